Context: an optimization exercise on an open-source flow, tuned for small area and few clock cycles per item. The choices shown serve that exercise and are no tape-out recipe.
Where RTL was checked, it was by simulation tests only, not by an equivalence proof against the original.
Runs are listed by start time; runs that overlapped did not see each other's results, and the first one shown may already differ from the original design.
Not every run is shown, and edits may drop behaviour that the tests do not exercise.
The RTL of runs 4 to 6 was laid out without a check of its function.
Power and IR drop assume default switching activity.

==> flow/design.v <==
`default_nettype none
package pfcm_pkg;
	localparam int PIXEL_BITS_DEF = 16;
	localparam int FRAC_BITS_DEF  = 8;
	localparam int PIX_W      = 16;
	localparam int CH_W       = 8;
	localparam int DEPTH_W    = 5;
	localparam int MODE_W     = 2;
	localparam int CFG_IDX_W  = 1;
	localparam int CFG_DATA_W = 5;
	localparam logic [CFG_IDX_W-1:0] REG_BIT_DEPTH  = 1'b0;
	localparam logic [CFG_IDX_W-1:0] REG_COLOR_MODE = 1'b1;
	localparam logic [MODE_W-1:0] MODE_GREY = 2'd0;
	localparam logic [MODE_W-1:0] MODE_SAT  = 2'd1;
	localparam logic [MODE_W-1:0] MODE_HEAT = 2'd2;
	localparam logic [DEPTH_W-1:0] DEPTH_RESET = 5'd8;
	localparam int CH_RED   = 0;
	localparam int CH_GREEN = 1;
	localparam int CH_BLUE  = 2;
	typedef logic [CH_W-1:0] chan_t;
	typedef logic signed [CH_W:0] delta_t;
endpackage
`default_nettype wire
`default_nettype none
module pfcm_chan #(
	parameter int FRAC_BITS = pfcm_pkg::FRAC_BITS_DEF
) (
	input  wire [pfcm_pkg::CH_W-1:0]  lo,
	input  wire signed [pfcm_pkg::CH_W:0] delta,
	input  wire [FRAC_BITS:0]     frac,
	output logic [pfcm_pkg::CH_W-1:0] value
);
	localparam int PRW = pfcm_pkg::CH_W + FRAC_BITS + 3;
	logic signed [PRW-1:0] d_ext;
	logic signed [PRW-1:0] f_ext;
	logic signed [PRW-1:0] prod;
	logic signed [PRW-1:0] half;
	logic signed [PRW-1:0] sum;
	logic signed [PRW-1:0] q;
	logic signed [PRW-1:0] res;
	always_comb begin
		d_ext = PRW'(delta);
		f_ext = $signed(PRW'(frac));
		half  = $signed(PRW'(1) << (FRAC_BITS - 1));
		prod  = d_ext * f_ext;
		sum   = prod + half;
		q     = sum >>> FRAC_BITS;
		res   = q + $signed(PRW'(lo));
		value = res[pfcm_pkg::CH_W-1:0];
	end
endmodule
`default_nettype wire
`default_nettype none
import pfcm_pkg::*;
module pixel_false_color_mapper #(
	parameter int PIXEL_BITS = pfcm_pkg::PIXEL_BITS_DEF,
	parameter int FRAC_BITS  = pfcm_pkg::FRAC_BITS_DEF
) (
	input  wire                              clk,
	input  wire                              arst_n,
	input  wire                              cfg_valid,
	output logic                             cfg_ready,
	input  wire [pfcm_pkg::CFG_IDX_W-1:0]    cfg_index,
	input  wire [pfcm_pkg::CFG_DATA_W-1:0]   cfg_data,
	input  wire                              s_axis_tvalid,
	output logic                             s_axis_tready,
	input  wire [pfcm_pkg::PIX_W-1:0]        s_axis_tdata,    
	output logic                             m_axis_tvalid,
	input  wire                              m_axis_tready,
	output logic [3*pfcm_pkg::CH_W-1:0]      m_axis_tdata     
);
	localparam int PW   = PIXEL_BITS;
	localparam int DW   = $clog2(PW + 1);
	localparam int XW   = PW + FRAC_BITS + 4;
	localparam int SHW  = $clog2(XW + 1);
	localparam int NDBL = $clog2(XW);
	localparam int HDBL = NDBL / 2;
	localparam int SAW  = DW + NDBL;
	localparam int UW   = FRAC_BITS + 4;
	localparam int GW   = XW + 9;
	function automatic logic [3*CH_W-1:0] heat_rgb(input logic [3:0] idx);
		case (idx)
			4'd0: heat_rgb = {8'd0,   8'd0,   8'd0};
			4'd1: heat_rgb = {8'd140, 8'd50,  8'd47};
			4'd2: heat_rgb = {8'd255, 8'd196, 8'd0};
			4'd3: heat_rgb = {8'd34,  8'd190, 8'd90};
			4'd4: heat_rgb = {8'd0,   8'd225, 8'd255};
			4'd5: heat_rgb = {8'd11,  8'd140, 8'd240};
			4'd6: heat_rgb = {8'd0,   8'd0,   8'd255};
			4'd7: heat_rgb = {8'd142, 8'd19,  8'd236};
			4'd8: heat_rgb = {8'd255, 8'd255, 8'd255};
			default: heat_rgb = '0;
		endcase
	endfunction
	logic [DEPTH_W-1:0] bit_depth_q;
	logic [MODE_W-1:0]  color_mode_q;
	assign cfg_ready = 1'b1;
	always_ff @(posedge clk or negedge arst_n) begin
		if (!arst_n) begin
			bit_depth_q  <= DEPTH_RESET;
			color_mode_q <= MODE_GREY;
		end else if (cfg_valid && cfg_ready) begin
			case (cfg_index)
				REG_BIT_DEPTH:  bit_depth_q  <= cfg_data[DEPTH_W-1:0];
				REG_COLOR_MODE: color_mode_q <= cfg_data[MODE_W-1:0];
				default: ;
			endcase
		end
	end
	logic v_s1, v_s2, v_s3, v_s4, v_s5;
	logic rdy1, rdy2, rdy3, rdy4, rdy5;
	assign rdy5 = !v_s5 || m_axis_tready;
	assign rdy4 = !v_s4 || rdy5;
	assign rdy3 = !v_s3 || rdy4;
	assign rdy2 = !v_s2 || rdy3;
	assign rdy1 = !v_s1 || rdy2;
	assign s_axis_tready = rdy1;
	always_ff @(posedge clk or negedge arst_n) begin
		if (!arst_n) begin
			v_s1 <= 1'b0;
			v_s2 <= 1'b0;
			v_s3 <= 1'b0;
			v_s4 <= 1'b0;
			v_s5 <= 1'b0;
		end else begin
			if (rdy1) v_s1 <= s_axis_tvalid;
			if (rdy2) v_s2 <= v_s1;
			if (rdy3) v_s3 <= v_s2;
			if (rdy4) v_s4 <= v_s3;
			if (rdy5) v_s5 <= v_s4;
		end
	end
	logic [DW-1:0] d_eff;
	logic [PW-1:0] maxv;
	logic [PW-1:0] p_cl;
	logic          sat;
	always_comb begin
		if (bit_depth_q == '0)
			d_eff = DW'(1);
		else if (bit_depth_q > DEPTH_W'(PW))
			d_eff = DW'(PW);
		else
			d_eff = bit_depth_q[DW-1:0];
		maxv = {PW{1'b1}} >> (DW'(PW) - d_eff);
		p_cl = (s_axis_tdata > PIX_W'(maxv)) ? maxv : s_axis_tdata[PW-1:0];
		sat  = (p_cl >= maxv - PW'(1));
	end
	logic [PW-1:0] p_s1;
	logic [DW-1:0] d_s1;
	logic          heat_s1, red_s1;
	always_ff @(posedge clk) begin
		if (rdy1) begin
			p_s1    <= p_cl;
			d_s1    <= d_eff;
			heat_s1 <= (color_mode_q == MODE_HEAT);
			red_s1  <= (color_mode_q == MODE_SAT) && sat;
		end
	end
	logic [XW-1:0] y_a;
	always_comb begin
		y_a = XW'(p_s1) << (SHW'(XW) - SHW'(d_s1));
		for (int k = 0; k < HDBL; k++)
			y_a = y_a | (y_a >> (SAW'(d_s1) << k));
	end
	logic [XW-1:0] y_s2;
	logic [DW-1:0] d_s2;
	logic          heat_s2, red_s2;
	always_ff @(posedge clk) begin
		if (rdy2) begin
			y_s2    <= y_a;
			d_s2    <= d_s1;
			heat_s2 <= heat_s1;
			red_s2  <= red_s1;
		end
	end
	logic [XW-1:0] y_b;
	always_comb begin
		y_b = y_s2;
		for (int k = HDBL; k < NDBL; k++)
			y_b = y_b | (y_b >> (SAW'(d_s2) << k));
	end
	logic [XW-1:0] x_s3;
	logic          heat_s3, red_s3;
	always_ff @(posedge clk) begin
		if (rdy3) begin
			x_s3    <= y_b;
			heat_s3 <= heat_s2;
			red_s3  <= red_s2;
		end
	end
	logic [GW-1:0]        gv;
	logic [UW-1:0]        xh;
	logic [UW:0]          xh1;
	logic [UW-1:0]        u;
	logic [UW-1:0]        um1;
	logic [2:0]           seg;
	logic [UW-1:0]        f_full;
	logic [3*CH_W-1:0]    lo_rgb;
	logic [3*CH_W-1:0]    hi_rgb;
	logic [CH_W-1:0]                lo_c [0:2];
	logic [CH_W-1:0]                hi_c [0:2];
	logic signed [CH_W:0]               dl_c [0:2];
	always_comb begin
		gv     = (GW'(x_s3) << 8) - GW'(x_s3) + (GW'(1) << (XW - 1));
		xh     = x_s3[XW-1 -: UW];
		xh1    = {1'b0, xh} + (UW + 1)'(1);
		u      = xh1[UW:1];
		um1    = u - UW'(1);
		seg    = (u == '0) ? 3'd0 : um1[FRAC_BITS+2:FRAC_BITS];
		f_full = u - (UW'(seg) << FRAC_BITS);
		lo_rgb = heat_rgb({1'b0, seg});
		hi_rgb = heat_rgb({1'b0, seg} + 4'd1);
		for (int c = 0; c < 3; c++) begin
			lo_c[c] = lo_rgb[c*CH_W +: CH_W];
			hi_c[c] = hi_rgb[c*CH_W +: CH_W];
			dl_c[c] = $signed({1'b0, hi_c[c]}) - $signed({1'b0, lo_c[c]});
		end
	end
	logic [CH_W-1:0]              grey_s4;
	logic [CH_W-1:0]              lo_s4 [0:2];
	logic signed [CH_W:0]             dl_s4 [0:2];
	logic [FRAC_BITS:0] fr_s4;
	logic               heat_s4, red_s4;
	always_ff @(posedge clk) begin
		if (rdy4) begin
			grey_s4 <= gv[XW+CH_W-1:XW];
			fr_s4   <= f_full[FRAC_BITS:0];
			heat_s4 <= heat_s3;
			red_s4  <= red_s3;
			for (int c = 0; c < 3; c++) begin
				lo_s4[c] <= lo_c[c];
				dl_s4[c] <= dl_c[c];
			end
		end
	end
	logic [CH_W-1:0] hv [0:2];
	for (genvar c = 0; c < 3; c++) begin : g_chan
		pfcm_chan #(
			.FRAC_BITS (FRAC_BITS)
		) u_chan (
			.lo    (lo_s4[c]),
			.delta (dl_s4[c]),
			.frac  (fr_s4),
			.value (hv[c])
		);
	end
	logic [3*CH_W-1:0] rgb_n;
	logic [3*CH_W-1:0] rgb_s5;
	always_comb begin
		if (heat_s4)
			rgb_n = {hv[CH_BLUE], hv[CH_GREEN], hv[CH_RED]};
		else if (red_s4)
			rgb_n = {CH_W'(0), CH_W'(0), {CH_W{1'b1}}};
		else
			rgb_n = {grey_s4, grey_s4, grey_s4};
	end
	always_ff @(posedge clk) begin
		if (rdy5)
			rgb_s5 <= rgb_n;
	end
	assign m_axis_tvalid = v_s5;
	assign m_axis_tdata  = rgb_s5;
endmodule
`default_nettype wire
==> flow/run.sh <==
#!/bin/bash
# synth_recipe.tcl (not shown) runs the flow's synth.tcl, then flattens the netlist and writes it again
# the make line also repeats each setting of config.mk as NAME=value (left out here)
make -C /OpenROAD-flow-scripts/flow DESIGN_CONFIG=/design/flow/config.mk WORK_HOME=/design/flow/orfs CLKGATE_MAP_FILE= SYNTH_SCRIPT=/design/flow/synth_recipe.tcl finish
==> flow/config.mk <==
export PLATFORM = sky130hd
export DESIGN_NAME = pixel_false_color_mapper
export DESIGN_NICKNAME = pixel_false_color_mapper
export VERILOG_FILES = /design/flow/design.v
export SDC_FILE = /design/flow/constraint.sdc
export NUM_CORES = 4
export LEC_CHECK = 0
export CAP_MARGIN = 20
export CORE_MARGIN = 2
export CORE_UTILIZATION = 40
export SLEW_MARGIN = 20
==> flow/constraint.sdc <==
create_clock -name core_clock -period 8.0 [get_ports {clk}]
set_input_delay 1.6000 -clock core_clock [delete_from_list [all_inputs] [get_ports {clk}]]
set_output_delay 1.6000 -clock core_clock [all_outputs]
set_load 0.01 [all_outputs]
==> metrics.csv, run 1 <==
metric,value,unit
cts_hold_buf,0,
cts_buffers,17,
wl,62000,µm
multi_input_area,0.0154,mm²
cp-start-kind,flop,
status,"complete, no violations",
cp_max_fo,16,
synth_cell_types,95,
grt_pass1_wl,101000,µm
fin_crit,6.91,ns
hp-class,reg2reg,
ys_ff_latch,190,
worst_slew_pin_slew,1.01,ns
initial_utilization,40.4,%
die_x,242,µm
area_delta_synth_final,8.12,%
rr_endpoint,rgb_s5[23],
dr_wl_met2,29000,µm
whs_endpoint,red_s2,
reg2reg_from,fr_s4[4],
grt_max_degree,68,
grt.overflow.total,0,
num-nets-final,2851,
cts_tree,done,
synthTopCellsByCount,"inv_1 (303), nand2_1 (266), ha_1 (242)",
cp_data_required_time,8.24,ns
crit_arrival,7.15,ns
clk_pin_slew,0.07,ns
synth_edf_count,178,
drc,0,
rsz0062_at_grt,false,
rrSetupSlack,1.09,ns
synth_area_leaders,"edfxtp_1 (23%), fa_1 (14%), ha_1 (13%)",
clock.fmax,0.145,GHz
num_vias,18000,
clk_path_buf_depth,2,
worstHoldStart,red_s1,
core_area,0.0563,mm²
dr.pass1.iters,5,
place_congestion,0.963,
die_height,242,µm
antenna_cells,0,
finalHoldViolCount,0,
yosysMostFrequentCell,inv_1,
io_pins,54,
grt_pass1_vias,18400,
portBuffers,52,
avgViaCountPerCell,5.63,
cts.sinks,190,
synth_top_area_share,23.5,%
ys_seq_area_share,24.8,%
drtAntennaViolNets,0,
num-fill-cells,5438,
synth.cell_area,0.0227,mm²
final.setup_skew,0.0129,ns
post-cts-setup-buffers,0,
setup_viol,0,
synth_cells,2446,
antenna_found_initial,0,
crit_type,reg2reg,
cts_resized,0,
drive_gt1_share,6.97,%
track_usage,21.6,%
async_reset_ff_share,6.32,%
drt_iter0_markers,1412,
crit_path_end_kind,flop,
die_area,0.0588,mm²
worstSkewPairLatency,0.49,ns
wl_per_cell,19.4,µm
syn_nets,2871,
h-tree-depth,4,
yosysTopAreaCell,edfxtp_1,
top_layer,met4,
wirelength_met1,27700,µm
maxSlewViolCount,0,
area.sequential,0.00565,mm²
slew_headroom,32.9,%
drv_cap,0,
row_count,87,
setup_tns,0,ns
post-dp-hpwl,48300,µm
holdPathStages,0,
hold-worst-slack,0.425,ns
worst-r2r-cell-count,26,
syn_area_per_cell,9.30,µm²
period_share,86.4,%
synthFlopType,edfxtp_1,
cts_root_buf,clkbuf_16,
met3_wirelength,3620,µm
ys_warn_count,13,
## layer usage
| metal | GRT usage, % | vias to the layer above |
|---|---|---|
| met1 | 29.3 | 8778 |
| met2 | 34.7 | 609 |
| li1 | - | 8473 |
| met4 | 7.72 | 0 |
| met3 | 3.51 | 118 |
| met5 | 0 | - |
## area by class of cell
| cell class | count | area share, % |
|---|---|---|
| Inverter | 308 | 4.70 |
| Tap cell | 756 | 3.85 |
| Timing Repair Buffer | 87 | 3.27 |
| Clock inverter | 14 | 0.712 |
| Clock buffer | 18 | 1.74 |
| Sequential cell | 190 | 23.0 |
| Multi-Input combinational cell | 1822 | 62.8 |
## flip-flops by register name, indices dropped and copies added (netlist names), 2 cells and up
name	flops
color_mode_q	2
fr_s4	9
lo_s4	21
rgb_s5	24
d_s2	5
grey_s4	8
x_s3	28
bit_depth_q	5
y_s2	28
d_s1	5
dl_s4	26
p_s1	16
## metrics by stage
stage,util [%],std cells,setup slack (ns),cell area (µm²)
2_1_floorplan,-,2446,0.858,22700
3_3_place_gp,42.6,3162,1.26,24000
3_5_place_dp,42.6,3162,1.12,24000
4_1_cts,43.7,3194,1.09,24600
5_1_grt,43.7,3195,0.601,24600
6_report,43.7,3195,1.09,24600
## cell usage in the layout, fill, tap and decap left out, types with 11 or more instances in the layout
| master | netlist | final |
|---|---|---|
| a21o_1 | 60 | 60 |
| a21oi_1 | 136 | 136 |
| a22o_1 | 19 | 19 |
| a22oi_1 | 19 | 19 |
| and2_1 | 62 | 62 |
| buf_4 | 5 | 34 |
| clkbuf_16 | 0 | 17 |
| clkdlybuf4s50_1 | 0 | 52 |
| dfrtp_1 | 11 | 11 |
| edfxtp_1 | 178 | 178 |
| fa_1 | 156 | 156 |
| ha_1 | 242 | 242 |
| inv_1 | 303 | 302 |
| mux2_2 | 45 | 45 |
| mux2i_1 | 55 | 55 |
| mux4_2 | 22 | 22 |
| nand2_1 | 266 | 265 |
| nand2b_1 | 52 | 52 |
| nand3_1 | 29 | 29 |
| nor2_1 | 146 | 145 |
| nor2b_1 | 17 | 17 |
| nor3_1 | 22 | 22 |
| o211ai_1 | 25 | 25 |
| o21a_1 | 15 | 15 |
| o21ai_0 | 81 | 81 |
| o21bai_1 | 17 | 17 |
| o221ai_1 | 12 | 12 |
| o22ai_1 | 13 | 13 |
| or3_1 | 13 | 13 |
| xnor2_1 | 66 | 66 |
| xor2_1 | 34 | 34 |
## kinds of logic (layout without fill, tap and decap cells)
group / count (synthesis) / after routing / share of synthesized area, %
AOI/OAI and AO/OA: 535 / 535 / 16.1
xor gates and xnor gates: 106 / 106 / 4.28
adders and majority gates: 398 / 398 / 27.0
buffers and inverters: 434 / 427 / 7.35
DFF: 190 / 190 / 24.8
muxes: 123 / 123 / 6.87
other: 1 / 1 / 0.0165
and+or+nand+nor: 659 / 659 / 13.5
## worst max-delay path by stage
stage	from	endpoint	slack, ns	cells after the start
2_1_floorplan	bit_depth_q[3]	red_s1	0.86	36
3_3_place_gp	fr_s4[4]	rgb_s5[23]	1.26	26
3_5_place_dp	fr_s4[4]	rgb_s5[23]	1.12	26
4_1_cts	fr_s4[4]	rgb_s5[23]	1.09	26
5_1_grt	fr_s4[4]	rgb_s5[23]	0.60	26
6_report	fr_s4[4]	rgb_s5[23]	1.09	26
## worst max-delay path: stages (launching register included)
cell	delay [ns]
edfxtp_1	0.74
buf_4	0.28
nand2_1	0.09
fa_1	0.54
inv_1	0.05
fa_1	0.49
inv_1	0.05
fa_1	0.46
fa_1	0.51
fa_1	0.55
inv_1	0.04
ha_1	0.27
a21oi_1	0.22
o21bai_1	0.15
a21o_1	0.23
a21o_1	0.20
a21oi_1	0.29
inv_1	0.07
a21oi_1	0.18
xnor2_1	0.16
ha_1	0.28
inv_1	0.09
o21bai_1	0.08
a21oi_1	0.18
xnor2_1	0.15
xnor2_1	0.11
a22o_1	0.20
Testbench counts, summed over its fixed seeds: cycles 16,110, items 16,000.
Power of run 1 is not shown: default switching activity piles up to over one toggle a cycle in this logic, so the estimate is an artifact.
==> run 2: changes to the inputs <==
==> flow/design.v (replaced) <==
`default_nettype none
package pfcm_pkg;
	localparam int PIX_W      = 16;
	localparam int CH_W       = 8;
	localparam int DEPTH_W    = 5;
	localparam int MODE_W     = 2;
	localparam int CFG_IDX_W  = 1;
	localparam int CFG_DATA_W = 5;
	localparam logic [CFG_IDX_W-1:0] REG_BIT_DEPTH  = 1'b0;
	localparam logic [CFG_IDX_W-1:0] REG_COLOR_MODE = 1'b1;
	localparam logic [MODE_W-1:0] MODE_GREY = 2'd0;
	localparam logic [MODE_W-1:0] MODE_SAT  = 2'd1;
	localparam logic [MODE_W-1:0] MODE_HEAT = 2'd2;
	localparam logic [3:0] DM1_RESET = 4'd7;
endpackage
`default_nettype wire
`default_nettype none
module pfcm_chan_red (
	input  wire [2:0]  s,
	input  wire [7:0]  f,
	input  wire        x12,
	output logic [7:0] value
);
	function automatic logic [7:0] mag(input logic [2:0] i);
		case (i)
			3'd0: mag = 8'd47;
			3'd1: mag = 8'd47;
			3'd2: mag = 8'd90;
			3'd3: mag = 8'd165;
			3'd4: mag = 8'd15;
			3'd5: mag = 8'd15;
			3'd6: mag = 8'd19;
			3'd7: mag = 8'd19;
			default: mag = '0;
		endcase
	endfunction
	function automatic logic [0:0] neg(input logic [2:0] i);
		case (i)
			3'd0: neg = 1'd0;
			3'd1: neg = 1'd1;
			3'd2: neg = 1'd0;
			3'd3: neg = 1'd0;
			3'd4: neg = 1'd1;
			3'd5: neg = 1'd0;
			3'd6: neg = 1'd1;
			3'd7: neg = 1'd0;
			default: neg = '0;
		endcase
	endfunction
	function automatic logic [15:0] cc(input logic [3:0] i);
		case (i)
			4'd0: cc = 16'd128;
			4'd1: cc = 16'd175;
			4'd2: cc = 16'd175;
			4'd3: cc = 16'd128;
			4'd4: cc = 16'd128;
			4'd5: cc = 16'd218;
			4'd6: cc = 16'd23168;
			4'd7: cc = 16'd23333;
			4'd8: cc = 16'd61583;
			4'd9: cc = 16'd61568;
			4'd10: cc = 16'd61568;
			4'd11: cc = 16'd61583;
			4'd12: cc = 16'd60563;
			4'd13: cc = 16'd60544;
			4'd14: cc = 16'd60544;
			4'd15: cc = 16'd60563;
			default: cc = '0;
		endcase
	endfunction
	logic [15:0] z;
	logic [7:0]  m;
	logic [7:0]  fp;
	always_comb begin
		m  = mag(s);
		fp = f ^ {8{neg(s)}};
		z  = cc({s, x12});
		for (int j = 0; j < 8; j++)
			z = z + (fp[j] ? (16'(m) << j) : 16'd0);
		value = z[15:8];
	end
endmodule
module pfcm_chan_green (
	input  wire [2:0]  s,
	input  wire [7:0]  f,
	input  wire        x12,
	output logic [7:0] value
);
	function automatic logic [7:0] mag(input logic [2:0] i);
		case (i)
			3'd0: mag = 8'd50;
			3'd1: mag = 8'd146;
			3'd2: mag = 8'd6;
			3'd3: mag = 8'd35;
			3'd4: mag = 8'd85;
			3'd5: mag = 8'd140;
			3'd6: mag = 8'd19;
			3'd7: mag = 8'd236;
			default: mag = '0;
		endcase
	endfunction
	function automatic logic [0:0] neg(input logic [2:0] i);
		case (i)
			3'd0: neg = 1'd0;
			3'd1: neg = 1'd0;
			3'd2: neg = 1'd1;
			3'd3: neg = 1'd0;
			3'd4: neg = 1'd1;
			3'd5: neg = 1'd1;
			3'd6: neg = 1'd0;
			3'd7: neg = 1'd0;
			default: neg = '0;
		endcase
	endfunction
	function automatic logic [15:0] cc(input logic [3:0] i);
		case (i)
			4'd0: cc = 16'd128;
			4'd1: cc = 16'd178;
			4'd2: cc = 16'd12928;
			4'd3: cc = 16'd13074;
			4'd4: cc = 16'd48774;
			4'd5: cc = 16'd48768;
			4'd6: cc = 16'd48768;
			4'd7: cc = 16'd48803;
			4'd8: cc = 16'd36053;
			4'd9: cc = 16'd35968;
			4'd10: cc = 16'd268;
			4'd11: cc = 16'd128;
			4'd12: cc = 16'd128;
			4'd13: cc = 16'd147;
			4'd14: cc = 16'd4992;
			4'd15: cc = 16'd5228;
			default: cc = '0;
		endcase
	endfunction
	logic [15:0] z;
	logic [7:0]  m;
	logic [7:0]  fp;
	always_comb begin
		m  = mag(s);
		fp = f ^ {8{neg(s)}};
		z  = cc({s, x12});
		for (int j = 0; j < 8; j++)
			z = z + (fp[j] ? (16'(m) << j) : 16'd0);
		value = z[15:8];
	end
endmodule
module pfcm_chan_blue (
	input  wire [2:0]  s,
	input  wire [7:0]  f,
	input  wire        x12,
	output logic [7:0] value
);
	function automatic logic [7:0] mag(input logic [2:0] i);
		case (i)
			3'd0: mag = 8'd140;
			3'd1: mag = 8'd115;
			3'd2: mag = 8'd221;
			3'd3: mag = 8'd34;
			3'd4: mag = 8'd11;
			3'd5: mag = 8'd11;
			3'd6: mag = 8'd142;
			3'd7: mag = 8'd113;
			default: mag = '0;
		endcase
	endfunction
	function automatic logic [0:0] neg(input logic [2:0] i);
		case (i)
			3'd0: neg = 1'd0;
			3'd1: neg = 1'd0;
			3'd2: neg = 1'd1;
			3'd3: neg = 1'd1;
			3'd4: neg = 1'd0;
			3'd5: neg = 1'd1;
			3'd6: neg = 1'd0;
			3'd7: neg = 1'd0;
			default: neg = '0;
		endcase
	endfunction
	function automatic logic [15:0] cc(input logic [3:0] i);
		case (i)
			4'd0: cc = 16'd128;
			4'd1: cc = 16'd268;
			4'd2: cc = 16'd35968;
			4'd3: cc = 16'd36083;
			4'd4: cc = 16'd9053;
			4'd5: cc = 16'd8832;
			4'd6: cc = 16'd162;
			4'd7: cc = 16'd128;
			4'd8: cc = 16'd128;
			4'd9: cc = 16'd139;
			4'd10: cc = 16'd139;
			4'd11: cc = 16'd128;
			4'd12: cc = 16'd128;
			4'd13: cc = 16'd270;
			4'd14: cc = 16'd36480;
			4'd15: cc = 16'd36593;
			default: cc = '0;
		endcase
	endfunction
	logic [15:0] z;
	logic [7:0]  m;
	logic [7:0]  fp;
	always_comb begin
		m  = mag(s);
		fp = f ^ {8{neg(s)}};
		z  = cc({s, x12});
		for (int j = 0; j < 8; j++)
			z = z + (fp[j] ? (16'(m) << j) : 16'd0);
		value = z[15:8];
	end
endmodule
`default_nettype wire
`default_nettype none
import pfcm_pkg::*;
module pixel_false_color_mapper (
	input  wire                              clk,
	input  wire                              arst_n,
	input  wire                              cfg_valid,
	output logic                             cfg_ready,
	input  wire [pfcm_pkg::CFG_IDX_W-1:0]    cfg_index,
	input  wire [pfcm_pkg::CFG_DATA_W-1:0]   cfg_data,
	input  wire                              s_axis_tvalid,
	output logic                             s_axis_tready,
	input  wire [pfcm_pkg::PIX_W-1:0]        s_axis_tdata,    
	output logic                             m_axis_tvalid,
	input  wire                              m_axis_tready,
	output logic [3*pfcm_pkg::CH_W-1:0]      m_axis_tdata     
);
	logic [3:0] dm1_q;
	logic       heat_q, satm_q;
	assign cfg_ready = 1'b1;
	always_ff @(posedge clk or negedge arst_n) begin
		if (!arst_n) begin
			dm1_q  <= DM1_RESET;
			heat_q <= 1'b0;
			satm_q <= 1'b0;
		end else if (cfg_valid) begin
			if (cfg_index == REG_BIT_DEPTH) begin
				if (cfg_data == 5'd0)
					dm1_q <= 4'd0;
				else if (cfg_data[4])
					dm1_q <= 4'd15;
				else
					dm1_q <= cfg_data[3:0] - 4'd1;
			end else begin
				heat_q <= (cfg_data[1:0] == MODE_HEAT);
				satm_q <= (cfg_data[1:0] == MODE_SAT);
			end
		end
	end
	logic v_q;
	assign s_axis_tready = !v_q || m_axis_tready;
	assign m_axis_tvalid = v_q;
	always_ff @(posedge clk or negedge arst_n) begin
		if (!arst_n)
			v_q <= 1'b0;
		else if (s_axis_tready)
			v_q <= s_axis_tvalid;
	end
	logic [15:0] pix;
	logic [15:0] msk;
	logic        over;
	logic [25:1] xp;
	logic [25:1] x;
	logic        sat;
	logic [15:0] w1, w2;
	logic        inc, dec;
	logic [7:0]  g;
	logic [11:0] val_n;
	always_comb begin
		pix = s_axis_tdata;
		for (int i = 0; i < 16; i++)
			msk[i] = (4'(i) <= dm1_q);
		over = |(pix & ~msk);
		for (int k = 1; k <= 25; k++) begin
			xp[k] = 1'b0;
			for (int dd = 1; dd <= 16; dd++)
				if (dm1_q == 4'(dd - 1))
					xp[k] = pix[dd - 1 - ((k - 1) % dd)];
		end
		x = over ? '1 : xp;
		sat = over;
		if (!over) begin
			sat = 1'b1;
			for (int i = 1; i < 16; i++)
				if (msk[i] && !pix[i]) sat = 1'b0;
		end
		for (int j = 0; j < 16; j++) begin
			w1[15 - j] = x[10 + j];
			w2[15 - j] = x[2 + j];
		end
		inc = !x[1] && x[9] && (w1 >= w2);
		dec = x[1] && !x[9] && (w2 > w1);
		g = {x[1], x[2], x[3], x[4], x[5], x[6], x[7], x[8]} + 8'(inc) - 8'(dec);
		if (heat_q)
			val_n = {x[12], x[1], x[2], x[3], x[4], x[5], x[6], x[7], x[8], x[9], x[10], x[11]};
		else
			val_n = {3'b000, satm_q && sat, g};
	end
	logic [11:0] val_q;
	logic        hm_q;
	always_ff @(posedge clk) begin
		if (s_axis_tready) begin
			val_q <= val_n;
			hm_q  <= heat_q;
		end
	end
	logic [7:0] hv [0:2];
	pfcm_chan_red   u_red   (.s(val_q[10:8]), .f(val_q[7:0]), .x12(val_q[11]), .value(hv[0]));
	pfcm_chan_green u_green (.s(val_q[10:8]), .f(val_q[7:0]), .x12(val_q[11]), .value(hv[1]));
	pfcm_chan_blue  u_blue  (.s(val_q[10:8]), .f(val_q[7:0]), .x12(val_q[11]), .value(hv[2]));
	always_comb begin
		if (hm_q)
			m_axis_tdata = {hv[2], hv[1], hv[0]};
		else if (val_q[8])
			m_axis_tdata = 24'h0000ff;
		else
			m_axis_tdata = {3{val_q[7:0]}};
	end
endmodule
`default_nettype wire
--- a/flow/config.mk
+++ b/flow/config.mk
@@ -7,2 +7,3 @@
 export LEC_CHECK = 0
+export ABC_AREA = 1
 export CAP_MARGIN = 20
@@ -10,2 +11,3 @@
 export CORE_UTILIZATION = 40
+export SETUP_SLACK_MARGIN = 0.15
 export SLEW_MARGIN = 20
==> metrics.csv, run 2 <==
metric,value,unit
yosysMostFrequentCell,nand2_1,
synthFlopType,edfxtp_1,
syn_nets,1893,
wl,36000,µm
drc,0,
yosysTopAreaCell,fa_1,
holdPathStages,1,
avgViaCountPerCell,5.38,
cp_max_fo,16,
portBuffers,52,
synth_edf_count,13,
row_count,60,
slew_headroom,33.9,%
whs_endpoint,satm_q,
syn_area_per_cell,6.85,µm²
worstHoldStart,satm_q,
cp-start-kind,flop,
synth_cells,1597,
cts.sinks,20,
drive_gt1_share,7.12,%
die_height,169,µm
finalHoldViolCount,0,
num_vias,10800,
wl_per_cell,17.9,µm
grt_max_degree,23,
antenna_found_initial,0,
area_delta_synth_final,14.7,%
grt_use_met3,2.47,%
worst-r2r-cell-count,37,
clk_path_buf_depth,2,
post-dp-hpwl,31000,µm
core_area,0.0269,mm²
async_reset_ff_share,35.0,%
antenna_cells,0,
largest_register_ffs,12,
largest_register,val_q,
cts_buffers,3,
dpl-instance-area,0.0120,mm²
rrSetupSlack,1.69,ns
synth_area_leaders,"fa_1 (27%), ha_1 (14%), nand2_1 (13%)",
cts_hold_buf,0,
setup_viol,0,
cp_data_required_time,6.40,ns
reg_top3,"val_q: 12 flops, dm1_q: 4 flops",
maxSlewViolCount,0,
grtUsageMet1,36.9,%
ys_seq_area_share,5.20,%
cts_root_buf,clkbuf_16,
synth_cell_types,58,
place_congestion,0.973,
clock.fmax,0.131,GHz
period_share,95.4,%
drt_iter0_markers,960,
cts_tree,done,
layout_common_cells,"nand2_1 (359), inv_1 (287), nor2_1 (217)",
grt_pass1_wl,58400,µm
crit_arrival,6.04,ns
use_met2,42.3,%
synth_top_area_share,26.9,%
mostFrequentLayoutCell,nand2_1,
drtAntennaViolNets,0,
worstSkewPairLatency,0.25,ns
rsz0062_at_grt,true,
dr.pass1.iters,6,
drv_cap,0,
status,"complete, no violations",
worst_slew_pin_slew,0.992,ns
h-tree-depth,1,
design_area,0.0126,mm²
rr_endpoint,val_q[7],
die_area,0.0287,mm²
fin_crit,7.64,ns
crit_type,reg2out,
num-nets-final,1968,
die_x,169,µm
synth.cell_area,0.0109,mm²
final.setup_skew,0.00286,ns
track_usage,25.7,%
grt.overflow.total,0,
crit_path_end_kind,primary output,
hold-worst-slack,0.577,ns
synthTopCellsByCount,"nand2_1 (365), inv_1 (288), nor2_1 (223)",
io_pins,54,
clk_pin_slew,0.06,ns
ys_ff_latch,20,
hp-class,reg2reg,
busiest_layer,met2,
ys_warn_count,5,
grt_pass1_vias,11000,
initial_utilization,40.7,%
reg2reg_from,dm1_q[3],
run 2: per-stage QoR:
| step | worst slack, ns | util (%) | instances | setup TNS, ns |
|---|---|---|---|---|
| 2_1_floorplan | 0.793 | - | 1597 | 0 |
| 3_3_place_gp | 0.400 | 44.8 | 1999 | 0 |
| 3_5_place_dp | 0.314 | 44.8 | 1999 | 0 |
| 4_1_cts | 0.154 | 45.3 | 2003 | 0 |
| 5_1_grt | -0.0809 | 46.7 | 2012 | -0.119 |
| 6_report | 0.364 | 46.7 | 2012 | 0 |
run 2: cells by family (layout without fill, tap and decap cells):
group / Yosys count / in the layout / share of synthesized area [%]
XOR/XNOR: 37 / 37 / 3.30
buffers and inverters: 324 / 398 / 11.4
flip-flops: 20 / 20 / 5.20
other: 1 / 1 / 0.0343
AO/OA/AOI/OAI: 168 / 168 / 8.72
multiplexers: 1 / 1 / 0.103
AND/OR/NAND/NOR: 777 / 777 / 30.4
adder cells (fa/ha/maj): 269 / 269 / 40.8
run 2: how the worst max path moves through the flow:
stage	end	start	cells past startpoint
after global placement	m_axis_tdata[6]	val_q[8]	21
after CTS	m_axis_tdata[21]	val_q[8]	29
final	m_axis_tdata[15]	val_q[9]	26
after detailed placement	m_axis_tdata[6]	val_q[8]	23
after floorplan	m_axis_tdata[12]	val_q[8]	24
after global routing	m_axis_tdata[15]	val_q[9]	26
run 2: final cells by class:
class	count	area, µm²
clock inverters	1	30.0
flip-flops and latches	20	569
clock buffers	3	75.1
inverters	297	1120
multi-input cells	1253	9450
well taps	341	427
fillers	2802	14300
repair buffers	97	881
run 2: routing by layer:
metal	vias up	share of wire, %	wire length, µm
met3	70	6.1	2210
li1	5201	-	-
met4	0	2.3	844
met5	-	0	0
met2	391	46	16400
met1	5158	46	16500
run 2: critical path, cell delays in order (launching register included):
cell,delay (ns)
edfxtp_1,0.39
buf_4,0.21
ha_1,0.20
inv_1,0.08
nand2_2,0.14
nand2_8,0.18
xor2_1,0.17
buf_4,0.18
nand2_1,0.08
fa_1,0.55
inv_1,0.06
fa_1,0.50
fa_1,0.52
fa_1,0.54
ha_4,0.31
nand4_1,0.19
inv_1,0.11
nand2_1,0.05
o21ai_1,0.25
nand2_1,0.11
nand2_1,0.09
nand2_1,0.07
nand2_1,0.07
a21oi_1,0.06
o21ai_0,0.12
nand2_1,0.07
clkdlybuf4s50_1,0.48
run 2: timing repair:
action / 4_1_cts / 5_1_grt
pin swaps: 1 / 7
setup buffers: 0 / 9
endpoints found under the setup margin: 7 / 18
gates resized for setup: 8 / 58
Testbench counts for the RTL of run 2, summed over its fixed seeds: cycles 16,078, items 16,000.
Power of run 2 is left out for the same reason.
==> run 3: changes to the inputs <==
--- a/flow/config.mk
+++ b/flow/config.mk
@@ -7,3 +7,2 @@
 export LEC_CHECK = 0
-export ABC_AREA = 1
 export CAP_MARGIN = 20
==> metrics.csv, run 3 <==
metric,value,unit
status,"complete, no violations",
grt_pass1_vias,11000,
antenna_found_initial,0,
multi_input_area,0.0101,mm²
clk_pin_slew,0.06,ns
drv_cap,0,
num_vias,10800,
reg_top3,"val_q: 12 flops, dm1_q: 4 flops",
ys_warn_count,5,
drc,0,
synth_area_leaders,"fa_1 (26%), ha_1 (14%), nand2_1 (7.9%)",
syn_nets,1722,
avgViaCountPerCell,5.71,
layout_common_cells,"nand2_1 (233), fa_1 (145), inv_1 (143)",
setup_viol,0,
wirelength_met1,15300,µm
largest_register,val_q,
place_congestion,0.989,
dr_wl_met2,18300,µm
grt.overflow.total,0,
drive_gt1_share,14.4,%
yosysMostFrequentCell,nand2_1,
final.setup_skew,0.00683,ns
portBuffers,52,
cts_tree,done,
wl,37600,µm
cp-start-kind,flop,
cts_buffers,3,
crit_arrival,6.10,ns
synth_cells,1426,
synth_cell_types,89,
cp_data_required_time,6.40,ns
io_pins,54,
slew_headroom,25.1,%
rsz0062_at_grt,true,
worst_slew_pin_slew,1.12,ns
num-fill-cells,2744,
yosysTopAreaCell,fa_1,
core_area,0.0276,mm²
largest_register_ffs,12,
die_area,0.0292,mm²
fin_crit,7.70,ns
ys_ff_latch,20,
top_layer,met4,
area.sequential,569,µm²
track_usage,25.8,%
cts_root_buf,clkbuf_16,
cp_max_fo,21,
row_count,61,
async_reset_ff_share,35.0,%
ys_seq_area_share,5.11,%
h-tree-depth,1,
die_height,171,µm
cts_hold_buf,0,
synth.cell_area,0.0111,mm²
dr.pass1.iters,6,
die_x,171,µm
crit_path_end_kind,primary output,
clock.fmax,0.130,GHz
initial_utilization,40.3,%
period_share,96.2,%
grt_pass1_wl,59000,µm
synth_top_area_share,26.4,%
hp-class,reg2reg,
num-nets-final,1801,
synth_edf_count,13,
worstSkewPairLatency,0.26,ns
finalHoldViolCount,0,
fin_util,47.7,%
area_delta_synth_final,18.2,%
clk_path_buf_depth,2,
mostFrequentLayoutCell,nand2_1,
wl_per_cell,20.0,µm
syn_area_per_cell,7.82,µm²
grt_max_degree,51,
crit_type,reg2out,
synthFlopType,edfxtp_1,
synthTopCellsByCount,"nand2_1 (234), fa_1 (147), inv_1 (144)",
post-dp-hpwl,30400,µm
met3_wirelength,2220,µm
maxSlewViolCount,0,
antenna_cells,0,
cts.sinks,20,
drtAntennaViolNets,0,
drt_iter0_markers,1095,
-- run 3: kinds of logic (layout without fill, tap and decap cells) --
kind of cell / Yosys count / count (layout) / share of synthesized area, %
and+or+nand+nor: 532 / 532 / 22.3
DFF: 20 / 20 / 5.11
adders and majority gates: 269 / 269 / 40.1
AOI/OAI and AO/OA: 284 / 284 / 16.4
muxes: 15 / 15 / 1.43
other: 1 / 1 / 0.0336
buffers and inverters: 232 / 310 / 8.72
xor gates and xnor gates: 73 / 73 / 5.86
-- run 3: critical path: stages (launching register included) --
cell	delay, ns
edfxtp_1	0.43
buf_8	0.19
ha_2	0.23
mux2i_2	0.24
buf_4	0.23
xor2_1	0.10
or2_2	0.33
fa_1	0.49
fa_1	0.52
inv_1	0.05
fa_1	0.47
fa_1	0.50
ha_1	0.32
and3_1	0.15
o211ai_1	0.16
o31a_1	0.38
xnor2_1	0.14
o21ai_0	0.29
clkdlybuf4s50_1	0.62
-- run 3: repair_timing --
action / in CTS / in global routing
pin swaps: 8 / 19
resized for setup: 57 / 58
setup buffers: 3 / 6
gates cloned: 1 / 1
endpoints found under the setup margin: 21 / 23
-- run 3: per-stage QoR --
step	std cells	hold slack, ns	setup TNS, ns	cell area, µm²	setup slack (ns)
final	1882	0.511	0	13200	0.304
after floorplan	1426	0.423	0	11100	0.177
after global placement	1867	0.495	0	12500	0.0369
after detailed placement	1867	0.495	-0.0668	12500	-0.0543
after CTS	1875	0.511	0	12900	0.0411
after global routing	1882	0.550	0	13200	0.0764
-- run 3: worst paths after layout --
path | startpoint | to | slack (ns) | cells after the start
max | val_q[8] | m_axis_tdata[16] | 0.30 | 18
min | satm_q | satm_q | 0.51 | 1
max reg2reg | dm1_q[1] | val_q[7] | 1.28 | 24
min reg2reg | satm_q | satm_q | 0.51 | 1
max in group asynchronous | arst_n | dm1_q[2] | 6.13 | 1
min in group asynchronous | arst_n | v_q | 1.59 | 1
-- run 3: area by class of cell --
class | instances | share of cell area (%)
Sequential cell | 20 | 4.32
Clock buffer | 3 | 0.570
Inverter | 146 | 4.16
Tap cell | 378 | 3.59
Multi-Input combinational cell | 1174 | 76.3
Timing Repair Buffer | 160 | 10.8
Clock inverter | 1 | 0.228
-- run 3: metal layers --
metal / vias to the layer above / global-route usage, %
met4: 0 / 10.8
met2: 469 / 44.9
met1: 5198 / 32.3
met5: - / 0
met3: 122 / 3.05
li1: 4966 / -
Power of run 3 is left out for the same reason.
==> run 4: changes to the inputs <==
--- a/flow/design.v
+++ b/flow/design.v
@@ -36,2 +36,15 @@
 	endfunction
+	function automatic logic [9:0] mag3(input logic [2:0] i);
+		case (i)
+			3'd0: mag3 = 10'd141;
+			3'd1: mag3 = 10'd141;
+			3'd2: mag3 = 10'd270;
+			3'd3: mag3 = 10'd495;
+			3'd4: mag3 = 10'd45;
+			3'd5: mag3 = 10'd45;
+			3'd6: mag3 = 10'd57;
+			3'd7: mag3 = 10'd57;
+			default: mag3 = '0;
+		endcase
+	endfunction
 	function automatic logic [0:0] neg(input logic [2:0] i);
@@ -70,13 +83,23 @@
 	endfunction
-	logic [15:0] z;
-	logic [7:0]  m;
-	logic [7:0]  fp;
+	logic [9:0] m1, m2, m3;
+	logic [7:0] fp;
+	logic [15:0] cc_v;
+	logic [9:0] rw [0:3];
 	always_comb begin
-		m  = mag(s);
+		m1 = 10'(mag(s));
+		m2 = m1 << 1;
+		m3 = mag3(s);
 		fp = f ^ {8{neg(s)}};
-		z  = cc({s, x12});
-		for (int j = 0; j < 8; j++)
-			z = z + (fp[j] ? (16'(m) << j) : 16'd0);
-		value = z[15:8];
+		cc_v = cc({s, x12});
+		for (int k = 0; k < 4; k++)
+			case (fp[2*k +: 2])
+				2'd0: rw[k] = 10'd0;
+				2'd1: rw[k] = m1;
+				2'd2: rw[k] = m2;
+				default: rw[k] = m3;
+			endcase
 	end
+	logic [15:0] z;
+	assign z = cc_v + 16'(rw[0]) + (16'(rw[1]) << 2) + (16'(rw[2]) << 4) + (16'(rw[3]) << 6);
+	assign value = z[15:8];
 endmodule
@@ -101,2 +124,15 @@
 	endfunction
+	function automatic logic [9:0] mag3(input logic [2:0] i);
+		case (i)
+			3'd0: mag3 = 10'd150;
+			3'd1: mag3 = 10'd438;
+			3'd2: mag3 = 10'd18;
+			3'd3: mag3 = 10'd105;
+			3'd4: mag3 = 10'd255;
+			3'd5: mag3 = 10'd420;
+			3'd6: mag3 = 10'd57;
+			3'd7: mag3 = 10'd708;
+			default: mag3 = '0;
+		endcase
+	endfunction
 	function automatic logic [0:0] neg(input logic [2:0] i);
@@ -135,13 +171,23 @@
 	endfunction
-	logic [15:0] z;
-	logic [7:0]  m;
-	logic [7:0]  fp;
+	logic [9:0] m1, m2, m3;
+	logic [7:0] fp;
+	logic [15:0] cc_v;
+	logic [9:0] rw [0:3];
 	always_comb begin
-		m  = mag(s);
+		m1 = 10'(mag(s));
+		m2 = m1 << 1;
+		m3 = mag3(s);
 		fp = f ^ {8{neg(s)}};
-		z  = cc({s, x12});
-		for (int j = 0; j < 8; j++)
-			z = z + (fp[j] ? (16'(m) << j) : 16'd0);
-		value = z[15:8];
+		cc_v = cc({s, x12});
+		for (int k = 0; k < 4; k++)
+			case (fp[2*k +: 2])
+				2'd0: rw[k] = 10'd0;
+				2'd1: rw[k] = m1;
+				2'd2: rw[k] = m2;
+				default: rw[k] = m3;
+			endcase
 	end
+	logic [15:0] z;
+	assign z = cc_v + 16'(rw[0]) + (16'(rw[1]) << 2) + (16'(rw[2]) << 4) + (16'(rw[3]) << 6);
+	assign value = z[15:8];
 endmodule
@@ -166,2 +212,15 @@
 	endfunction
+	function automatic logic [9:0] mag3(input logic [2:0] i);
+		case (i)
+			3'd0: mag3 = 10'd420;
+			3'd1: mag3 = 10'd345;
+			3'd2: mag3 = 10'd663;
+			3'd3: mag3 = 10'd102;
+			3'd4: mag3 = 10'd33;
+			3'd5: mag3 = 10'd33;
+			3'd6: mag3 = 10'd426;
+			3'd7: mag3 = 10'd339;
+			default: mag3 = '0;
+		endcase
+	endfunction
 	function automatic logic [0:0] neg(input logic [2:0] i);
@@ -200,13 +259,23 @@
 	endfunction
-	logic [15:0] z;
-	logic [7:0]  m;
-	logic [7:0]  fp;
+	logic [9:0] m1, m2, m3;
+	logic [7:0] fp;
+	logic [15:0] cc_v;
+	logic [9:0] rw [0:3];
 	always_comb begin
-		m  = mag(s);
+		m1 = 10'(mag(s));
+		m2 = m1 << 1;
+		m3 = mag3(s);
 		fp = f ^ {8{neg(s)}};
-		z  = cc({s, x12});
-		for (int j = 0; j < 8; j++)
-			z = z + (fp[j] ? (16'(m) << j) : 16'd0);
-		value = z[15:8];
+		cc_v = cc({s, x12});
+		for (int k = 0; k < 4; k++)
+			case (fp[2*k +: 2])
+				2'd0: rw[k] = 10'd0;
+				2'd1: rw[k] = m1;
+				2'd2: rw[k] = m2;
+				default: rw[k] = m3;
+			endcase
 	end
+	logic [15:0] z;
+	assign z = cc_v + 16'(rw[0]) + (16'(rw[1]) << 2) + (16'(rw[2]) << 4) + (16'(rw[3]) << 6);
+	assign value = z[15:8];
 endmodule
@@ -262,7 +331,10 @@
 	logic [15:0] msk;
+	logic [15:0] pm;
 	logic        over;
-	logic [25:1] xp;
-	logic [25:1] x;
+	logic [12:1] xp;
+	logic [12:1] x;
 	logic        sat;
-	logic [15:0] w1, w2;
+	logic [15:0] r8;
+	logic [16:0] y;
+	logic        yb;
 	logic        inc, dec;
@@ -274,4 +346,5 @@
 			msk[i] = (4'(i) <= dm1_q);
+		pm   = pix & msk;
 		over = |(pix & ~msk);
-		for (int k = 1; k <= 25; k++) begin
+		for (int k = 1; k <= 12; k++) begin
 			xp[k] = 1'b0;
@@ -288,8 +361,17 @@
 		end
-		for (int j = 0; j < 16; j++) begin
-			w1[15 - j] = x[10 + j];
-			w2[15 - j] = x[2 + j];
+		r8[15:8] = pix[7:0] & msk[15:8];
+		r8[7:0]  = 8'd0;
+		if (dm1_q >= 4'd7) begin
+			for (int j = 0; j < 8; j++)
+				r8[7 - j] = xp[1 + j];
+		end else begin
+			for (int dd = 1; dd <= 7; dd++)
+				if (dm1_q == 4'(dd - 1))
+					for (int i = 0; i < dd; i++)
+						r8[i] = pix[(i + 8 * dd - 8) % dd];
 		end
-		inc = !x[1] && x[9] && (w1 >= w2);
-		dec = x[1] && !x[9] && (w2 > w1);
+		y   = {1'b0, r8} - {1'b0, pm};
+		yb  = y[dm1_q];
+		inc = !over && !y[16] && yb;
+		dec = !over && y[16] && !yb;
 		g = {x[1], x[2], x[3], x[4], x[5], x[6], x[7], x[8]} + 8'(inc) - 8'(dec);
==> flow/flow/run.sh (new file) <==
#!/bin/bash
# Standard layout flow, logged.
bash standard.sh > standard.log 2>&1
==> flow/standard.sh (new file) <==
#!/bin/bash
# synth_recipe.tcl (not shown) runs the flow's synth.tcl, then flattens the netlist and writes it again
# the make line also repeats each setting of config.mk as NAME=value (left out here)
make -C /OpenROAD-flow-scripts/flow DESIGN_CONFIG=/design/flow/config.mk WORK_HOME=/design/flow/orfs CLKGATE_MAP_FILE= SYNTH_SCRIPT=/design/flow/synth_recipe.tcl "${@:-finish}"
--- a/flow/config.mk
+++ b/flow/config.mk
@@ -7,2 +7,3 @@
 export LEC_CHECK = 0
+export ABC_AREA = 1
 export CAP_MARGIN = 20
removed: flow/run.sh
==> metrics.csv, run 4 <==
metric,value,unit
status,"complete, no violations",
async_reset_ff_share,35.0,%
crit_buf_inv,5,
antenna_cells,0,
core_area,0.0252,mm²
hold-worst-slack,0.563,ns
synth_area_leaders,"ha_1 (14%), nand2_1 (14%), fa_1 (14%)",
worst_slew_pin_slew,1.11,ns
die_height,164,µm
synthFlopType,edfxtp_1,
final.setup_skew,0.00311,ns
place_congestion,1.00,
drtAntennaViolNets,0,
crit_chain,buf_4 > buf_4 > ha_1 > inv_1 > nor2_1 > inv_2 > o21ai_0 > a22oi_1 > fa_1 > fa_1 > fa_1 > ha_1 > nand2_1 > o21ai_0 > a21oi_1 > o21ai_2 > nand2_1 > nand2_1 > nand2_1 > nand3_1 > nand2_1 > o21ai_1 > clkdlybuf4s50_1,
cts_tree,done,
clk_pin_slew,0.06,ns
hp-class,reg2reg,
num_vias,11600,
num-fill-cells,2639,
worst-r2r-cell-count,36,
cts.sinks,20,
grt_pass1_vias,10700,
cp_max_fo,13,
critical_path.most_common_cell,nand2_1,
cts_root_buf,clkbuf_16,
maxSlewViolCount,0,
ys_warn_count,8,
crit_arrival,6.00,ns
clock.fmax,0.132,GHz
worstSkewPairLatency,0.25,ns
cp_top_family,adder cells,
drive_gt1_share,9.00,%
drt_iter0_markers,1155,
synthTopCellsByCount,"nand2_1 (376), inv_1 (244), nor2_1 (170)",
synth_edf_count,13,
finalHoldViolCount,0,
cp.depth,23,
worst_path_max_delay_cell,clkdlybuf4s50_1,
synth_cells,1618,
cp_data_required_time,6.40,ns
ys_ff_latch,20,
largest_register,val_q,
reg_top3,"val_q: 12 flops, dm1_q: 4 flops",
drc,0,
slew_headroom,25.1,%
synth_cell_types,62,
die_area,0.0270,mm²
num-nets-final,1894,
post-dp-hpwl,30700,µm
drv_cap,0,
wl_per_cell,18.2,µm
yosysTopAreaCell,ha_1,
syn_nets,1833,
crit_type,reg2out,
row_count,58,
fin_crit,7.60,ns
crit_path_end_kind,primary output,
rsz0062_at_grt,true,
mostFrequentLayoutCell,nand2_1,
cts_hold_buf,0,
cp_slowest_stage_delay,0.55,ns
yosysMostFrequentCell,nand2_1,
largest_register_ffs,12,
cp-start-kind,flop,
setup_tns,0,ns
avgViaCountPerCell,5.76,
synth.cell_area,0.0103,mm²
clk_path_buf_depth,2,
syn_area_per_cell,6.35,µm²
portBuffers,52,
track_usage,27.0,%
h-tree-depth,1,
dr.pass1.iters,7,
setup_viol,0,
antenna_found_initial,0,
period_share,94.9,%
ys_seq_area_share,5.54,%
grt_max_degree,22,
layout_common_cells,"nand2_1 (373), inv_1 (237), nor2_1 (159)",
io_pins,54,
cts_buffers,3,
grt.overflow.total,0,
initial_utilization,40.8,%
wl,36500,µm
holdPathStages,1,
die_x,164,µm
synth_top_area_share,14.4,%
area_delta_synth_final,13.5,%
grt_pass1_wl,57500,µm
-- run 4: changes by cell type after synthesis, sizes merged, moves of 42 or more --
cell	before	now
nor2	124	187
o21ai	79	124
o22ai	8	50
fa	147	70
a21oi	74	119
inv	145	255
nand2	236	393
-- run 4: cells by family (layout without fill, tap and decap cells) --
| family | after synthesis | after routing | share of synthesized area (%) |
|---|---|---|---|
| simple gates | 691 | 691 | 28.8 |
| compound gates | 388 | 388 | 22.7 |
| fa+ha+maj | 188 | 188 | 28.0 |
| xor+xnor | 36 | 36 | 3.65 |
| other cells | 1 | 1 | 0.0365 |
| flops | 20 | 20 | 5.54 |
| mux | 1 | 1 | 0.110 |
| buf+inv | 293 | 353 | 11.2 |
-- run 4: worst reg2reg max path: cells and delay by family (launching register included) --
| kind | cells | cell delay, ns |
|---|---|---|
| and+or+nand+nor | 19 | 2.21 |
| AOI/OAI and AO/OA | 11 | 1.95 |
| adders and majority gates | 3 | 1.03 |
| buffers and inverters | 3 | 0.37 |
| DFF | 1 | 0.64 |
-- run 4: final cells by class --
cell class	instances	area (µm²)	area share, %
Multi-Input combinational cell	1305	8780	75.3
Inverter	259	986	8.45
Timing Repair Buffer	90	812	6.96
Sequential cell	20	569	4.88
Tap cell	330	413	3.54
Clock buffer	3	75.1	0.644
Clock inverter	1	30.0	0.258
-- run 4: per-stage QoR --
| step | cells | utilization (%) | cell area, µm² | setup slack (ns) |
|---|---|---|---|---|
| after global placement | 1998 | 44.8 | 11300 | 0.228 |
| after CTS | 2005 | 45.3 | 11400 | 0.0672 |
| after global routing | 2008 | 46.3 | 11700 | 0.0933 |
| final | 2008 | 46.3 | 11700 | 0.405 |
| after detailed placement | 1998 | 44.8 | 11300 | 0.233 |
| after floorplan | 1618 | - | 10300 | 1.04 |
-- run 4: repair_timing --
item,4_1_cts,5_1_grt
setup buffers,3,3
endpoints found under the setup margin,6,23
pin swaps,0,1
gates resized for setup,1,54
-- run 4: worst paths after layout --
| check | start | end | slack (ns) |
|---|---|---|---|
| hold reg to reg | satm_q | satm_q | 0.56 |
| max in group asynchronous | arst_n | dm1_q[2] | 6.08 |
| setup reg to reg | dm1_q[3] | val_q[6] | 1.55 |
| min in group asynchronous | arst_n | heat_q | 1.62 |
| setup / recovery | val_q[9] | m_axis_tdata[14] | 0.40 |
| hold / removal | satm_q | satm_q | 0.56 |
-- run 4: layer usage --
| metal | track usage (%) | wire length [µm] | vias up |
|---|---|---|---|
| li1 | - | - | 5544 |
| met1 | 39.3 | 16700 | 5405 |
| met2 | 41.1 | 15600 | 548 |
| met3 | 4.32 | 3200 | 78 |
| met4 | 7.38 | 973 | 0 |
| met5 | 0 | 0 | - |
Power of run 4 is not shown: the default activity estimate is doubtful for this run.
==> run 5: changes to the inputs <==
--- a/flow/design.v
+++ b/flow/design.v
@@ -62,21 +62,69 @@
 	endfunction
-	function automatic logic [15:0] cc(input logic [3:0] i);
+	function automatic logic [15:0] t0(input logic [5:0] i);
 		case (i)
-			4'd0: cc = 16'd128;
-			4'd1: cc = 16'd175;
-			4'd2: cc = 16'd175;
-			4'd3: cc = 16'd128;
-			4'd4: cc = 16'd128;
-			4'd5: cc = 16'd218;
-			4'd6: cc = 16'd23168;
-			4'd7: cc = 16'd23333;
-			4'd8: cc = 16'd61583;
-			4'd9: cc = 16'd61568;
-			4'd10: cc = 16'd61568;
-			4'd11: cc = 16'd61583;
-			4'd12: cc = 16'd60563;
-			4'd13: cc = 16'd60544;
-			4'd14: cc = 16'd60544;
-			4'd15: cc = 16'd60563;
-			default: cc = '0;
+			6'd0: t0 = 16'd128;
+			6'd1: t0 = 16'd175;
+			6'd2: t0 = 16'd222;
+			6'd3: t0 = 16'd269;
+			6'd4: t0 = 16'd175;
+			6'd5: t0 = 16'd222;
+			6'd6: t0 = 16'd269;
+			6'd7: t0 = 16'd316;
+			6'd8: t0 = 16'd316;
+			6'd9: t0 = 16'd269;
+			6'd10: t0 = 16'd222;
+			6'd11: t0 = 16'd175;
+			6'd12: t0 = 16'd269;
+			6'd13: t0 = 16'd222;
+			6'd14: t0 = 16'd175;
+			6'd15: t0 = 16'd128;
+			6'd16: t0 = 16'd128;
+			6'd17: t0 = 16'd218;
+			6'd18: t0 = 16'd308;
+			6'd19: t0 = 16'd398;
+			6'd20: t0 = 16'd218;
+			6'd21: t0 = 16'd308;
+			6'd22: t0 = 16'd398;
+			6'd23: t0 = 16'd488;
+			6'd24: t0 = 16'd23168;
+			6'd25: t0 = 16'd23333;
+			6'd26: t0 = 16'd23498;
+			6'd27: t0 = 16'd23663;
+			6'd28: t0 = 16'd23333;
+			6'd29: t0 = 16'd23498;
+			6'd30: t0 = 16'd23663;
+			6'd31: t0 = 16'd23828;
+			6'd32: t0 = 16'd61628;
+			6'd33: t0 = 16'd61613;
+			6'd34: t0 = 16'd61598;
+			6'd35: t0 = 16'd61583;
+			6'd36: t0 = 16'd61613;
+			6'd37: t0 = 16'd61598;
+			6'd38: t0 = 16'd61583;
+			6'd39: t0 = 16'd61568;
+			6'd40: t0 = 16'd61568;
+			6'd41: t0 = 16'd61583;
+			6'd42: t0 = 16'd61598;
+			6'd43: t0 = 16'd61613;
+			6'd44: t0 = 16'd61583;
+			6'd45: t0 = 16'd61598;
+			6'd46: t0 = 16'd61613;
+			6'd47: t0 = 16'd61628;
+			6'd48: t0 = 16'd60620;
+			6'd49: t0 = 16'd60601;
+			6'd50: t0 = 16'd60582;
+			6'd51: t0 = 16'd60563;
+			6'd52: t0 = 16'd60601;
+			6'd53: t0 = 16'd60582;
+			6'd54: t0 = 16'd60563;
+			6'd55: t0 = 16'd60544;
+			6'd56: t0 = 16'd60544;
+			6'd57: t0 = 16'd60563;
+			6'd58: t0 = 16'd60582;
+			6'd59: t0 = 16'd60601;
+			6'd60: t0 = 16'd60563;
+			6'd61: t0 = 16'd60582;
+			6'd62: t0 = 16'd60601;
+			6'd63: t0 = 16'd60620;
+			default: t0 = '0;
 		endcase
@@ -86,3 +134,3 @@
 	logic [15:0] cc_v;
-	logic [9:0] rw [0:3];
+	logic [9:0] rw [1:3];
 	always_comb begin
@@ -92,4 +140,4 @@
 		fp = f ^ {8{neg(s)}};
-		cc_v = cc({s, x12});
-		for (int k = 0; k < 4; k++)
+		cc_v = t0({s, x12, f[1:0]});
+		for (int k = 1; k < 4; k++)
 			case (fp[2*k +: 2])
@@ -101,4 +149,43 @@
 	end
-	logic [15:0] z;
-	assign z = cc_v + 16'(rw[0]) + (16'(rw[1]) << 2) + (16'(rw[2]) << 4) + (16'(rw[3]) << 6);
+	logic t_1, t_2, t_3, t_4, t_5, t_6, t_7, t_8, t_9, t_10, t_11, t_12, t_13, t_14, t_15, t_16, t_17, t_18, t_19, t_20, t_21, t_22, t_23, t_24, t_25, t_26, t_27, t_28, t_29, t_30, t_31, t_32, t_33, t_34, t_35, t_36;
+	logic [15:0] ra, rb, z;
+	assign t_1 = rw[1][4] ^ rw[2][2];
+	assign t_2 = rw[1][4] & rw[2][2];
+	assign t_3 = rw[1][5] ^ rw[2][3] ^ rw[3][1];
+	assign t_4 = (rw[1][5] & rw[2][3]) | (rw[1][5] & rw[3][1]) | (rw[2][3] & rw[3][1]);
+	assign t_5 = rw[1][6] ^ rw[2][4] ^ rw[3][2];
+	assign t_6 = (rw[1][6] & rw[2][4]) | (rw[1][6] & rw[3][2]) | (rw[2][4] & rw[3][2]);
+	assign t_7 = rw[1][7] ^ rw[2][5] ^ rw[3][3];
+	assign t_8 = (rw[1][7] & rw[2][5]) | (rw[1][7] & rw[3][3]) | (rw[2][5] & rw[3][3]);
+	assign t_9 = rw[1][8] ^ rw[2][6] ^ rw[3][4];
+	assign t_10 = (rw[1][8] & rw[2][6]) | (rw[1][8] & rw[3][4]) | (rw[2][6] & rw[3][4]);
+	assign t_11 = rw[2][7] ^ rw[3][5];
+	assign t_12 = rw[2][7] & rw[3][5];
+	assign t_13 = rw[2][8] ^ rw[3][6];
+	assign t_14 = rw[2][8] & rw[3][6];
+	assign t_15 = rw[1][2] ^ rw[2][0];
+	assign t_16 = rw[1][2] & rw[2][0];
+	assign t_17 = rw[1][3] ^ rw[2][1] ^ cc_v[5];
+	assign t_18 = (rw[1][3] & rw[2][1]) | (rw[1][3] & cc_v[5]) | (rw[2][1] & cc_v[5]);
+	assign t_19 = rw[3][0] ^ cc_v[6] ^ t_1;
+	assign t_20 = (rw[3][0] & cc_v[6]) | (rw[3][0] & t_1) | (cc_v[6] & t_1);
+	assign t_21 = cc_v[7] ^ t_2 ^ t_3;
+	assign t_22 = (cc_v[7] & t_2) | (cc_v[7] & t_3) | (t_2 & t_3);
+	assign t_23 = cc_v[8] ^ t_4 ^ t_5;
+	assign t_24 = (cc_v[8] & t_4) | (cc_v[8] & t_5) | (t_4 & t_5);
+	assign t_25 = cc_v[9] ^ t_6 ^ t_7;
+	assign t_26 = (cc_v[9] & t_6) | (cc_v[9] & t_7) | (t_6 & t_7);
+	assign t_27 = cc_v[10] ^ t_8 ^ t_9;
+	assign t_28 = (cc_v[10] & t_8) | (cc_v[10] & t_9) | (t_8 & t_9);
+	assign t_29 = cc_v[11] ^ t_10 ^ t_11;
+	assign t_30 = (cc_v[11] & t_10) | (cc_v[11] & t_11) | (t_10 & t_11);
+	assign t_31 = cc_v[12] ^ t_12 ^ t_13;
+	assign t_32 = (cc_v[12] & t_12) | (cc_v[12] & t_13) | (t_12 & t_13);
+	assign t_33 = rw[3][7] ^ cc_v[13] ^ t_14;
+	assign t_34 = (rw[3][7] & cc_v[13]) | (rw[3][7] & t_14) | (cc_v[13] & t_14);
+	assign t_35 = rw[3][8] ^ cc_v[14];
+	assign t_36 = rw[3][8] & cc_v[14];
+	assign ra = {cc_v[15], t_34, t_32, t_30, t_28, t_26, t_24, t_22, t_20, t_18, t_16, cc_v[4], rw[1][1], rw[1][0], cc_v[1], cc_v[0]};
+	assign rb = {t_36, t_35, t_33, t_31, t_29, t_27, t_25, t_23, t_21, t_19, t_17, t_15, cc_v[3], cc_v[2], 1'b0, 1'b0};
+	assign z = ra + rb;
 	assign value = z[15:8];
@@ -150,21 +237,69 @@
 	endfunction
-	function automatic logic [15:0] cc(input logic [3:0] i);
+	function automatic logic [15:0] t0(input logic [5:0] i);
 		case (i)
-			4'd0: cc = 16'd128;
-			4'd1: cc = 16'd178;
-			4'd2: cc = 16'd12928;
-			4'd3: cc = 16'd13074;
-			4'd4: cc = 16'd48774;
-			4'd5: cc = 16'd48768;
-			4'd6: cc = 16'd48768;
-			4'd7: cc = 16'd48803;
-			4'd8: cc = 16'd36053;
-			4'd9: cc = 16'd35968;
-			4'd10: cc = 16'd268;
-			4'd11: cc = 16'd128;
-			4'd12: cc = 16'd128;
-			4'd13: cc = 16'd147;
-			4'd14: cc = 16'd4992;
-			4'd15: cc = 16'd5228;
-			default: cc = '0;
+			6'd0: t0 = 16'd128;
+			6'd1: t0 = 16'd178;
+			6'd2: t0 = 16'd228;
+			6'd3: t0 = 16'd278;
+			6'd4: t0 = 16'd178;
+			6'd5: t0 = 16'd228;
+			6'd6: t0 = 16'd278;
+			6'd7: t0 = 16'd328;
+			6'd8: t0 = 16'd12928;
+			6'd9: t0 = 16'd13074;
+			6'd10: t0 = 16'd13220;
+			6'd11: t0 = 16'd13366;
+			6'd12: t0 = 16'd13074;
+			6'd13: t0 = 16'd13220;
+			6'd14: t0 = 16'd13366;
+			6'd15: t0 = 16'd13512;
+			6'd16: t0 = 16'd48792;
+			6'd17: t0 = 16'd48786;
+			6'd18: t0 = 16'd48780;
+			6'd19: t0 = 16'd48774;
+			6'd20: t0 = 16'd48786;
+			6'd21: t0 = 16'd48780;
+			6'd22: t0 = 16'd48774;
+			6'd23: t0 = 16'd48768;
+			6'd24: t0 = 16'd48768;
+			6'd25: t0 = 16'd48803;
+			6'd26: t0 = 16'd48838;
+			6'd27: t0 = 16'd48873;
+			6'd28: t0 = 16'd48803;
+			6'd29: t0 = 16'd48838;
+			6'd30: t0 = 16'd48873;
+			6'd31: t0 = 16'd48908;
+			6'd32: t0 = 16'd36308;
+			6'd33: t0 = 16'd36223;
+			6'd34: t0 = 16'd36138;
+			6'd35: t0 = 16'd36053;
+			6'd36: t0 = 16'd36223;
+			6'd37: t0 = 16'd36138;
+			6'd38: t0 = 16'd36053;
+			6'd39: t0 = 16'd35968;
+			6'd40: t0 = 16'd688;
+			6'd41: t0 = 16'd548;
+			6'd42: t0 = 16'd408;
+			6'd43: t0 = 16'd268;
+			6'd44: t0 = 16'd548;
+			6'd45: t0 = 16'd408;
+			6'd46: t0 = 16'd268;
+			6'd47: t0 = 16'd128;
+			6'd48: t0 = 16'd128;
+			6'd49: t0 = 16'd147;
+			6'd50: t0 = 16'd166;
+			6'd51: t0 = 16'd185;
+			6'd52: t0 = 16'd147;
+			6'd53: t0 = 16'd166;
+			6'd54: t0 = 16'd185;
+			6'd55: t0 = 16'd204;
+			6'd56: t0 = 16'd4992;
+			6'd57: t0 = 16'd5228;
+			6'd58: t0 = 16'd5464;
+			6'd59: t0 = 16'd5700;
+			6'd60: t0 = 16'd5228;
+			6'd61: t0 = 16'd5464;
+			6'd62: t0 = 16'd5700;
+			6'd63: t0 = 16'd5936;
+			default: t0 = '0;
 		endcase
@@ -174,3 +309,3 @@
 	logic [15:0] cc_v;
-	logic [9:0] rw [0:3];
+	logic [9:0] rw [1:3];
 	always_comb begin
@@ -180,4 +315,4 @@
 		fp = f ^ {8{neg(s)}};
-		cc_v = cc({s, x12});
-		for (int k = 0; k < 4; k++)
+		cc_v = t0({s, x12, f[1:0]});
+		for (int k = 1; k < 4; k++)
 			case (fp[2*k +: 2])
@@ -189,4 +324,47 @@
 	end
-	logic [15:0] z;
-	assign z = cc_v + 16'(rw[0]) + (16'(rw[1]) << 2) + (16'(rw[2]) << 4) + (16'(rw[3]) << 6);
+	logic t_1, t_2, t_3, t_4, t_5, t_6, t_7, t_8, t_9, t_10, t_11, t_12, t_13, t_14, t_15, t_16, t_17, t_18, t_19, t_20, t_21, t_22, t_23, t_24, t_25, t_26, t_27, t_28, t_29, t_30, t_31, t_32, t_33, t_34, t_35, t_36, t_37, t_38, t_39, t_40;
+	logic [15:0] ra, rb, z;
+	assign t_1 = rw[1][4] ^ rw[2][2];
+	assign t_2 = rw[1][4] & rw[2][2];
+	assign t_3 = rw[1][5] ^ rw[2][3] ^ rw[3][1];
+	assign t_4 = (rw[1][5] & rw[2][3]) | (rw[1][5] & rw[3][1]) | (rw[2][3] & rw[3][1]);
+	assign t_5 = rw[1][6] ^ rw[2][4] ^ rw[3][2];
+	assign t_6 = (rw[1][6] & rw[2][4]) | (rw[1][6] & rw[3][2]) | (rw[2][4] & rw[3][2]);
+	assign t_7 = rw[1][7] ^ rw[2][5] ^ rw[3][3];
+	assign t_8 = (rw[1][7] & rw[2][5]) | (rw[1][7] & rw[3][3]) | (rw[2][5] & rw[3][3]);
+	assign t_9 = rw[1][8] ^ rw[2][6] ^ rw[3][4];
+	assign t_10 = (rw[1][8] & rw[2][6]) | (rw[1][8] & rw[3][4]) | (rw[2][6] & rw[3][4]);
+	assign t_11 = rw[1][9] ^ rw[2][7] ^ rw[3][5];
+	assign t_12 = (rw[1][9] & rw[2][7]) | (rw[1][9] & rw[3][5]) | (rw[2][7] & rw[3][5]);
+	assign t_13 = rw[2][8] ^ rw[3][6];
+	assign t_14 = rw[2][8] & rw[3][6];
+	assign t_15 = rw[2][9] ^ rw[3][7];
+	assign t_16 = rw[2][9] & rw[3][7];
+	assign t_17 = rw[1][2] ^ rw[2][0];
+	assign t_18 = rw[1][2] & rw[2][0];
+	assign t_19 = rw[1][3] ^ rw[2][1] ^ cc_v[5];
+	assign t_20 = (rw[1][3] & rw[2][1]) | (rw[1][3] & cc_v[5]) | (rw[2][1] & cc_v[5]);
+	assign t_21 = rw[3][0] ^ cc_v[6] ^ t_1;
+	assign t_22 = (rw[3][0] & cc_v[6]) | (rw[3][0] & t_1) | (cc_v[6] & t_1);
+	assign t_23 = cc_v[7] ^ t_2 ^ t_3;
+	assign t_24 = (cc_v[7] & t_2) | (cc_v[7] & t_3) | (t_2 & t_3);
+	assign t_25 = cc_v[8] ^ t_4 ^ t_5;
+	assign t_26 = (cc_v[8] & t_4) | (cc_v[8] & t_5) | (t_4 & t_5);
+	assign t_27 = cc_v[9] ^ t_6 ^ t_7;
+	assign t_28 = (cc_v[9] & t_6) | (cc_v[9] & t_7) | (t_6 & t_7);
+	assign t_29 = cc_v[10] ^ t_8 ^ t_9;
+	assign t_30 = (cc_v[10] & t_8) | (cc_v[10] & t_9) | (t_8 & t_9);
+	assign t_31 = cc_v[11] ^ t_10 ^ t_11;
+	assign t_32 = (cc_v[11] & t_10) | (cc_v[11] & t_11) | (t_10 & t_11);
+	assign t_33 = cc_v[12] ^ t_12 ^ t_13;
+	assign t_34 = (cc_v[12] & t_12) | (cc_v[12] & t_13) | (t_12 & t_13);
+	assign t_35 = cc_v[13] ^ t_14 ^ t_15;
+	assign t_36 = (cc_v[13] & t_14) | (cc_v[13] & t_15) | (t_14 & t_15);
+	assign t_37 = rw[3][8] ^ t_16;
+	assign t_38 = rw[3][8] & t_16;
+	assign t_39 = rw[3][9] ^ cc_v[15];
+	assign t_40 = rw[3][9] & cc_v[15];
+	assign ra = {t_38, t_36, t_34, t_32, t_30, t_28, t_26, t_24, t_22, t_20, t_18, cc_v[4], rw[1][1], rw[1][0], cc_v[1], cc_v[0]};
+	assign rb = {t_39, t_37, t_35, t_33, t_31, t_29, t_27, t_25, t_23, t_21, t_19, t_17, cc_v[3], cc_v[2], 1'b0, 1'b0};
+	assign z = ra + rb;
 	assign value = z[15:8];
@@ -238,21 +416,69 @@
 	endfunction
-	function automatic logic [15:0] cc(input logic [3:0] i);
+	function automatic logic [15:0] t0(input logic [5:0] i);
 		case (i)
-			4'd0: cc = 16'd128;
-			4'd1: cc = 16'd268;
-			4'd2: cc = 16'd35968;
-			4'd3: cc = 16'd36083;
-			4'd4: cc = 16'd9053;
-			4'd5: cc = 16'd8832;
-			4'd6: cc = 16'd162;
-			4'd7: cc = 16'd128;
-			4'd8: cc = 16'd128;
-			4'd9: cc = 16'd139;
-			4'd10: cc = 16'd139;
-			4'd11: cc = 16'd128;
-			4'd12: cc = 16'd128;
-			4'd13: cc = 16'd270;
-			4'd14: cc = 16'd36480;
-			4'd15: cc = 16'd36593;
-			default: cc = '0;
+			6'd0: t0 = 16'd128;
+			6'd1: t0 = 16'd268;
+			6'd2: t0 = 16'd408;
+			6'd3: t0 = 16'd548;
+			6'd4: t0 = 16'd268;
+			6'd5: t0 = 16'd408;
+			6'd6: t0 = 16'd548;
+			6'd7: t0 = 16'd688;
+			6'd8: t0 = 16'd35968;
+			6'd9: t0 = 16'd36083;
+			6'd10: t0 = 16'd36198;
+			6'd11: t0 = 16'd36313;
+			6'd12: t0 = 16'd36083;
+			6'd13: t0 = 16'd36198;
+			6'd14: t0 = 16'd36313;
+			6'd15: t0 = 16'd36428;
+			6'd16: t0 = 16'd9716;
+			6'd17: t0 = 16'd9495;
+			6'd18: t0 = 16'd9274;
+			6'd19: t0 = 16'd9053;
+			6'd20: t0 = 16'd9495;
+			6'd21: t0 = 16'd9274;
+			6'd22: t0 = 16'd9053;
+			6'd23: t0 = 16'd8832;
+			6'd24: t0 = 16'd264;
+			6'd25: t0 = 16'd230;
+			6'd26: t0 = 16'd196;
+			6'd27: t0 = 16'd162;
+			6'd28: t0 = 16'd230;
+			6'd29: t0 = 16'd196;
+			6'd30: t0 = 16'd162;
+			6'd31: t0 = 16'd128;
+			6'd32: t0 = 16'd128;
+			6'd33: t0 = 16'd139;
+			6'd34: t0 = 16'd150;
+			6'd35: t0 = 16'd161;
+			6'd36: t0 = 16'd139;
+			6'd37: t0 = 16'd150;
+			6'd38: t0 = 16'd161;
+			6'd39: t0 = 16'd172;
+			6'd40: t0 = 16'd172;
+			6'd41: t0 = 16'd161;
+			6'd42: t0 = 16'd150;
+			6'd43: t0 = 16'd139;
+			6'd44: t0 = 16'd161;
+			6'd45: t0 = 16'd150;
+			6'd46: t0 = 16'd139;
+			6'd47: t0 = 16'd128;
+			6'd48: t0 = 16'd128;
+			6'd49: t0 = 16'd270;
+			6'd50: t0 = 16'd412;
+			6'd51: t0 = 16'd554;
+			6'd52: t0 = 16'd270;
+			6'd53: t0 = 16'd412;
+			6'd54: t0 = 16'd554;
+			6'd55: t0 = 16'd696;
+			6'd56: t0 = 16'd36480;
+			6'd57: t0 = 16'd36593;
+			6'd58: t0 = 16'd36706;
+			6'd59: t0 = 16'd36819;
+			6'd60: t0 = 16'd36593;
+			6'd61: t0 = 16'd36706;
+			6'd62: t0 = 16'd36819;
+			6'd63: t0 = 16'd36932;
+			default: t0 = '0;
 		endcase
@@ -262,3 +488,3 @@
 	logic [15:0] cc_v;
-	logic [9:0] rw [0:3];
+	logic [9:0] rw [1:3];
 	always_comb begin
@@ -268,4 +494,4 @@
 		fp = f ^ {8{neg(s)}};
-		cc_v = cc({s, x12});
-		for (int k = 0; k < 4; k++)
+		cc_v = t0({s, x12, f[1:0]});
+		for (int k = 1; k < 4; k++)
 			case (fp[2*k +: 2])
@@ -277,4 +503,47 @@
 	end
-	logic [15:0] z;
-	assign z = cc_v + 16'(rw[0]) + (16'(rw[1]) << 2) + (16'(rw[2]) << 4) + (16'(rw[3]) << 6);
+	logic t_1, t_2, t_3, t_4, t_5, t_6, t_7, t_8, t_9, t_10, t_11, t_12, t_13, t_14, t_15, t_16, t_17, t_18, t_19, t_20, t_21, t_22, t_23, t_24, t_25, t_26, t_27, t_28, t_29, t_30, t_31, t_32, t_33, t_34, t_35, t_36, t_37, t_38, t_39, t_40;
+	logic [15:0] ra, rb, z;
+	assign t_1 = rw[1][4] ^ rw[2][2];
+	assign t_2 = rw[1][4] & rw[2][2];
+	assign t_3 = rw[1][5] ^ rw[2][3] ^ rw[3][1];
+	assign t_4 = (rw[1][5] & rw[2][3]) | (rw[1][5] & rw[3][1]) | (rw[2][3] & rw[3][1]);
+	assign t_5 = rw[1][6] ^ rw[2][4] ^ rw[3][2];
+	assign t_6 = (rw[1][6] & rw[2][4]) | (rw[1][6] & rw[3][2]) | (rw[2][4] & rw[3][2]);
+	assign t_7 = rw[1][7] ^ rw[2][5] ^ rw[3][3];
+	assign t_8 = (rw[1][7] & rw[2][5]) | (rw[1][7] & rw[3][3]) | (rw[2][5] & rw[3][3]);
+	assign t_9 = rw[1][8] ^ rw[2][6] ^ rw[3][4];
+	assign t_10 = (rw[1][8] & rw[2][6]) | (rw[1][8] & rw[3][4]) | (rw[2][6] & rw[3][4]);
+	assign t_11 = rw[1][9] ^ rw[2][7] ^ rw[3][5];
+	assign t_12 = (rw[1][9] & rw[2][7]) | (rw[1][9] & rw[3][5]) | (rw[2][7] & rw[3][5]);
+	assign t_13 = rw[2][8] ^ rw[3][6];
+	assign t_14 = rw[2][8] & rw[3][6];
+	assign t_15 = rw[2][9] ^ rw[3][7];
+	assign t_16 = rw[2][9] & rw[3][7];
+	assign t_17 = rw[1][2] ^ rw[2][0];
+	assign t_18 = rw[1][2] & rw[2][0];
+	assign t_19 = rw[1][3] ^ rw[2][1] ^ cc_v[5];
+	assign t_20 = (rw[1][3] & rw[2][1]) | (rw[1][3] & cc_v[5]) | (rw[2][1] & cc_v[5]);
+	assign t_21 = rw[3][0] ^ cc_v[6] ^ t_1;
+	assign t_22 = (rw[3][0] & cc_v[6]) | (rw[3][0] & t_1) | (cc_v[6] & t_1);
+	assign t_23 = cc_v[7] ^ t_2 ^ t_3;
+	assign t_24 = (cc_v[7] & t_2) | (cc_v[7] & t_3) | (t_2 & t_3);
+	assign t_25 = cc_v[8] ^ t_4 ^ t_5;
+	assign t_26 = (cc_v[8] & t_4) | (cc_v[8] & t_5) | (t_4 & t_5);
+	assign t_27 = cc_v[9] ^ t_6 ^ t_7;
+	assign t_28 = (cc_v[9] & t_6) | (cc_v[9] & t_7) | (t_6 & t_7);
+	assign t_29 = cc_v[10] ^ t_8 ^ t_9;
+	assign t_30 = (cc_v[10] & t_8) | (cc_v[10] & t_9) | (t_8 & t_9);
+	assign t_31 = cc_v[11] ^ t_10 ^ t_11;
+	assign t_32 = (cc_v[11] & t_10) | (cc_v[11] & t_11) | (t_10 & t_11);
+	assign t_33 = cc_v[12] ^ t_12 ^ t_13;
+	assign t_34 = (cc_v[12] & t_12) | (cc_v[12] & t_13) | (t_12 & t_13);
+	assign t_35 = cc_v[13] ^ t_14 ^ t_15;
+	assign t_36 = (cc_v[13] & t_14) | (cc_v[13] & t_15) | (t_14 & t_15);
+	assign t_37 = rw[3][8] ^ t_16;
+	assign t_38 = rw[3][8] & t_16;
+	assign t_39 = rw[3][9] ^ cc_v[15];
+	assign t_40 = rw[3][9] & cc_v[15];
+	assign ra = {t_38, t_36, t_34, t_32, t_30, t_28, t_26, t_24, t_22, t_20, t_18, cc_v[4], rw[1][1], rw[1][0], cc_v[1], cc_v[0]};
+	assign rb = {t_39, t_37, t_35, t_33, t_31, t_29, t_27, t_25, t_23, t_21, t_19, t_17, cc_v[3], cc_v[2], 1'b0, 1'b0};
+	assign z = ra + rb;
 	assign value = z[15:8];
==> flow/flow/run.sh (replaced) <==
#!/bin/bash
# Layout flow: the standard ORFS flow, with two synthesis changes and smaller port buffers.
#  - synthesis uses a local copy of the ORFS scripts whose area ABC script runs &deepsyn
#    and area-oriented mapping; half adders are left to ABC as plain gates.
#  - port buffers are sky130_fd_sc_hd__buf_1 (every port still gets its own buffer).
# Each step's full output goes to a log file in this folder.
set -euo pipefail
WORK=$(pwd)
rm -rf "$WORK/scripts_local"
cp -r "$FLOW_HOME/scripts" "$WORK/scripts_local"
cat > "$WORK/scripts_local/abc_area.script" <<'ABC'
strash
&get -n
&deepsyn -T 120
&put
dch
map -a
topo
stime -c
buffer -c
upsize -c
dnsize -c
ABC
DU_BASE=$(make -s -f - print <<'MK'
include $(FLOW_HOME)/platforms/sky130hd/config.mk
print:
	@echo $(DONT_USE_CELLS)
MK
)
bash standard.sh SCRIPTS_DIR="$WORK/scripts_local" \
	DONT_USE_CELLS="$DU_BASE sky130_fd_sc_hd__ha_1 sky130_fd_sc_hd__ha_2 sky130_fd_sc_hd__ha_4" \
	synth > "$WORK/synth.log" 2>&1
bash standard.sh BUFFER_PORTS_ARGS="-buffer_cell sky130_fd_sc_hd__buf_1" \
	CTS_ARGS="-buf_list sky130_fd_sc_hd__clkbuf_4 -dont_use_dummy_load" \
	finish > "$WORK/layout.log" 2>&1
--- a/flow/config.mk
+++ b/flow/config.mk
@@ -11,3 +11,4 @@
 export CORE_UTILIZATION = 40
-export SETUP_SLACK_MARGIN = 0.15
+export GPL_TIMING_DRIVEN = 0
+export SETUP_SLACK_MARGIN = 0.1
 export SLEW_MARGIN = 20
==> metrics.csv, run 5 <==
metric,value,unit
status,"complete, no violations",
pwr-share-clk,1.1,%
synth_edf_count,13,
finalHoldViolCount,0,
grt_pass1_vias,9132,
syn_area_per_cell,5.91,µm²
p_sw_share,59.7,%
syn_nets,1373,
crit_type,reg2out,
synth_xor_area_share,5.69,%
synth_cells,1303,
dpl.cell_count,1610,
clk_path_buf_depth,2,
worstSkewPairLatency,0.30,ns
area_delta_synth_final,16.5,%
grt_pass1_wl,54400,µm
grt.overflow.total,0,
holdPathStages,0,
ys_warn_count,8,
final_cells,1656,
wl_per_cell,22.0,µm
hp-class,reg2reg,
synth_area_leaders,"nor2_1 (13%), fa_1 (11%), inv_1 (9.2%)",
die_height,143,µm
finalWorstSetupSlack,0.352,ns
track_usage,35.1,%
drtAntennaViolNets,0,
power_frac_comb,95.4,%
synth_comb_area_leader,compound AO/OA/AOI/OAI gates,
synthTopCellsByCount,"nor2_1 (260), inv_1 (188), nand2_1 (186)",
synth.cell_area,0.00770,mm²
final.setup_skew,0.0191,ns
cp_slowest_stage_delay,0.55,ns
slew_headroom,26.7,%
cts_tree,done,
synth_compound_area_share,31.5,%
num_vias,10100,
synth_cell_types,77,
maxSlewViolCount,0,
worst_path_max_delay_cell,fa_1,
core_area,0.0188,mm²
avgViaCountPerCell,6.09,
fin_crit,7.65,ns
grt_max_degree,16,
cp_max_fo,7,
wl,36400,µm
drc,0,
pre_cts_slack,-0.889,ns
die_x,143,µm
cp_data_required_time,6.40,ns
dr.pass1.iters,6,
synthMuxAreaShare,0.130,%
mostFrequentLayoutCell,nor2_1,
worst_slew_pin_slew,1.10,ns
yosysTopAreaCell,nor2_1,
num-nets-final,1468,
reg_top3,"val_q: 12 flops, dm1_q: 4 flops",
power_leakage,3.92,nW
rsz0062_at_grt,true,
h-tree-depth,1,
drt_iter0_markers,1282,
synth_fa_ha_area_share,11.6,%
cts.sinks,20,
crit_path_end_kind,primary output,
post-dp-hpwl,29300,µm
powerDensity,469,mW/mm²
clk_pin_slew,0.12,ns
cts_hold_buf,0,
antenna_found_initial,0,
synthSimpleGateAreaFrac,31.1,%
antenna_cells,0,
ys_seq_area_share,7.39,%
power.internal,0.00170,W
crit_arrival,6.05,ns
p_switching,0.00251,W
die_area,0.0204,mm²
ys_ff_latch,20,
io_pins,54,
largest_register,val_q,
synthFlopType,edfxtp_1,
async_reset_ff_share,35.0,%
row_count,50,
worst-r2r-cell-count,41,
cts_root_buf,clkbuf_4,
cp-start-kind,flop,
seqPwrFrac,3.5,%
area.sequential,569,µm²
drv_cap,0,
synth_top_area_share,12.7,%
layout_common_cells,"nor2_1 (231), nand2_1 (174), inv_1 (173)",
num-fill-cells,2062,
cts_buffers,3,
period_share,95.6,%
vdd_ir_drop_max,0.631,mV
portBuffers,47,
initial_utilization,40.9,%
place_congestion,1.04,
largest_register_ffs,12,
setup_viol,0,
drive_gt1_share,17.5,%
multi_input_area,0.00652,mm²
clock.fmax,0.131,GHz
yosysMostFrequentCell,nor2_1,
[run 5: metal layers]
metal  GRT usage (%)  up-vias  routed length (µm)
met2            47.6      678               13900
li1                -     4583                   -
met3            9.49       71                4750
met5               0        -                   0
met4            5.21        0                 753
met1            55.4     4761               16900
[run 5: cell type report]
cell class / count / share of cell area [%]
plain buffers: 26 / 1.38
repair buffers: 90 / 5.74
multi-input cells: 1034 / 72.6
clock buffers: 3 / 0.251
inverters: 223 / 10.0
well taps: 260 / 3.63
flip-flops and latches: 20 / 6.34
[run 5: logic make-up (layout without fill, tap and decap cells)]
family          Yosys count  count (layout)
fa+ha+maj                46              46
xor+xnor                 50              50
simple gates            556             556
buf+inv                 249             342
compound gates          380             380
other cells               1               1
flops                    20              20
mux                       1               1
[run 5: final timing paths]
path | from | end | slack, ns
min reg2reg | heat_q | hm_q | 0.46
min | heat_q | hm_q | 0.46
max | val_q[8] | m_axis_tdata[7] | 0.35
max reg2reg | dm1_q[0] | val_q[6] | 0.97
max in group asynchronous | arst_n | dm1_q[0] | 6.52
min in group asynchronous | arst_n | dm1_q[3] | 1.17
[run 5: repair_timing]
action | 4_1_cts | 5_1_grt
pin swaps | 6 | 20
setup buffers | 7 | 36
resized for setup | 35 | 104
endpoints found under the setup margin | 9 | 10
gates cloned | 0 | 0
[run 5: per-stage QoR]
stage | area (µm²) | hold slack [ns] | TNS, ns | total power (W) | utilization, %
after floorplan | 7700 | 0.420 | 0 | 0.00285 | -
after global placement | 8200 | 0.426 | -1.84 | 0.00371 | 43.6
after detailed placement | 8200 | 0.431 | -1.66 | 0.00375 | 43.6
after CTS | 8410 | 0.462 | 0 | 0.00386 | 44.7
after global routing | 8970 | 0.468 | 0 | 0.00462 | 47.7
final | 8970 | 0.460 | 0 | 0.00421 | 47.7
[run 5: power by group through the flow]
stage | logic [W] | clock network (W) | registers, W
floorplan | 0.00271 | 0 | 0.000140
global placement | 0.00356 | 0 | 0.000147
detailed placement | 0.00360 | 0 | 0.000147
CTS | 0.00367 | 0.0000494 | 0.000145
global route | 0.00442 | 0.0000531 | 0.000147
finish | 0.00401 | 0.0000473 | 0.000146
[run 5: critical path: cells and delay by family (launching register included)]
kind                       cells  cell delay (ns)
adders and majority gates      2             1.10
and+or+nand+nor               14             1.96
DFF                            1             0.52
AOI/OAI and AO/OA             10             1.16
buffers and inverters          9             0.80
xor gates and xnor gates       1             0.19
==> run 6: changes to the inputs <==
--- a/flow/flow/run.sh
+++ b/flow/flow/run.sh
@@ -1,6 +1,5 @@
 #!/bin/bash
-# Layout flow: the standard ORFS flow, with two synthesis changes and smaller port buffers.
+# Layout flow: the standard ORFS flow, with two synthesis changes.
 #  - synthesis uses a local copy of the ORFS scripts whose area ABC script runs &deepsyn
 #    and area-oriented mapping; half adders are left to ABC as plain gates.
-#  - port buffers are sky130_fd_sc_hd__buf_1 (every port still gets its own buffer).
 # Each step's full output goes to a log file in this folder.
@@ -32,4 +31,2 @@
 	synth > "$WORK/synth.log" 2>&1
-bash standard.sh BUFFER_PORTS_ARGS="-buffer_cell sky130_fd_sc_hd__buf_1" \
-	CTS_ARGS="-buf_list sky130_fd_sc_hd__clkbuf_4 -dont_use_dummy_load" \
-	finish > "$WORK/layout.log" 2>&1
+bash standard.sh finish > "$WORK/layout.log" 2>&1
==> metrics.csv, run 6 <==
metric,value,unit
synth_area_leaders,"nor2_1 (13%), fa_1 (11%), inv_1 (9.2%)",
ys_ff_latch,20,
crit_arrival,5.99,ns
row_count,50,
cts_root_buf,clkbuf_16,
drv_cap,0,
num_vias,9783,
die_height,143,µm
largest_register,val_q,
ys_warn_count,8,
p_switching,0.00246,W
dpl-instance-area,0.00850,mm²
synth_cell_types,77,
finalHoldViolCount,0,
period_share,94.9,%
antenna_cells,0,
hp-class,reg2reg,
largest_register_ffs,12,
cts.sinks,20,
wirelength_met1,15500,µm
synthTopCellsByCount,"nor2_1 (260), inv_1 (188), nand2_1 (186)",
cp_max_fo,8,
synth_top_area_share,12.7,%
cts_hold_buf,0,
worst-r2r-cell-count,39,
syn_nets,1373,
cts_buffers,3,
rsz0062_at_grt,false,
drt_iter0_markers,1217,
met3_wirelength,5050,µm
grt_pass1_vias,8867,
die_x,143,µm
synth_cells,1303,
multi_input_area,0.00649,mm²
synthFlopType,edfxtp_1,
layout_common_cells,"nor2_1 (228), nand2_1 (178), inv_1 (173)",
dr_wl_met2,13300,µm
drive_gt1_share,16.9,%
area.sequential,569,µm²
holdPathStages,0,
post-dp-hpwl,27900,µm
crit_type,reg2out,
synth_edf_count,13,
die_area,0.0204,mm²
mostFrequentLayoutCell,nor2_1,
yosysMostFrequentCell,nor2_1,
clock.fmax,0.132,GHz
syn_area_per_cell,5.91,µm²
drtAntennaViolNets,0,
worst_slew_pin_slew,1.23,ns
crit_path_end_kind,primary output,
cp-start-kind,flop,
maxSlewViolCount,0,
pwr-share-clk,2.8,%
worstSkewPairLatency,0.26,ns
seqPwrFrac,3.3,%
synth.cell_area,0.00770,mm²
grt.overflow.total,0,
p_total,0.00447,W
grt_max_degree,16,
cp_slowest_stage_delay,0.56,ns
place_congestion,1.03,
rrSetupSlack,0.99,ns
grt_pass1_wl,51600,µm
yosysTopAreaCell,nor2_1,
area_delta_synth_final,19.6,%
async_reset_ff_share,35.0,%
powerDensity,485,mW/mm²
antenna_found_initial,0,
dr.pass1.iters,6,
setup_viol,0,
slew_headroom,16.1,%
io_pins,54,
drc,0,
vdd_ir_drop_max,0.629,mV
track_usage,33.3,%
p_sw_share,55.0,%
power_frac_comb,93.9,%
portBuffers,47,
fin_crit,7.59,ns
num-nets-final,1457,
clk_pin_slew,0.06,ns
h-tree-depth,1,
power_leakage,4.01,nW
power.internal,0.00201,W
cp_data_required_time,6.40,ns
reg_top3,"val_q: 12 flops, dm1_q: 4 flops",
initial_utilization,40.9,%
ys_seq_area_share,7.39,%
avgViaCountPerCell,5.94,
final.setup_skew,0.00531,ns
cts_tree,done,
status,"complete, no violations",
wl,34500,µm
num-fill-cells,1998,
core_area,0.0188,mm²
top_layer,met4,
design_area,0.00921,mm²
clk_path_buf_depth,2,
wl_per_cell,20.9,µm
worst_path_max_delay_cell,fa_1,
==> run 6: cell counts after synthesis <==
No cell type changed its count.
==> run 6: final timing paths <==
| check | startpoint | to |
|---|---|---|
| worst max register to register | dm1_q[3] | val_q[6] |
| min in group asynchronous | arst_n | dm1_q[3] |
| worst max-delay path | val_q[8] | m_axis_tdata[7] |
| worst min-delay path | heat_q | hm_q |
| max in group asynchronous | arst_n | dm1_q[1] |
| worst min register to register | heat_q | hm_q |
==> run 6: layout make-up <==
cell class                      instances  share of cell area (%)
Buffer                                 26                    1.39
Sequential cell                        20                    6.18
Multi-Input combinational cell       1034                    70.5
Inverter                              223                    9.67
Clock buffer                            4                    1.09
Tap cell                              260                    3.53
Timing Repair Buffer                   79                    7.69
==> run 6: routing by layer <==
layer  GRT usage, %  vias to the layer above
met1           49.9                     4534
met3           13.9                       54
met2           44.3                      636
met5              0                        -
li1               -                     4559
met4           5.78                        0
==> run 6: cells by family after synthesis <==
family | after synthesis | synth area share [%]
mux | 1 | 0.130
xor+xnor | 50 | 5.69
flops | 20 | 7.39
other cells | 1 | 0.0487
compound gates | 380 | 31.5
buf+inv | 249 | 12.6
fa+ha+maj | 46 | 11.6
simple gates | 556 | 31.1
==> run 6: through the flow <==
stage,hold WS (ns),setup slack [ns],util (%),setup TNS [ns],cells
2_1_floorplan,0.420,1.02,-,0,1303
3_3_place_gp,0.430,-1.28,45.1,-4.48,1610
3_5_place_dp,0.424,-1.27,45.1,-4.21,1610
4_1_cts,0.438,0.107,47.0,0,1626
5_1_grt,0.449,0.0734,48.9,0,1646
6_report,0.440,0.408,48.9,0,1646
==> run 6: critical path, delay by kind of cell, from the launching register on <==
kind	cells	cell delay [ns]
AND/OR/NAND/NOR	14	1.91
buffers and inverters	7	0.70
XOR/XNOR	1	0.20
AO/OA/AOI/OAI	10	1.36
flip-flops	1	0.45
adder cells (fa/ha/maj)	2	1.10
==> run 6: what timing repair did <==
item                       4_1_cts  5_1_grt
gates resized for setup         56       81
setup buffers                   12       20
setup endpoints to repair       14       14
pin swaps                        7       16
==> run 6: power by group through the flow <==
| stage | registers [W] | clock network (W) | logic (W) |
|---|---|---|---|
| after global routing | 0.000147 | 0.000132 | 0.00461 |
| after detailed placement | 0.000147 | 0 | 0.00392 |
| after global placement | 0.000147 | 0 | 0.00389 |
| final | 0.000147 | 0.000125 | 0.00420 |
| after floorplan | 0.000140 | 0 | 0.00271 |
| after CTS | 0.000145 | 0.000127 | 0.00403 |
==> run 7: changes to the inputs <==
--- a/flow/design.v
+++ b/flow/design.v
@@ -601,2 +601,3 @@
 	logic [15:0] pm;
+	logic [15:0] pl;
 	logic        over;
@@ -606,4 +607,4 @@
 	logic [15:0] r8;
-	logic [16:0] y;
-	logic        yb;
+	logic [15:0] top;
+	logic        ge;
 	logic        inc, dec;
@@ -617,8 +618,10 @@
 		over = |(pix & ~msk);
-		for (int k = 1; k <= 12; k++) begin
-			xp[k] = 1'b0;
-			for (int dd = 1; dd <= 16; dd++)
-				if (dm1_q == 4'(dd - 1))
-					xp[k] = pix[dd - 1 - ((k - 1) % dd)];
-		end
+		pl = pix << ~dm1_q;
+		for (int k = 1; k <= 12; k++)
+			xp[k] = pl[16 - k];
+		for (int k = 2; k <= 12; k++)
+			if (dm1_q < 4'(k - 1))
+				for (int dd = 1; dd < k; dd++)
+					if (dm1_q == 4'(dd - 1))
+						xp[k] = pl[15 - ((k - 1) % dd)];
 		x = over ? '1 : xp;
@@ -641,6 +644,7 @@
 		end
-		y   = {1'b0, r8} - {1'b0, pm};
-		yb  = y[dm1_q];
-		inc = !over && !y[16] && yb;
-		dec = !over && y[16] && !yb;
+		for (int i = 0; i < 16; i++)
+			top[i] = msk[i] && ((i == 15) ? 1'b1 : !msk[i + 1]);
+		ge  = (r8 >= (pm ^ top));
+		inc = !over && !xp[1] && ge;
+		dec = !over && xp[1] && !ge;
 		g = {x[1], x[2], x[3], x[4], x[5], x[6], x[7], x[8]} + 8'(inc) - 8'(dec);
--- a/flow/flow/run.sh
+++ b/flow/flow/run.sh
@@ -1,5 +1,7 @@
 #!/bin/bash
-# Layout flow: the standard ORFS flow, with two synthesis changes.
+# Layout flow: the standard ORFS flow, with two synthesis changes, smaller port buffers and a smaller clock tree.
 #  - synthesis uses a local copy of the ORFS scripts whose area ABC script runs &deepsyn
 #    and area-oriented mapping; half adders are left to ABC as plain gates.
+#  - port buffers are sky130_fd_sc_hd__buf_1 (every port still gets its own buffer).
+#  - the clock tree uses sky130_fd_sc_hd__clkbuf_8 and no dummy loads.
 # Each step's full output goes to a log file in this folder.
@@ -31,2 +33,4 @@
 	synth > "$WORK/synth.log" 2>&1
-bash standard.sh finish > "$WORK/layout.log" 2>&1
+bash standard.sh BUFFER_PORTS_ARGS="-buffer_cell sky130_fd_sc_hd__buf_1" \
+	CTS_ARGS="-buf_list sky130_fd_sc_hd__clkbuf_8 -dont_use_dummy_load" \
+	finish > "$WORK/layout.log" 2>&1
==> metrics.csv, run 7 <==
metric,value,unit
status,"complete, no violations",
place_congestion,1.05,
design_area,0.00810,mm²
largest_register_ffs,12,
antenna_cells,0,
mostFrequentLayoutCell,nor2_1,
grt_pass1_vias,8246,
finalHoldViolCount,0,
yosysTopAreaCell,nor2_1,
final.setup_skew,0.00680,ns
drt_iter0_markers,1160,
period_share,93.9,%
synth_edf_count,13,
dr.pass1.iters,5,
cts.sinks,20,
synthFlopType,edfxtp_1,
crit_type,reg2out,
drtAntennaViolNets,0,
h-tree-depth,1,
die_area,0.0191,mm²
synth_area_leaders,"nor2_1 (14%), fa_1 (12%), inv_1 (9.9%)",
crit_path_end_kind,primary output,
ys_seq_area_share,7.91,%
cp_slowest_stage_delay,0.48,ns
clk_pin_slew,0.07,ns
num-nets-final,1367,
fin_crit,7.51,ns
drive_gt1_share,10.8,%
syn_nets,1283,
antenna_found_initial,0,
whs_endpoint,satm_q,
maxSlewViolCount,0,
reg_top3,"val_q: 12 flops, dm1_q: 4 flops",
yosysMostFrequentCell,nor2_1,
wl_per_cell,20.7,µm
die_height,138,µm
layout_common_cells,"nor2_1 (248), inv_1 (186), nand2_1 (169)",
worst_path_max_delay_cell,fa_1,
ys_ff_latch,20,
worstHoldStart,satm_q,
post-dp-hpwl,26100,µm
critical_path.most_common_cell,nor2_4,
hold-worst-slack,0.541,ns
worst-r2r-cell-count,25,
core_area,0.0178,mm²
area_delta_synth_final,12.6,%
grt_max_degree,16,
reg2reg_from,dm1_q[2],
cp-start-kind,flop,
initial_utilization,40.5,%
cts_hold_buf,0,
cts_root_buf,clkbuf_8,
syn_area_per_cell,5.93,µm²
largest_register,val_q,
drc,0,
worst_slew_pin_slew,1.06,ns
clk_path_buf_depth,2,
rr_endpoint,val_q[6],
setup_tns,0,ns
grt.overflow.total,0,
holdPathStages,2,
async_reset_ff_share,35.0,%
hp-class,reg2reg,
dpl.cell_count,1494,
setup_viol,0,
rrSetupSlack,1.85,ns
die_x,138,µm
drv_cap,0,
synthTopCellsByCount,"nor2_1 (268), inv_1 (189), nand2_1 (171)",
crit_arrival,5.91,ns
dpl-instance-area,0.00767,mm²
num_vias,8964,
grt_pass1_wl,48500,µm
cp_data_required_time,6.40,ns
portBuffers,51,
io_pins,54,
track_usage,32.2,%
wl,31500,µm
row_count,49,
ys_warn_count,8,
final_cells,1525,
cts_buffers,3,
synth_top_area_share,14.0,%
rsz0062_at_grt,true,
clock.fmax,0.133,GHz
cts_tree,done,
avgViaCountPerCell,5.88,
slew_headroom,28.5,%
worstSkewPairLatency,0.26,ns
synth_cells,1214,
synth_cell_types,69,
cp_max_fo,9,
num-fill-cells,2008,
synth.cell_area,0.00719,mm²
## run 7: how the worst max path moves through the flow
stage	start	end	slack [ns]	cells past startpoint
5_1_grt	val_q[9]	m_axis_tdata[23]	0.06	39
6_report	val_q[9]	m_axis_tdata[7]	0.49	36
2_1_floorplan	val_q[8]	m_axis_tdata[7]	1.22	35
3_3_place_gp	val_q[8]	m_axis_tdata[7]	-0.01	33
4_1_cts	val_q[8]	m_axis_tdata[23]	0.12	36
3_5_place_dp	val_q[8]	m_axis_tdata[7]	0.08	33
## run 7: stage by stage
stage          util (%)  worst slack, ns
6_report           45.6            0.487
5_1_grt            45.6           0.0617
2_1_floorplan         -             1.22
3_5_place_dp       43.1           0.0815
4_1_cts            43.6            0.121
3_3_place_gp       43.1          -0.0119
## run 7: cell type report
cell class	instances	area, µm²	share of cell area [%]
Sequential cell	20	569	7.03
Clock buffer	3	41.3	0.510
Timing Repair Buffer	78	394	4.87
Buffer	26	166	2.05
Multi-Input combinational cell	964	5860	72.3
Tap cell	229	287	3.54
Inverter	205	786	9.70
## run 7: routing by layer
metal	wire (µm)	global-route usage [%]	vias to the layer above
li1	-	-	4216
met1	14700	50.5	4173
met2	12300	44.5	513
met3	3860	7.38	62
met4	704	6.71	0
met5	0	0	-
## run 7: cell families (layout without fill, tap and decap cells)
family,count (synthesis),after routing,share of synthesized area [%]
xor gates and xnor gates,49,49,5.97
adders and majority gates,43,43,11.8
DFF,20,20,7.91
and+or+nand+nor,529,530,31.5
muxes,1,1,0.139
buffers and inverters,231,312,13.2
AOI/OAI and AO/OA,340,340,29.4
other,1,1,0.0521
## run 7: repair_timing
| action | in CTS | in global routing |
|---|---|---|
| gates resized for setup | 8 | 43 |
| pin swaps | 0 | 11 |
| gates cloned | 0 | 1 |
| setup buffers | 1 | 26 |
| setup endpoints to repair | 4 | 9 |
## run 7: worst max-delay path: cells and delay by family (launching register included)
family                   cells  cell delay [ns]
adder cells (fa/ha/maj)      2             0.96
AO/OA/AOI/OAI               10             1.15
buffers and inverters        9             0.93
AND/OR/NAND/NOR             15             2.20
flip-flops                   1             0.34
Testbench counts for the RTL of run 7, summed over its fixed seeds: cycles 16,078, items 16,000.
Power of run 7 is not shown: the default activity estimate is doubtful for this run.
==> run 8: changes to the inputs <==
--- a/flow/flow/run.sh
+++ b/flow/flow/run.sh
@@ -3,3 +3,3 @@
 #  - synthesis uses a local copy of the ORFS scripts whose area ABC script runs &deepsyn
-#    and area-oriented mapping; half adders are left to ABC as plain gates.
+#    and area recovery under a delay target; half adders are left to ABC as plain gates.
 #  - port buffers are sky130_fd_sc_hd__buf_1 (every port still gets its own buffer).
@@ -17,3 +17,3 @@
 dch
-map -a
+map -D 2500
 topo
--- a/flow/config.mk
+++ b/flow/config.mk
@@ -10,3 +10,3 @@
 export CORE_MARGIN = 2
-export CORE_UTILIZATION = 40
+export CORE_UTILIZATION = 60
 export GPL_TIMING_DRIVEN = 0
==> metrics.csv, run 8 <==
metric,value,unit
drt_iter0_markers,1181,
crit_type,reg2out,
synth_top_area_share,12.8,%
worst_slew_pin_slew,0.903,ns
final.setup_skew,0.00164,ns
wl,28200,µm
hp-class,reg2reg,
cp_max_fo,6,
antenna_found_initial,0,
cts.sinks,20,
synth_cells,1242,
track_usage,43.1,%
synthFlopType,edfxtp_1,
synth_area_leaders,"nand2_1 (13%), nor2_1 (13%), fa_1 (12%)",
synth_cell_types,66,
clk_pin_slew,0.07,ns
ys_seq_area_share,7.91,%
drc,0,
use_met2,74.4,%
cp-start-kind,flop,
reg_top3,"val_q: 12 flops, dm1_q: 4 flops",
num_vias,9354,
avgViaCountPerCell,6.50,
grt.overflow.total,0,
die_height,113,µm
busiest_layer,met2,
grtUsageMet1,49.6,%
rsz0062_at_grt,false,
die_area,0.0129,mm²
mostFrequentLayoutCell,nand2_1,
largest_register_ffs,12,
core_area,0.0116,mm²
setup_tns,0,ns
grt_use_met3,5.42,%
cts_tree,done,
largest_register,val_q,
synthTopCellsByCount,"nand2_1 (245), nor2_1 (240), inv_1 (163)",
worstSkewPairLatency,0.25,ns
drv_cap,0,
yosysTopAreaCell,nand2_1,
initial_utilization,62.2,%
hold-worst-slack,0.565,ns
finalHoldViolCount,0,
h-tree-depth,1,
crit_arrival,5.93,ns
synth_edf_count,13,
async_reset_ff_share,35.0,%
cts_root_buf,clkbuf_8,
final_cells,1438,
yosysMostFrequentCell,nand2_1,
power_leakage,3.58,nW
grt_pass1_wl,44000,µm
post-dp-hpwl,22700,µm
dr.pass1.iters,10,
row_count,39,
powerDensity,455,mW/mm²
syn_nets,1311,
p_total,0.00347,W
grt_pass1_vias,8730,
dpl.cell_count,1435,
grt_max_degree,16,
slew_headroom,39.5,%
ys_ff_latch,20,
io_pins,54,
die_x,113,µm
vdd_ir_drop_max,0.312,mV
portBuffers,50,
maxSlewViolCount,0,
layout_common_cells,"nand2_1 (245), nor2_1 (238), inv_1 (163)",
num-nets-final,1366,
wl_per_cell,19.6,µm
antenna_cells,0,
clock.fmax,0.133,GHz
cts_buffers,3,
period_share,94.1,%
drtAntennaViolNets,0,
ys_warn_count,8,
crit_path_end_kind,primary output,
setup_viol,0,
syn_area_per_cell,5.79,µm²
post-cts-setup-buffers,0,
cp_data_required_time,6.40,ns
synth.cell_area,0.00719,mm²
fin_crit,7.53,ns
status,"complete, no violations",
place_congestion,1.18,
area_delta_synth_final,5.90,%
clk_path_buf_depth,2,
drive_gt1_share,6.49,%
run 8: changes by cell type after synthesis, moves of 5 or more:
cell / before / now
xnor2_1: 21 / 10
buf_6: 6 / 1
nor2_4: 9 / 1
or2_2: 4 / 10
inv_1: 189 / 163
nand3_1: 17 / 28
nand2_1: 171 / 245
o22ai_1: 35 / 22
o21ai_0: 103 / 108
buf_2: 1 / 8
nor2_1: 268 / 240
run 8: per-layer routing:
metal / wire (µm) / vias up / share of wire, %
met5: 0 / - / 0
met4: 2500 / 0 / 8.9
li1: - / 4275 / -
met1: 9620 / 4066 / 34
met2: 12900 / 780 / 46
met3: 3150 / 233 / 11
run 8: critical path: stages (launching register included):
cell and delay (ns):
edfxtp_1 0.53, nand2_1 0.24, inv_1 0.18, nor2_2 0.29, inv_2 0.14, nand2_1 0.17
nand2_1 0.12, nor2_1 0.29, nor2_1 0.14, nor4_2 0.51, a21oi_1 0.13, fa_1 0.48
fa_1 0.57, nor2_1 0.06, a21oi_1 0.20, a22oi_2 0.15, a21oi_2 0.19, nand2_1 0.11
nand4_2 0.11, a21oi_2 0.08, o21bai_2 0.13, o21a_1 0.17, nor2_2 0.05, or3_1 0.30
a32oi_1 0.17, buf_1 0.17
run 8: what timing repair did:
action,in CTS,in global routing
hold endpoints to repair,0,0
endpoints found under the setup margin,0,3
hold buffers,0,0
resized for setup,0,4
run 8: logic make-up (layout without fill, tap and decap cells):
kind of cell | count (synthesis) | in the layout | synth area share [%]
compound gates | 344 | 344 | 30.2
simple gates | 593 | 593 | 34.4
xor+xnor | 36 | 36 | 4.49
flops | 20 | 20 | 7.91
other cells | 1 | 1 | 0.0521
buf+inv | 206 | 259 | 11.2
fa+ha+maj | 42 | 42 | 11.7
run 8: cell type report:
type,count,area [µm²]
Timing Repair Buffer,50,188
Sequential cell,20,569
Inverter,176,661
Multi-Input combinational cell,1016,5830
Fill cell,1094,3950
Clock buffer,3,41.3
Tap cell,143,179
Buffer,30,146
run 8: path summary, 6_finish.rpt:
check	end	startpoint	cells after the start	slack, ns
max	m_axis_tdata[6]	val_q[10]	25	0.47
min	satm_q	satm_q	2	0.56
max reg2reg	val_q[6]	dm1_q[0]	24	2.63
min reg2reg	satm_q	satm_q	2	0.56
max in group asynchronous	dm1_q[0]	arst_n	1	6.48
min in group asynchronous	heat_q	arst_n	1	1.22
run 8: power breakdown:
group          internal (W)  switching (W)   total, W
clock network     0.0000334      0.0000290  0.0000624
logic               0.00120        0.00206    0.00326
registers          0.000129      0.0000163   0.000145
run 8: metrics by stage:
stage | util, % | setup slack [ns] | cell area, µm²
after floorplan | - | 1.82 | 7190
after global placement | 65.4 | 0.847 | 7560
after detailed placement | 65.4 | 0.694 | 7560
after CTS | 65.7 | 0.394 | 7600
after global routing | 65.9 | 0.157 | 7620
final | 65.9 | 0.471 | 7620
==> run 9: changes to the inputs <==
--- a/flow/flow/run.sh
+++ b/flow/flow/run.sh
@@ -3,3 +3,3 @@
 #  - synthesis uses a local copy of the ORFS scripts whose area ABC script runs &deepsyn
-#    and area recovery under a delay target; half adders are left to ABC as plain gates.
+#    and area-oriented mapping (amap); half adders are left to ABC as plain gates.
 #  - port buffers are sky130_fd_sc_hd__buf_1 (every port still gets its own buffer).
@@ -16,4 +16,4 @@
 &put
-dch
-map -D 2500
+dch -f
+amap
 topo
--- a/flow/config.mk
+++ b/flow/config.mk
@@ -10,3 +10,3 @@
 export CORE_MARGIN = 2
-export CORE_UTILIZATION = 60
+export CORE_UTILIZATION = 40
 export GPL_TIMING_DRIVEN = 0
==> metrics.csv, run 9 <==
metric,value,unit
ys_seq_area_share,8.30,%
seqPwrFrac,4.4,%
antenna_cells,0,
ys_ff_latch,20,
slew_headroom,39.1,%
synth_fa_ha_area_share,12.3,%
wl,29000,µm
dpl.cell_count,1372,
power_leakage,3.17,nW
powerDensity,384,mW/mm²
cts_tree,done,
drtAntennaViolNets,0,
cts.sinks,20,
synth_edf_count,13,
area.sequential,569,µm²
cp_top_family,simple AND/OR/NAND/NOR gates,
yosysTopAreaCell,nor2_1,
finalHoldViolCount,0,
die_area,0.0182,mm²
grt_pass1_wl,43900,µm
synthFlopType,edfxtp_1,
grt_use_met3,4.80,%
vdd_ir_drop_max,0.330,mV
async_reset_ff_share,35.0,%
synth.cell_area,0.00686,mm²
wl_per_cell,20.6,µm
area_delta_synth_final,15.1,%
synth_area_leaders,"nor2_1 (13%), fa_1 (12%), inv_1 (7.5%)",
critical_path.most_common_cell,o21ai_2,
avgViaCountPerCell,6.29,
num_vias,8868,
drive_gt1_share,13.5,%
place_congestion,1.02,
fin_util,47.4,%
rrSetupSlack,1.83,ns
synth_compound_area_share,40.5,%
io_pins,54,
grt.overflow.total,0,
clock.fmax,0.130,GHz
multi_input_area,0.00578,mm²
synthTopCellsByCount,"nor2_1 (246), inv_1 (137), a21oi_1 (85), nand2_1 (85), o21ai_0 (77)",
fin_crit,7.67,ns
busiest_layer,met2,
grt_max_degree,16,
ys_warn_count,8,
portBuffers,51,
row_count,47,
crit_buf_inv,5,
drt_iter0_markers,1316,
synth_xor_area_share,0,%
cp_data_required_time,6.40,ns
worst_path_max_delay_cell,fa_1,
clk_pin_slew,0.07,ns
largest_register,val_q,
rsz0062_at_grt,false,
p_sw_share,59.4,%
dr.pass1.iters,7,
grtUsageMet1,44.9,%
reg_top3,"val_q: 12 flops, dm1_q: 4 flops",
antenna_found_initial,0,
synthMuxAreaShare,0,%
hold-worst-slack,0.492,ns
post-dp-hpwl,23500,µm
hp-class,reg2reg,
power_frac_comb,93.4,%
status,"complete, no violations",
synth_top_area_share,13.5,%
die_height,135,µm
crit_path_end_kind,primary output,
cts_root_buf,clkbuf_8,
worstSkewPairLatency,0.26,ns
die_x,135,µm
clk_path_buf_depth,2,
synth_comb_area_leader,compound AO/OA/AOI/OAI gates,
layout_common_cells,"nor2_1 (237), inv_1 (132), a21oi_1 (82), nand2_1 (82), o21ai_0 (71)",
power.internal,0.00123,W
cp-start-kind,flop,
track_usage,30.9,%
synthSimpleGateAreaFrac,28.0,%
synth_cells,1101,
crit_type,reg2out,
period_share,95.8,%
setup_tns,0,ns
syn_area_per_cell,6.23,µm²
final.setup_skew,0.00311,ns
yosysMostFrequentCell,nor2_1,
core_area,0.0166,mm²
worst_slew_pin_slew,0.905,ns
crit_arrival,6.07,ns
syn_nets,1170,
final_cells,1410,
mostFrequentLayoutCell,nor2_1,
num-nets-final,1261,
num-fill-cells,1823,
initial_utilization,41.2,%
cts_buffers,3,
h-tree-depth,1,
use_met2,46.8,%
synth_cell_types,69,
largest_register_ffs,12,
drc,0,
grt_pass1_vias,7796,
maxSlewViolCount,0,
pwr-share-clk,2.2,%
cp_max_fo,10,
cp_slowest_stage_delay,0.56,ns
setup_viol,0,
drv_cap,0,
p_switching,0.00180,W
## run 9: path summary, 6_finish.rpt
kind	from	endpoint	cells after the start
worst max-delay path	val_q[8]	m_axis_tdata[7]	35
worst min-delay path	heat_q	hm_q	0
worst max register to register	dm1_q[2]	val_q[6]	27
worst min register to register	heat_q	hm_q	0
max in group asynchronous	arst_n	dm1_q[2]	1
min in group asynchronous	arst_n	satm_q	1
## run 9: area by class of cell
cell class,instances,area share [%]
multi-input cells,898,73.2
inverters,151,7.47
flip-flops and latches,20,7.22
repair buffers,86,5.77
well taps,220,3.49
plain buffers,32,2.28
clock buffers,3,0.523
## run 9: metal layers
metal	part of all wire, %	vias up	routed length [µm]
li1	-	4121	-
met1	43	4063	12300
met2	43	582	12400
met3	11	102	3090
met4	4.1	0	1190
met5	0	-	0
## run 9: timing repair
action / 4_1_cts / 5_1_grt
pin swaps: 1 / 16
gates resized for setup: 15 / 55
endpoints found under the hold margin: 0 / 0
setup buffers: 1 / 34
setup endpoints to repair: 7 / 8
hold buffers: 0 / 0
## run 9: kinds of logic after synthesis
kind of cell / Yosys count
AO/OA/AOI/OAI: 420
AND/OR/NAND/NOR: 435
adder cells (fa/ha/maj): 42
other: 1
buffers and inverters: 183
flip-flops: 20
## run 9: power by group through the flow
stage               clock [W]  combinational, W  sequential, W
floorplan                   0           0.00203       0.000131
global placement            0           0.00263       0.000136
detailed placement          0           0.00266       0.000135
CTS                 0.0000681           0.00269       0.000133
global route        0.0000722           0.00315       0.000135
finish              0.0000673           0.00283       0.000134
## run 9: per-stage QoR
step | total power, W | area (µm²) | setup slack (ns)
2_1_floorplan | 0.00216 | 6860 | 1.24
3_3_place_gp | 0.00276 | 7320 | -0.336
3_5_place_dp | 0.00280 | 7320 | -0.394
4_1_cts | 0.00290 | 7430 | 0.0675
5_1_grt | 0.00336 | 7890 | 0.0520
6_report | 0.00303 | 7890 | 0.334
==> run 10: changes to the inputs <==
--- a/flow/flow/run.sh
+++ b/flow/flow/run.sh
@@ -3,3 +3,3 @@
 #  - synthesis uses a local copy of the ORFS scripts whose area ABC script runs &deepsyn
-#    and area-oriented mapping (amap); half adders are left to ABC as plain gates.
+#    and area recovery under a delay target; half adders are left to ABC as plain gates.
 #  - port buffers are sky130_fd_sc_hd__buf_1 (every port still gets its own buffer).
@@ -16,4 +16,4 @@
 &put
-dch -f
-amap
+dch
+map -D 2500
 topo
==> metrics.csv, run 10 <==
metric,value,unit
syn_nets,1311,
reg_top3,"val_q: 12 flops, dm1_q: 4 flops",
rr_endpoint,val_q[6],
crit_path_end_kind,primary output,
h-tree-depth,1,
ys_ff_latch,20,
crit_arrival,5.86,ns
finalWorstSetupSlack,0.539,ns
synthTopCellsByCount,"nand2_1 (245), nor2_1 (240), inv_1 (163)",
track_usage,33.2,%
cts_hold_buf,0,
die_height,138,µm
drive_gt1_share,6.41,%
grt_pass1_vias,8566,
design_area,0.00772,mm²
drtAntennaViolNets,0,
yosysTopAreaCell,nand2_1,
core_area,0.0178,mm²
avgViaCountPerCell,6.05,
vdd_ir_drop_max,0.657,mV
dpl-instance-area,0.00767,mm²
finalHoldViolCount,0,
io_pins,54,
cts_root_buf,clkbuf_8,
ys_warn_count,8,
num-nets-final,1366,
final_cells,1524,
portBuffers,50,
cp_max_fo,9,
synth.cell_area,0.00719,mm²
place_congestion,0.989,
synth_cells,1242,
synth_top_area_share,12.8,%
mostFrequentLayoutCell,nand2_1,
cp-startpoint,val_q[10],
antenna_cells,0,
largest_register_ffs,12,
setup_tns,0,ns
die_area,0.0191,mm²
clk_pin_slew,0.08,ns
synthFlopType,edfxtp_1,
cp-start-kind,flop,
antenna_found_initial,0,
grt.overflow.total,0,
slew_headroom,31.0,%
fin_crit,7.46,ns
drt_iter0_markers,1104,
reg2reg_from,dm1_q[0],
cp-endpoint,m_axis_tdata[15],
clock.fmax,0.134,GHz
dpl.cell_count,1521,
num-fill-cells,1982,
row_count,49,
clk_path_buf_depth,2,
dr.pass1.iters,6,
status,"complete, no violations",
worst_slew_pin_slew,1.03,ns
worstSkewPairLatency,0.26,ns
synth_cell_types,66,
initial_utilization,40.5,%
drc,0,
ys_seq_area_share,7.91,%
setup_viol,0,
powerDensity,451,mW/mm²
post-dp-hpwl,27000,µm
synth_edf_count,13,
syn_area_per_cell,5.79,µm²
synth_area_leaders,"nand2_1 (13%), nor2_1 (13%), fa_1 (12%)",
async_reset_ff_share,35.0,%
hp-class,reg2reg,
crit_type,reg2out,
layout_common_cells,"nand2_1 (245), nor2_1 (239), inv_1 (163)",
wl,32600,µm
largest_register,val_q,
num_vias,9219,
final.setup_skew,0.0188,ns
rrSetupSlack,2.60,ns
die_x,138,µm
power_leakage,3.58,nW
pre_cts_slack,0.745,ns
wl_per_cell,21.4,µm
yosysMostFrequentCell,nand2_1,
cts.sinks,20,
area_delta_synth_final,7.36,%
maxSlewViolCount,0,
grt_pass1_wl,49900,µm
cp_data_required_time,6.40,ns
worst-r2r-cell-count,24,
cts_tree,done,
period_share,93.3,%
cts_buffers,3,
rsz0062_at_grt,false,
grt_max_degree,16,
drv_cap,0,
[run 10: cell types whose count changed after synthesis, sizes merged, moves of 13 or more]
cell,previous run,this run
a22oi,10,23
inv,145,173
nand2,90,256
nand3,8,31
nor2,268,249
nor3,37,22
o21a,35,6
o21ai,97,118
o22ai,68,22
xor2,0,26
[run 10: how the worst min path moves through the flow]
| stage | startpoint | to | slack, ns | cells after the start |
|---|---|---|---|---|
| 4_1_cts | satm_q | satm_q | 0.58 | 2 |
| 3_5_place_dp | satm_q | satm_q | 0.56 | 2 |
| 6_report | satm_q | satm_q | 0.58 | 2 |
| 3_3_place_gp | satm_q | satm_q | 0.56 | 2 |
| 2_1_floorplan | satm_q | satm_q | 0.50 | 2 |
| 5_1_grt | satm_q | satm_q | 0.63 | 2 |
[run 10: cell families after synthesis]
family	Yosys count	share of synthesized area, %
DFF	20	7.91
xor gates and xnor gates	36	4.49
adders and majority gates	42	11.7
other	1	0.0521
AOI/OAI and AO/OA	344	30.2
buffers and inverters	206	11.2
and+or+nand+nor	593	34.4
[run 10: final cells by class]
class	instances	area, µm²	area share (%)
buffer	30	146	1.90
clock buffer	3	41.3	0.535
inverter	176	661	8.55
multi-input combinational	1016	5830	75.5
sequential	20	569	7.37
tap	229	287	3.71
timing repair buffer	50	188	2.43
[run 10: where the power goes]
group	switching [W]	internal [W]	total [W]	leakage, nW
Sequential	0.0000151	0.000129	0.000144	0.191
Combinational	0.00208	0.00119	0.00328	3.37
Clock	0.0000296	0.0000334	0.0000630	0.0216
[run 10: repair_timing]
item | CTS | global route
setup buffers | 0 | 0
resized for setup | 0 | 4
hold endpoints to repair | 0 | 0
endpoints found under the setup margin | 0 | 4
[run 10: per-stage QoR]
step                hold WS, ns  total power, W  util (%)
finish                    0.580         0.00348      43.4
global route              0.626         0.00395      43.4
CTS                       0.584         0.00344      43.4
detailed placement        0.562         0.00336      43.1
global placement          0.562         0.00335      43.1
floorplan                 0.495         0.00260         -
[run 10: routing by layer]
metal	vias to the layer above	track usage, %	part of all wire, %
met5	-	0	0
met4	0	9.77	3.2
met3	80	4.78	9.7
met2	551	54.2	45
met1	4312	45.8	42
li1	4276	-	-
[run 10: critical path: stages (launching register included)]
cell and delay, ns:
edfxtp_1 0.52, nor2_4 0.35, nand2_4 0.15, nand2_2 0.22, nand2_4 0.15, inv_1 0.23
nor2_1 0.09, nor2_1 0.31, inv_1 0.20, a21oi_1 0.17, inv_1 0.07, a221oi_1 0.40
fa_1 0.50, fa_1 0.53, nor2_1 0.05, nor2_1 0.12, a22oi_2 0.10, o21bai_2 0.15
nand3_2 0.11, nand3_2 0.10, a21boi_2 0.07, o21bai_1 0.25, a21oi_2 0.12, o21bai_1 0.22
a21oi_1 0.10, o22ai_1 0.14, buf_1 0.17
==> run 11: changes to the inputs <==
--- a/flow/flow/run.sh
+++ b/flow/flow/run.sh
@@ -17,3 +17,3 @@
 dch
-map -D 2500
+map -D 4000
 topo
==> metrics.csv, run 11 <==
metric,value,unit
status,"complete, no violations",
num-nets-final,1347,
final.setup_skew,0.00687,ns
post-dp-hpwl,24400,µm
grt.overflow.total,0,
synth_cell_types,66,
seqPwrFrac,3.9,%
synth_cells,1204,
area_delta_synth_final,11.3,%
largest_register,val_q,
wl_per_cell,19.7,µm
drc,0,
power_frac_comb,94.3,%
worstSkewPairLatency,0.26,ns
dr.pass1.iters,8,
track_usage,31.2,%
synthFlopType,edfxtp_1,
initial_utilization,41.0,%
synthTopCellsByCount,"nor2_1 (259), inv_1 (182), nand2_1 (169)",
row_count,48,
drt_iter0_markers,1184,
worst_slew_pin_slew,0.931,ns
drtAntennaViolNets,0,
crit_type,reg2out,
cts_hold_buf,0,
yosysMostFrequentCell,nor2_1,
cp_max_fo,9,
avgViaCountPerCell,5.88,
async_reset_ff_share,35.0,%
cp_data_required_time,6.40,ns
crit_path_end_kind,primary output,
synth.cell_area,0.00711,mm²
rsz0062_at_grt,true,
worstHoldStart,satm_q,
reg2reg_from,dm1_q[1],
crit_arrival,5.99,ns
core_area,0.0174,mm²
ys_ff_latch,20,
cp-start-kind,flop,
clock.fmax,0.132,GHz
synth_edf_count,13,
wl,29500,µm
worst_path_max_delay_cell,fa_1,
setup_viol,0,
drv_cap,0,
ys_warn_count,8,
grt_max_degree,16,
p_sw_share,59.0,%
final_cells,1501,
slew_headroom,37.7,%
antenna_found_initial,0,
grt_pass1_wl,44600,µm
clk_path_buf_depth,2,
synth_top_area_share,13.7,%
vdd_ir_drop_max,0.449,mV
finalHoldViolCount,0,
portBuffers,51,
num_vias,8819,
yosysTopAreaCell,nor2_1,
die_x,137,µm
cts.sinks,20,
die_height,137,µm
power.internal,0.00150,W
p_total,0.00365,W
synth_area_leaders,"nor2_1 (14%), fa_1 (12%), inv_1 (9.6%)",
h-tree-depth,1,
cp-startpoint,val_q[9],
syn_nets,1273,
period_share,94.8,%
setup_tns,0,ns
maxSlewViolCount,0,
drive_gt1_share,9.33,%
place_congestion,1.06,
largest_register_ffs,12,
hp-class,reg2reg,
critical_path.most_common_cell,nand2_1,
powerDensity,462,mW/mm²
fin_crit,7.59,ns
cts_buffers,3,
cts_tree,done,
cts_root_buf,clkbuf_8,
mostFrequentLayoutCell,nor2_1,
p_switching,0.00216,W
layout_common_cells,"nor2_1 (251), inv_1 (180), nand2_1 (168)",
multi_input_area,0.00581,mm²
syn_area_per_cell,5.90,µm²
ys_seq_area_share,8.01,%
grt_pass1_vias,7816,
cp_slowest_stage_delay,0.48,ns
power_leakage,3.49,nW
reg_top3,"val_q: 12 flops, dm1_q: 4 flops",
io_pins,54,
die_area,0.0189,mm²
num-fill-cells,1976,
pwr-share-clk,1.8,%
clk_pin_slew,0.08,ns
antenna_cells,0,
dpl.cell_count,1480,
area.sequential,569,µm²
run 11: cell count changes after synthesis, moves of 7 or more:
| cell | previous run | this run |
|---|---|---|
| nor2_1 | 240 | 259 |
| xnor2_1 | 10 | 20 |
| o22ai_1 | 22 | 33 |
| nand2_1 | 245 | 169 |
| inv_1 | 163 | 182 |
| o21ai_0 | 108 | 101 |
| nand3_1 | 28 | 18 |
run 11: repair_timing:
item                                    CTS  global route
resized for setup                         2            35
hold endpoints to repair                  0             0
endpoints found under the setup margin    3            10
pin swaps                                 0             6
setup buffers                             0            18
run 11: kinds of logic after synthesis:
group,Yosys count,synth area share (%)
other cells,1,0.0527
buf+inv,222,12.1
simple gates,529,31.9
xor+xnor,48,5.91
compound gates,340,29.9
flops,20,8.01
mux,1,0.141
fa+ha+maj,43,12.0
run 11: metal layers:
metal  up-vias  track usage (%)  wire length, µm
li1       4177                -                -
met1      4052             45.1            13000
met2       523             44.9            12100
met3        67             9.42             3650
met4         0             8.25              791
met5         -                0                0
run 11: worst max-delay path: cells and delay by family (launching register included):
kind                     cells  cell delay [ns]
buffers and inverters        8             0.99
AO/OA/AOI/OAI               12             1.62
flip-flops                   1             0.35
adder cells (fa/ha/maj)      2             0.96
AND/OR/NAND/NOR             14             1.80
run 11: final timing paths:
path / depth (start not counted) / to / slack [ns]
worst max-delay path: 36 / m_axis_tdata[15] / 0.41
worst min-delay path: 2 / satm_q / 0.55
worst max register to register: 24 / val_q[6] / 2.18
worst min register to register: 2 / satm_q / 0.55
max in group asynchronous: 1 / dm1_q[1] / 6.47
min in group asynchronous: 1 / v_q / 1.23
run 11: area by class of cell:
cell class / instances / area share (%)
Sequential cell: 20 / 7.20
Timing Repair Buffer: 69 / 4.29
Clock buffer: 3 / 0.522
Multi-Input combinational cell: 962 / 73.5
Inverter: 196 / 9.44
Buffer: 26 / 1.52
Tap cell: 225 / 3.56
run 11: stage by stage:
| stage | instance area (µm²) | hold WS [ns] | util [%] | setup slack, ns |
|---|---|---|---|---|
| 6_report | 7910 | 0.551 | 45.6 | 0.415 |
| 5_1_grt | 7910 | 0.613 | 45.6 | 0.0940 |
| 4_1_cts | 7630 | 0.560 | 44.0 | 0.111 |
| 3_5_place_dp | 7580 | 0.545 | 43.7 | 0.262 |
| 3_3_place_gp | 7580 | 0.541 | 43.7 | 0.305 |
| 2_1_floorplan | 7110 | 0.496 | - | 1.45 |
run 11: power groups by stage:
stage | logic (W) | registers, W | clock network (W)
detailed placement | 0.00335 | 0.000146 | 0
global route | 0.00388 | 0.000143 | 0.0000722
CTS | 0.00337 | 0.000144 | 0.0000674
floorplan | 0.00260 | 0.000139 | 0
global placement | 0.00332 | 0.000145 | 0
finish | 0.00345 | 0.000142 | 0.0000660
==> run 12: changes to the inputs <==
--- a/flow/flow/run.sh
+++ b/flow/flow/run.sh
@@ -17,3 +17,3 @@
 dch
-map -D 4000
+map -D 3200
 topo
==> metrics.csv, run 12 <==
metric,value,unit
power.internal,0.00149,W
hp-class,reg2reg,
worst_slew_pin_slew,0.988,ns
post-dp-hpwl,24300,µm
clock.fmax,0.132,GHz
track_usage,29.6,%
area_delta_synth_final,7.74,%
drt_iter0_markers,1297,
synth_area_leaders,"nor2_1 (12%), fa_1 (12%), nand2_1 (9.8%)",
setup_tns,0,ns
drtAntennaViolNets,0,
dr.pass1.iters,6,
cp_slowest_stage_delay,0.53,ns
crit_arrival,5.97,ns
setup_viol,0,
clk_path_buf_depth,2,
clk_pin_slew,0.07,ns
num-fill-cells,1992,
cp-start-kind,flop,
die_height,139,µm
drv_cap,0,
cts_root_buf,clkbuf_8,
cp_data_required_time,6.40,ns
largest_register,val_q,
power_frac_comb,94.2,%
cts.sinks,20,
largest_register_ffs,12,
crit_path_end_kind,primary output,
worstSkewPairLatency,0.26,ns
cts_hold_buf,0,
synth_edf_count,13,
cts_tree,done,
initial_utilization,40.7,%
grt_pass1_wl,45500,µm
antenna_found_initial,0,
seqPwrFrac,4.0,%
syn_nets,1267,
maxSlewViolCount,0,
portBuffers,51,
status,"complete, no violations",
grt_max_degree,16,
finalHoldViolCount,0,
drc,0,
critical_path.most_common_cell,nand2_1,
fin_crit,7.57,ns
cp_max_fo,10,
pwr-share-clk,1.8,%
final.setup_skew,0.00672,ns
ys_ff_latch,20,
antenna_cells,0,
async_reset_ff_share,35.0,%
vdd_ir_drop_max,0.361,mV
num-nets-final,1323,
die_area,0.0193,mm²
synth.cell_area,0.00729,mm²
yosysMostFrequentCell,nor2_1,
wl_per_cell,19.9,µm
mostFrequentLayoutCell,nor2_1,
num_vias,8895,
die_x,139,µm
avgViaCountPerCell,6.01,
post-cts-setup-buffers,0,
grt_pass1_vias,8108,
wl,29500,µm
synthFlopType,edfxtp_1,
drive_gt1_share,9.74,%
powerDensity,464,mW/mm²
period_share,94.6,%
reg_top3,"val_q: 12 flops, dm1_q: 4 flops",
h-tree-depth,1,
row_count,49,
crit_type,reg2out,
syn_area_per_cell,6.08,µm²
io_pins,54,
ys_seq_area_share,7.81,%
hold-worst-slack,0.558,ns
worst_path_max_delay_cell,fa_1,
p_switching,0.00216,W
power_leakage,3.47,nW
core_area,0.0179,mm²
synth_cells,1198,
ys_warn_count,8,
rsz0062_at_grt,false,
layout_common_cells,"nor2_1 (229), nand2_1 (191), inv_1 (161)",
synthTopCellsByCount,"nor2_1 (233), nand2_1 (191), inv_1 (162)",
synth_cell_types,74,
cts_buffers,3,
slew_headroom,33.9,%
grt.overflow.total,0,
yosysTopAreaCell,nor2_1,
p_sw_share,59.2,%
synth_top_area_share,12.0,%
place_congestion,1.10,
-- run 12: cell types whose count changed after synthesis, moves of 6 or more --
| cell | delta |
|---|---|
| nor2_1 | -26 |
| nor2_2 | -6 |
| clkbuf_1 | -14 |
| nand3_1 | +7 |
| inv_1 | -20 |
| o21ai_1 | +8 |
| nand2_1 | +22 |
| buf_2 | +7 |
| o21ai_0 | -12 |
-- run 12: cells by family after synthesis --
logic type      after synthesis  synth area share, %
mux                           1                0.137
buf+inv                     210                 11.7
compound gates              340                 30.1
fa+ha+maj                    43                 11.7
other cells                   1               0.0515
flops                        20                 7.81
simple gates                535                 32.5
xor+xnor                     48                 6.03
-- run 12: power groups by stage --
stage	clock network, W	registers (W)	logic (W)
after global placement	0	0.000147	0.00334
final	0.0000666	0.000145	0.00343
after global routing	0.0000733	0.000147	0.00384
after detailed placement	0	0.000147	0.00337
after CTS	0.0000682	0.000145	0.00339
after floorplan	0	0.000140	0.00261
-- run 12: final cells by class --
cell class                      instances  area (µm²)  area share [%]
Buffer                                 26         145            1.85
Clock buffer                            3        41.3           0.526
Inverter                              184         709            9.03
Multi-Input combinational cell        968        5910            75.3
Sequential cell                        20         569            7.25
Tap cell                              229         287            3.65
Timing Repair Buffer                   51         191            2.44
-- run 12: stage by stage --
stage | setup slack [ns] | cell area [µm²] | util, % | total power (W) | cells
after detailed placement | 0.530 | 7770 | 43.4 | 0.00352 | 1478
after CTS | 0.238 | 7810 | 43.6 | 0.00360 | 1481
final | 0.431 | 7850 | 43.9 | 0.00364 | 1481
after global routing | 0.0568 | 7850 | 43.9 | 0.00406 | 1481
after floorplan | 1.74 | 7290 | - | 0.00275 | 1198
after global placement | 0.520 | 7770 | 43.4 | 0.00348 | 1478
-- run 12: worst paths after layout --
| check | end | slack (ns) | from | cells after the start |
|---|---|---|---|---|
| setup / recovery | m_axis_tdata[7] | 0.43 | val_q[10] | 35 |
| hold / removal | satm_q | 0.56 | satm_q | 2 |
| setup reg to reg | val_q[6] | 2.95 | dm1_q[1] | 23 |
| hold reg to reg | satm_q | 0.56 | satm_q | 2 |
| max in group asynchronous | dm1_q[1] | 6.43 | arst_n | 1 |
| min in group asynchronous | v_q | 1.23 | arst_n | 1 |
-- run 12: critical path: cells and delay by family, from the launching register on --
kind	cells	cell delay (ns)
compound gates	10	1.15
fa+ha+maj	2	0.98
buf+inv	6	0.73
flops	1	0.47
simple gates	17	2.37
-- run 12: routing by layer --
layer | global-route usage, % | up-vias | share of wire [%]
met1 | 43.1 | 4136 | 44
met2 | 43.9 | 554 | 41
met3 | 7.42 | 58 | 12
met4 | 7.39 | 0 | 2.7
met5 | 0 | - | 0
li1 | - | 4147 | -
-- run 12: what timing repair did --
action / CTS / global route
hold endpoints to repair: 0 / 0
gates resized for setup: 0 / 13
endpoints found under the setup margin: 0 / 5
==> run 13: changes to the inputs <==
--- a/flow/design.v
+++ b/flow/design.v
@@ -634,12 +634,3 @@
 		r8[15:8] = pix[7:0] & msk[15:8];
-		r8[7:0]  = 8'd0;
-		if (dm1_q >= 4'd7) begin
-			for (int j = 0; j < 8; j++)
-				r8[7 - j] = xp[1 + j];
-		end else begin
-			for (int dd = 1; dd <= 7; dd++)
-				if (dm1_q == 4'(dd - 1))
-					for (int i = 0; i < dd; i++)
-						r8[i] = pix[(i + 8 * dd - 8) % dd];
-		end
+		r8[7:0]  = {xp[1], xp[2], xp[3], xp[4], xp[5], xp[6], xp[7], xp[8]} & msk[7:0];
 		for (int i = 0; i < 16; i++)
--- a/flow/flow/run.sh
+++ b/flow/flow/run.sh
@@ -17,3 +17,3 @@
 dch
-map -D 3200
+map -D 2500
 topo
==> metrics.csv, run 13 <==
metric,value,unit
wl_per_cell,19.0,µm
antenna_cells,0,
power_frac_comb,93.9,%
clk_path_buf_depth,2,
fin_crit,7.35,ns
initial_utilization,40.5,%
track_usage,28.9,%
synth_edf_count,13,
avgViaCountPerCell,5.81,
mostFrequentLayoutCell,nand2_1,
place_congestion,1.03,
num-nets-final,1333,
h-tree-depth,1,
finalHoldViolCount,0,
cp_max_fo,7,
final.setup_skew,0.00199,ns
power.internal,0.00141,W
crit_path_end_kind,primary output,
antenna_found_initial,0,
worst-r2r-cell-count,24,
p_total,0.00352,W
cts_tree,done,
holdPathStages,0,
drive_gt1_share,8.32,%
rrSetupSlack,3.10,ns
portBuffers,52,
setup_viol,0,
p_switching,0.00211,W
pwr-share-clk,1.9,%
ys_warn_count,8,
layout_common_cells,"nand2_1 (249), nor2_1 (195), inv_1 (173)",
post-dp-hpwl,23700,µm
core_area,0.0178,mm²
hold-worst-slack,0.489,ns
period_share,91.9,%
worst_path_max_delay_cell,edfxtp_1,
cts_resized,0,
grt_pass1_vias,8163,
synthFlopType,edfxtp_1,
die_x,138,µm
post-cts-setup-buffers,0,
grt.overflow.total,0,
cp_data_required_time,6.40,ns
worstHoldStart,heat_q,
power_leakage,3.59,nW
clock.fmax,0.136,GHz
grt_max_degree,16,
grt_pass1_wl,44600,µm
cp-start-kind,flop,
synth_cell_types,77,
die_height,138,µm
num-fill-cells,1990,
die_area,0.0191,mm²
status,"complete, no violations",
slew_headroom,41.3,%
syn_area_per_cell,5.96,µm²
synth_area_leaders,"nand2_1 (13%), fa_1 (12%), nor2_1 (10%)",
synth_top_area_share,13.0,%
async_reset_ff_share,35.0,%
drtAntennaViolNets,0,
cp_top_family,compound AO/OA/AOI/OAI gates,
hp-class,reg2reg,
yosysMostFrequentCell,nand2_1,
cts_buffers,3,
synth_cells,1207,
area_delta_synth_final,7.29,%
rr_endpoint,val_q[6],
largest_register,val_q,
num_vias,8661,
ys_ff_latch,20,
cts_hold_buf,0,
cp-startpoint,val_q[9],
reg_top3,"val_q: 12 flops, dm1_q: 4 flops",
cp_slowest_stage_delay,0.51,ns
yosysTopAreaCell,nand2_1,
reg2reg_from,dm1_q[0],
seqPwrFrac,4.1,%
synthTopCellsByCount,"nand2_1 (249), nor2_1 (195), inv_1 (173)",
drc,0,
maxSlewViolCount,0,
p_sw_share,60.0,%
dpl.cell_count,1488,
row_count,49,
powerDensity,456,mW/mm²
clk_pin_slew,0.07,ns
setup_tns,0,ns
synth.cell_area,0.00719,mm²
worst_slew_pin_slew,0.878,ns
wl,28300,µm
rsz0062_at_grt,false,
crit_type,reg2out,
crit_arrival,5.75,ns
io_pins,54,
crit_buf_inv,3,
vdd_ir_drop_max,0.474,mV
drt_iter0_markers,961,
whs_endpoint,hm_q,
worstSkewPairLatency,0.26,ns
cts.sinks,20,
syn_nets,1276,
dr.pass1.iters,6,
drv_cap,0,
largest_register_ffs,12,
final_cells,1491,
cts_root_buf,clkbuf_8,
ys_seq_area_share,7.91,%
==> run 13: power by group through the flow <==
stage	sequential, W	clock, W	combinational [W]
final	0.000146	0.0000675	0.00331
after global routing	0.000147	0.0000713	0.00372
after CTS	0.000145	0.0000694	0.00330
after detailed placement	0.000147	0	0.00329
after global placement	0.000147	0	0.00325
after floorplan	0.000140	0	0.00257
==> run 13: final cells by class <==
| cell class | instances | area [µm²] | area share, % |
|---|---|---|---|
| Buffer | 24 | 134 | 1.73 |
| Timing Repair Buffer | 52 | 195 | 2.53 |
| Multi-Input combinational cell | 973 | 5780 | 74.9 |
| Tap cell | 229 | 287 | 3.71 |
| Sequential cell | 20 | 569 | 7.38 |
| Inverter | 190 | 713 | 9.24 |
| Clock buffer | 3 | 41.3 | 0.535 |
==> run 13: worst reg2reg max path: cells and delay by family (launching register included) <==
family | cells | cell delay [ns]
buf+inv | 3 | 0.36
simple gates | 7 | 1.06
compound gates | 11 | 1.98
xor+xnor | 2 | 0.33
flops | 1 | 0.52
fa+ha+maj | 1 | 0.40
==> run 13: stage by stage <==
step	worst slack, ns	instance area, µm²	util [%]
2_1_floorplan	2.10	7190	-
3_3_place_gp	1.04	7670	43.2
3_5_place_dp	1.01	7670	43.2
4_1_cts	0.697	7720	43.4
5_1_grt	0.197	7720	43.4
6_report	0.652	7720	43.4
==> run 13: cell families (layout without fill, tap and decap cells) <==
kind of cell	Yosys count	in the layout	share of synthesized area (%)
muxes	4	4	0.557
and+or+nand+nor	532	532	31.4
buffers and inverters	214	269	11.8
xor gates and xnor gates	37	37	4.87
other	1	1	0.0521
DFF	20	20	7.91
AOI/OAI and AO/OA	355	355	31.4
adders and majority gates	44	44	12.0
==> run 13: worst max-delay path by stage <==
stage / end / cells after the start
finish: m_axis_tdata[7] / 26
global route: m_axis_tdata[7] / 26
CTS: m_axis_tdata[23] / 26
detailed placement: m_axis_tdata[23] / 26
global placement: m_axis_tdata[7] / 26
floorplan: m_axis_tdata[23] / 25
==> run 13: routing by layer <==
layer / part of all wire (%) / up-vias / wire, µm / global-route usage [%]
met4: 3.1 / 0 / 880 / 8.92
li1: - / 4155 / - / -
met3: 9.2 / 73 / 2620 / 3.81
met1: 41 / 3953 / 11600 / 37.7
met5: 0 / - / 0 / 0
met2: 47 / 480 / 13200 / 49.8
Testbench counts for the RTL of run 13, summed over its fixed seeds: cycles 16,078, items 16,000.

[port drivers added, routing unchanged]
No port has a modelled driver above. Below, the same layouts with a new extraction and two added sets of constraints.
Step 1: set_driving_cell puts a clkbuf_16 on clk and a buf_2 on each other input, an assumption about the parent block.
Step 2 also shifts input and output timing later by t, the mid clock arrival at the registers, as if the neighbouring blocks saw the same clock.
Slacks: ideal ports / drivers / drivers and shift; pairs: ideal ports / drivers.
run | t, ns | setup WS [ns] | worst slew at a driven data input, ns
run 1 | 0.542 | 1.089 / 1.089 / 1.089 | 0.04
run 2 | 0.282 | 0.364 / 0.333 / 0.456 | 0.04
run 3 | 0.288 | 0.304 / 0.273 / 0.391 | 0.04
run 4 | 0.284 | 0.405 / 0.372 / 0.413 | 0.04
run 5 | 0.316 | 0.352 / 0.329 / 0.176 | 0.03
run 6 | 0.284 | 0.408 / 0.378 / 0.258 | 0.04
run 7 | 0.280 | 0.487 / 0.460 / 0.741 | 0.05
run 8 | 0.272 | 0.471 / 0.447 / 0.718 | 0.03
run 9 | 0.282 | 0.334 / 0.311 / 0.593 | 0.03
run 10 | 0.272 | 0.539 / 0.517 / 0.789 | 0.03
run 11 | 0.280 | 0.415 / 0.388 / 0.668 | 0.04
run 12 | 0.284 | 0.431 / 0.403 / 0.688 | 0.04
run 13 | 0.284 | 0.652 / 0.624 / 0.908 | 0.03
After both steps every run listed still meets setup and hold. The setup slack of run 5, which loses most, moves by -0.023 ns with the drivers and by -0.176 ns with both steps.
